This is an optimization exercise on Yosys and OpenROAD, whose aim is small area and a short achievable clock period, not a production implementation.
The RTL was checked by simulation tests, not by an equivalence proof against the original design.
The runs stand in the order in which they began. Some may have run side by side, so a run need not build on the results above it, and the first need not be the original design.
Not every run is shown, and edits may drop behaviour that the tests do not exercise.
Power and IR drop assume default switching activity.

### flow/design.v
package rv_exec_pkg;
  localparam int XLEN = 64;
  typedef logic [XLEN-1:0] xlen_t;
  typedef logic [31:0]     word_t;
  typedef logic [31:0]     insn_t;
  typedef logic [6:0]      opcode_t;
  typedef logic [2:0]      funct3_t;
  typedef logic [6:0]      funct7_t;
  typedef logic [5:0]      shamt_t;
  localparam opcode_t OPC_OP        = 7'b0110011;
  localparam opcode_t OPC_OP_IMM    = 7'b0010011;
  localparam opcode_t OPC_OP_32     = 7'b0111011;
  localparam opcode_t OPC_OP_IMM_32 = 7'b0011011;
  localparam opcode_t OPC_AUIPC     = 7'b0010111;
  localparam opcode_t OPC_BRANCH    = 7'b1100011;
  localparam opcode_t OPC_JAL       = 7'b1101111;
  localparam opcode_t OPC_JALR      = 7'b1100111;
  localparam funct3_t F3_ADD  = 3'b000;
  localparam funct3_t F3_SLL  = 3'b001;
  localparam funct3_t F3_SLT  = 3'b010;
  localparam funct3_t F3_SLTU = 3'b011;
  localparam funct3_t F3_XOR  = 3'b100;
  localparam funct3_t F3_SR   = 3'b101;
  localparam funct3_t F3_OR   = 3'b110;
  localparam funct3_t F3_AND  = 3'b111;
  localparam funct3_t F3_BEQ  = 3'b000;
  localparam funct3_t F3_BNE  = 3'b001;
  localparam funct3_t F3_BLT  = 3'b100;
  localparam funct3_t F3_BGE  = 3'b101;
  localparam funct3_t F3_BLTU = 3'b110;
  localparam funct3_t F3_BGEU = 3'b111;
  localparam funct7_t F7_BASE = 7'b0000000;
  localparam funct7_t F7_ALT  = 7'b0100000;
  localparam xlen_t LINK_OFFSET = 64'd4;
  typedef enum logic [3:0] {
    ALU_ADD,
    ALU_SUB,
    ALU_SLL,
    ALU_SRL,
    ALU_SRA,
    ALU_SLT,
    ALU_SLTU,
    ALU_XOR,
    ALU_OR,
    ALU_AND
  } alu_op_t;
  typedef enum logic [3:0] {
    BR_NONE,
    BR_EQ,
    BR_NE,
    BR_LT,
    BR_GE,
    BR_LTU,
    BR_GEU,
    BR_JAL,
    BR_JALR
  } br_cond_t;
  typedef enum logic {
    DEST_ALU,
    DEST_LINK
  } dest_sel_t;
endpackage
module insn_decode (
  input  rv_exec_pkg::insn_t     insn,
  output rv_exec_pkg::alu_op_t   alu_op,
  output logic                   op_a_pc,
  output logic                   op_b_imm,
  output logic                   word_op,
  output logic                   dest_wr,
  output rv_exec_pkg::dest_sel_t dest_sel,
  output rv_exec_pkg::br_cond_t  br_cond
);
  rv_exec_pkg::opcode_t opcode;
  rv_exec_pkg::funct3_t funct3;
  rv_exec_pkg::funct7_t funct7;
  logic [5:0]           funct6;
  assign opcode = insn[6:0];
  assign funct3 = insn[14:12];
  assign funct7 = insn[31:25];
  assign funct6 = insn[31:26];
  function automatic rv_exec_pkg::alu_op_t base_op(input rv_exec_pkg::funct3_t f3);
    case (f3)
      rv_exec_pkg::F3_ADD:  base_op = rv_exec_pkg::ALU_ADD;
      rv_exec_pkg::F3_SLL:  base_op = rv_exec_pkg::ALU_SLL;
      rv_exec_pkg::F3_SLT:  base_op = rv_exec_pkg::ALU_SLT;
      rv_exec_pkg::F3_SLTU: base_op = rv_exec_pkg::ALU_SLTU;
      rv_exec_pkg::F3_XOR:  base_op = rv_exec_pkg::ALU_XOR;
      rv_exec_pkg::F3_SR:   base_op = rv_exec_pkg::ALU_SRL;
      rv_exec_pkg::F3_OR:   base_op = rv_exec_pkg::ALU_OR;
      default:              base_op = rv_exec_pkg::ALU_AND;
    endcase
  endfunction
  always_comb begin
    alu_op   = rv_exec_pkg::ALU_ADD;
    op_a_pc  = 1'b0;
    op_b_imm = 1'b0;
    word_op  = 1'b0;
    dest_wr  = 1'b0;
    dest_sel = rv_exec_pkg::DEST_ALU;
    br_cond  = rv_exec_pkg::BR_NONE;
    case (opcode)
      rv_exec_pkg::OPC_OP: begin
        if (funct7 == rv_exec_pkg::F7_BASE) begin
          alu_op  = base_op(funct3);
          dest_wr = 1'b1;
        end else if (funct7 == rv_exec_pkg::F7_ALT) begin
          if (funct3 == rv_exec_pkg::F3_ADD) begin
            alu_op  = rv_exec_pkg::ALU_SUB;
            dest_wr = 1'b1;
          end else if (funct3 == rv_exec_pkg::F3_SR) begin
            alu_op  = rv_exec_pkg::ALU_SRA;
            dest_wr = 1'b1;
          end
        end
      end
      rv_exec_pkg::OPC_OP_IMM: begin
        op_b_imm = 1'b1;
        if (funct3 == rv_exec_pkg::F3_SLL) begin
          alu_op  = rv_exec_pkg::ALU_SLL;
          dest_wr = (funct6 == 6'b000000);
        end else if (funct3 == rv_exec_pkg::F3_SR) begin
          if (insn[30]) begin
            alu_op = rv_exec_pkg::ALU_SRA;
          end else begin
            alu_op = rv_exec_pkg::ALU_SRL;
          end
          dest_wr = ({funct6[5], funct6[3:0]} == 5'b00000);
        end else begin
          alu_op  = base_op(funct3);
          dest_wr = 1'b1;
        end
      end
      rv_exec_pkg::OPC_OP_32: begin
        word_op = 1'b1;
        if (funct7 == rv_exec_pkg::F7_BASE &&
            (funct3 == rv_exec_pkg::F3_ADD || funct3 == rv_exec_pkg::F3_SLL ||
             funct3 == rv_exec_pkg::F3_SR)) begin
          alu_op  = base_op(funct3);
          dest_wr = 1'b1;
        end else if (funct7 == rv_exec_pkg::F7_ALT && funct3 == rv_exec_pkg::F3_ADD) begin
          alu_op  = rv_exec_pkg::ALU_SUB;
          dest_wr = 1'b1;
        end else if (funct7 == rv_exec_pkg::F7_ALT && funct3 == rv_exec_pkg::F3_SR) begin
          alu_op  = rv_exec_pkg::ALU_SRA;
          dest_wr = 1'b1;
        end
      end
      rv_exec_pkg::OPC_OP_IMM_32: begin
        word_op  = 1'b1;
        op_b_imm = 1'b1;
        if (funct3 == rv_exec_pkg::F3_ADD) begin
          dest_wr = 1'b1;
        end else if (funct3 == rv_exec_pkg::F3_SLL && funct7 == rv_exec_pkg::F7_BASE) begin
          alu_op  = rv_exec_pkg::ALU_SLL;
          dest_wr = 1'b1;
        end else if (funct3 == rv_exec_pkg::F3_SR && funct7 == rv_exec_pkg::F7_BASE) begin
          alu_op  = rv_exec_pkg::ALU_SRL;
          dest_wr = 1'b1;
        end else if (funct3 == rv_exec_pkg::F3_SR && funct7 == rv_exec_pkg::F7_ALT) begin
          alu_op  = rv_exec_pkg::ALU_SRA;
          dest_wr = 1'b1;
        end
      end
      rv_exec_pkg::OPC_AUIPC: begin
        op_a_pc  = 1'b1;
        op_b_imm = 1'b1;
        dest_wr  = 1'b1;
      end
      rv_exec_pkg::OPC_BRANCH: begin
        case (funct3)
          rv_exec_pkg::F3_BEQ:  br_cond = rv_exec_pkg::BR_EQ;
          rv_exec_pkg::F3_BNE:  br_cond = rv_exec_pkg::BR_NE;
          rv_exec_pkg::F3_BLT:  br_cond = rv_exec_pkg::BR_LT;
          rv_exec_pkg::F3_BGE:  br_cond = rv_exec_pkg::BR_GE;
          rv_exec_pkg::F3_BLTU: br_cond = rv_exec_pkg::BR_LTU;
          rv_exec_pkg::F3_BGEU: br_cond = rv_exec_pkg::BR_GEU;
          default:              br_cond = rv_exec_pkg::BR_NONE;
        endcase
      end
      rv_exec_pkg::OPC_JAL: begin
        dest_wr  = 1'b1;
        dest_sel = rv_exec_pkg::DEST_LINK;
        br_cond  = rv_exec_pkg::BR_JAL;
      end
      rv_exec_pkg::OPC_JALR: begin
        if (funct3 == 3'b000) begin
          dest_wr  = 1'b1;
          dest_sel = rv_exec_pkg::DEST_LINK;
          br_cond  = rv_exec_pkg::BR_JALR;
        end
      end
      default: begin
        dest_wr = 1'b0;
      end
    endcase
  end
endmodule
module int_alu (
  input  rv_exec_pkg::alu_op_t alu_op,
  input  logic                 op_a_pc,
  input  logic                 op_b_imm,
  input  logic                 word_op,
  input  rv_exec_pkg::xlen_t   pc,
  input  rv_exec_pkg::xlen_t   src1,
  input  rv_exec_pkg::xlen_t   src2,
  input  rv_exec_pkg::xlen_t   sign_ext,
  output rv_exec_pkg::xlen_t   alu_result
);
  rv_exec_pkg::xlen_t  op_a;
  rv_exec_pkg::xlen_t  op_b;
  rv_exec_pkg::xlen_t  sum;
  rv_exec_pkg::xlen_t  diff;
  rv_exec_pkg::xlen_t  res_long;
  rv_exec_pkg::word_t  a_w;
  rv_exec_pkg::word_t  res_w;
  rv_exec_pkg::shamt_t shamt;
  logic                lt;
  logic                ltu;
  assign op_a = op_a_pc ? pc : src1;
  assign op_b = op_b_imm ? sign_ext : src2;
  assign shamt = word_op ? {1'b0, op_b[4:0]} : op_b[5:0];
  assign sum  = op_a + op_b;
  assign diff = op_a - op_b;
  assign lt   = $signed(op_a) < $signed(op_b);
  assign ltu  = op_a < op_b;
  assign a_w = op_a[31:0];
  always_comb begin
    case (alu_op)
      rv_exec_pkg::ALU_ADD:  res_long = sum;
      rv_exec_pkg::ALU_SUB:  res_long = diff;
      rv_exec_pkg::ALU_SLL:  res_long = op_a << shamt;
      rv_exec_pkg::ALU_SRL:  res_long = op_a >> shamt;
      rv_exec_pkg::ALU_SRA:  res_long = $signed(op_a) >>> shamt;
      rv_exec_pkg::ALU_SLT:  res_long = {{(rv_exec_pkg::XLEN-1){1'b0}}, lt};
      rv_exec_pkg::ALU_SLTU: res_long = {{(rv_exec_pkg::XLEN-1){1'b0}}, ltu};
      rv_exec_pkg::ALU_XOR:  res_long = op_a ^ op_b;
      rv_exec_pkg::ALU_OR:   res_long = op_a | op_b;
      rv_exec_pkg::ALU_AND:  res_long = op_a & op_b;
      default:               res_long = sum;
    endcase
  end
  always_comb begin
    case (alu_op)
      rv_exec_pkg::ALU_SUB: res_w = diff[31:0];
      rv_exec_pkg::ALU_SLL: res_w = a_w << shamt;
      rv_exec_pkg::ALU_SRL: res_w = a_w >> shamt;
      rv_exec_pkg::ALU_SRA: res_w = $signed(a_w) >>> shamt;
      default:              res_w = sum[31:0];
    endcase
  end
  assign alu_result = word_op ? {{32{res_w[31]}}, res_w} : res_long;
endmodule
module branch_unit (
  input  rv_exec_pkg::br_cond_t br_cond,
  input  rv_exec_pkg::xlen_t    pc,
  input  rv_exec_pkg::xlen_t    src1,
  input  rv_exec_pkg::xlen_t    src2,
  input  rv_exec_pkg::xlen_t    sign_ext,
  output logic                  taken,
  output rv_exec_pkg::xlen_t    target,
  output rv_exec_pkg::xlen_t    link
);
  logic               eq;
  logic               lt;
  logic               ltu;
  logic               is_jalr;
  rv_exec_pkg::xlen_t base;
  rv_exec_pkg::xlen_t sum;
  assign eq  = (src1 == src2);
  assign lt  = $signed(src1) < $signed(src2);
  assign ltu = src1 < src2;
  always_comb begin
    case (br_cond)
      rv_exec_pkg::BR_EQ:   taken = eq;
      rv_exec_pkg::BR_NE:   taken = !eq;
      rv_exec_pkg::BR_LT:   taken = lt;
      rv_exec_pkg::BR_GE:   taken = !lt;
      rv_exec_pkg::BR_LTU:  taken = ltu;
      rv_exec_pkg::BR_GEU:  taken = !ltu;
      rv_exec_pkg::BR_JAL:  taken = 1'b1;
      rv_exec_pkg::BR_JALR: taken = 1'b1;
      default:              taken = 1'b0;
    endcase
  end
  assign is_jalr = (br_cond == rv_exec_pkg::BR_JALR);
  assign base    = is_jalr ? src1 : pc;
  assign sum     = base + sign_ext;
  assign target = is_jalr ? {sum[rv_exec_pkg::XLEN-1:1], 1'b0} : sum;
  assign link = pc + rv_exec_pkg::LINK_OFFSET;
endmodule
module exec_regs (
  input  logic                   clk,
  input  logic                   rst_n,
  input  logic                   insn_valid,
  input  logic                   dest_wr,
  input  rv_exec_pkg::dest_sel_t dest_sel,
  input  logic                   word_op,
  input  rv_exec_pkg::xlen_t     alu_result,
  input  rv_exec_pkg::xlen_t     link,
  input  logic                   taken,
  input  rv_exec_pkg::xlen_t     target,
  output logic                   dest_valid,
  output logic                   dest_long,
  output rv_exec_pkg::xlen_t     dest,
  output logic                   branch_target_valid,
  output rv_exec_pkg::xlen_t     branch_target
);
  rv_exec_pkg::xlen_t dest_next;
  assign dest_next = (dest_sel == rv_exec_pkg::DEST_LINK) ? link : alu_result;
  always_ff @(posedge clk or negedge rst_n) begin
    if (!rst_n) begin
      dest_valid          <= 1'b0;
      branch_target_valid <= 1'b0;
    end else begin
      dest_valid          <= insn_valid && dest_wr;
      branch_target_valid <= insn_valid && taken;
    end
  end
  always_ff @(posedge clk) begin
    dest          <= dest_next;
    dest_long     <= ~word_op;
    branch_target <= target;
  end
endmodule
module exec_unit (
  input  logic               clk,
  input  logic               rst_n,
  input  logic               insn_valid,
  input  rv_exec_pkg::insn_t insn,
  input  rv_exec_pkg::xlen_t pc,
  input  rv_exec_pkg::xlen_t sign_ext,
  input  rv_exec_pkg::xlen_t src1,
  input  rv_exec_pkg::xlen_t src2,
  output logic               dest_valid,
  output logic               dest_long,
  output rv_exec_pkg::xlen_t dest,
  output logic               branch_target_valid,
  output rv_exec_pkg::xlen_t branch_target
);
  rv_exec_pkg::alu_op_t   alu_op;
  logic                   op_a_pc;
  logic                   op_b_imm;
  logic                   word_op;
  logic                   dest_wr;
  rv_exec_pkg::dest_sel_t dest_sel;
  rv_exec_pkg::br_cond_t  br_cond;
  rv_exec_pkg::xlen_t     alu_result;
  logic                   taken;
  rv_exec_pkg::xlen_t     target;
  rv_exec_pkg::xlen_t     link;
  insn_decode u_decode (
    .insn     (insn),
    .alu_op   (alu_op),
    .op_a_pc  (op_a_pc),
    .op_b_imm (op_b_imm),
    .word_op  (word_op),
    .dest_wr  (dest_wr),
    .dest_sel (dest_sel),
    .br_cond  (br_cond)
  );
  int_alu u_alu (
    .alu_op     (alu_op),
    .op_a_pc    (op_a_pc),
    .op_b_imm   (op_b_imm),
    .word_op    (word_op),
    .pc         (pc),
    .src1       (src1),
    .src2       (src2),
    .sign_ext   (sign_ext),
    .alu_result (alu_result)
  );
  branch_unit u_branch (
    .br_cond  (br_cond),
    .pc       (pc),
    .src1     (src1),
    .src2     (src2),
    .sign_ext (sign_ext),
    .taken    (taken),
    .target   (target),
    .link     (link)
  );
  exec_regs u_regs (
    .clk                 (clk),
    .rst_n               (rst_n),
    .insn_valid          (insn_valid),
    .dest_wr             (dest_wr),
    .dest_sel            (dest_sel),
    .word_op             (word_op),
    .alu_result          (alu_result),
    .link                (link),
    .taken               (taken),
    .target              (target),
    .dest_valid          (dest_valid),
    .dest_long           (dest_long),
    .dest                (dest),
    .branch_target_valid (branch_target_valid),
    .branch_target       (branch_target)
  );
endmodule
### flow/run.sh
#!/bin/bash
# synth_recipe.tcl (not shown) runs the flow's synth.tcl, then flattens the netlist and writes it again
# the make line also repeats each setting of config.mk as NAME=value (left out here)
make -C /OpenROAD-flow-scripts/flow DESIGN_CONFIG=/design/flow/config.mk WORK_HOME=/design/flow/orfs CLKGATE_MAP_FILE= SYNTH_SCRIPT=/design/flow/synth_recipe.tcl finish
### flow/config.mk
export PLATFORM = sky130hd
export DESIGN_NAME = exec_unit
export DESIGN_NICKNAME = exec_unit
export VERILOG_FILES = /design/flow/design.v
export SDC_FILE = /design/flow/constraint.sdc
export NUM_CORES = 4
export LEC_CHECK = 0
export CAP_MARGIN = 20
export CORE_MARGIN = 2
export CORE_UTILIZATION = 30
export SETUP_SLACK_MARGIN = 0.5
export SLEW_MARGIN = 20
### flow/constraint.sdc
create_clock -name core_clock -period 7.0 [get_ports {clk}]
set_input_delay 1.4000 -clock core_clock [delete_from_list [all_inputs] [get_ports {clk}]]
set_output_delay 1.4000 -clock core_clock [all_outputs]
set_load 0.01 [all_outputs]
==> metrics.md, run 1 <==
| Metric | Value |
|---|---|
| Buf/Inv on CP | `6` |
| Critical path depth | `18` |
| Slew Viols, Final | `0` |
| Worst vdd ir | `0.246 mV` |
| Total track usage | `0.480` |
| Largest net degree at the start of global routing | `105` |
| Layout area overhead | `40.9%` |
| CTS tree | `built` |
| First-pass GRT wire length | `425 mm` |
| Worst EP arrival | `7.05 ns` |
| Post-Syn Area | `37300 sq um` |
| Met3 routed WL | `45.4 mm` |
| Power per cell area | `136 nW/um^2` |
| Relative slew slack | `0.184` |
| Metal1 wirelength | `127 mm` |
| Unrepaired setup endpoints after global routing | `true` |
| DRT antenna net count | `0` |
| Top Layer Used | `met5` |
| Status | `no timing/DRC/antenna violations` |
| Num CTS Buffers | `17` |
| Share of layout cells above drive strength 1 | `0.239` |
| Asr flop ratio synth | `0.0153` |
| Die Span Y | `357 um` |
| Most frequent cells in the layout | `buf_4, nand2_1, a21oi_1, nor2_1, clkdlybuf4s50_1` |
| Vias in the first global route | `50548` |
| HPWL Detailed | `263 mm` |
| Core Rows | `129` |
| GP Congestion | `1.09` |
| Placed inst area | `51400 sq um` |
| Register bit total from synthesis | `131` |
| CP endpoint kind | `register` |
| CTS sink cnt | `131` |
| Root Buffer | `clkbuf_16` |
| Final min period | `6.60 ns` |
| Die Span X | `357 um` |
| Design area | `52600 sq um` |
| WS Path Type | `input port to register` |
| Final setup viols | `0` |
| Crit path largest cell delay | `0.73 ns` |
| Worst slew pin tran | `1.22 ns` |
| Initial antenna violation count | `43` |
| Ys Warns | `4` |
| Max-cap violations | `0` |
| DR iter-0 viols | `8525` |
| Worst Hold Class | `input port to async pin` |
| Post-synth EDFFs | `0` |
| Wirelength, routed | `318 mm` |
| CTS clock-pin slew for the worst setup and hold paths | `0.09 ns` |
| Pleak | `22.7 nW` |
| Core area | `124000 sq um` |
| Port buffer count | `406` |
| I/O pin count | `422` |
| Avg Cell Area, Syn | `6.70 sq um` |
| Commonest non-fill, non-tap cell in the layout | `buf_4` |
| Delay-heaviest family, CP | `compound AO/OA/AOI/OAI gates` |
| TritonRoute pass-1 iters | `6` |
| Yosys cell types | `123` |
| Endpoints failing hold | `0` |
| Post-synth top flop | `dfxtp_1` |
| Routed vias | `54889` |
| Crit path cell chain | `clkdlybuf4s50_1, buf_4, buf_4, a21o_2, buf_12, o21ai_4, buf_4, a22oi_1, nor3_1, a21oi_1, a21oi_1, mux2i_1, a21oi_1, a21oi_1, a2111oi_0, and3_1, a221oi_1, buf_4` |
| Fmax | `152 MHz` |
| Metal2 WL | `122 mm` |
| Cell count after synthesis | `5575` |
| Syn nets | `6189` |
| Vias per cell | `6.49` |
| Final period utilization | `0.943` |
| Total power | `0.00715 W` |
| Seq/Total Area, Yosys | `0.0705` |
| H-Tree Depth | `4` |
| CP max stage cell | `buf_4` |
| Max FO, Critical Path | `75` |
| Initial Util | `0.302` |
| Final nets | `7410` |
| Hold WS | `0.992 ns` |
| Startpoint Class | `input port` |
| GRT overflow | `0` |
| Wire per inst | `37.6 um` |
| CP required | `7.45 ns` |
| Max clock buf depth | `2` |
| Remaining DRCs | `0` |
| Die area | `127000 sq um` |
metrics by stage:
stage	setup TNS (ns)	utilization	setup WS [ns]	std cells
2_1_floorplan	0	-	0.517	5575
3_3_place_gp	-5.46	0.416	-0.269	8408
3_5_place_dp	-6.24	0.416	-0.329	8408
4_1_cts	0	0.422	0.475	8442
5_1_grt	0	0.425	0.447	8454
6_report	0	0.426	0.402	8462
flip-flops by register name, indices dropped and copies added (netlist names):
register and count:
u_regs.branch_target_valid 1, u_regs.dest 64, u_regs.branch_target 64, u_regs.dest_valid 1
u_regs.dest_long 1
per-layer routing:
layer / track usage / vias up
li1: - / 23258
met4: 0.294 / 38
met1: 0.617 / 26727
met2: 0.654 / 3986
met5: 0 / -
met3: 0.205 / 880
Yosys cell counts (all sizes together), types with 13 or more instances:
master,n,share of area
nand2,541,0.055
a21oi,517,0.070
o21ai,460,0.062
nor2,431,0.043
ha,321,0.11
inv,283,0.028
clkbuf,229,0.023
nand3,219,0.030
buf,212,0.030
a211oi,181,0.037
mux2,159,0.048
nor3,134,0.019
xnor2,133,0.031
dfxtp,129,0.069
nand2b,124,0.021
o211ai,122,0.025
a21o,108,0.022
mux2i,93,0.025
nand4,81,0.014
and3,78,0.013
a31oi,71,0.012
xor2,70,0.016
a22oi,61,0.012
o31ai,48,0.0098
a311oi,47,0.011
o21bai,44,0.0088
o22ai,44,0.0074
a221oi,42,0.010
nor4,41,0.0069
a211o,38,0.0089
nor2b,36,0.0060
or2,31,0.0052
a21boi,30,0.0064
a221o,30,0.0080
o21a,29,0.0058
o221ai,26,0.0063
and2,24,0.0040
a22o,20,0.0047
a2bb2oi,19,0.0045
or3,19,0.0033
a2111oi,16,0.0054
and4,13,0.0030
logic make-up (layout without fill, tap and decap cells):
family	after synthesis	count (layout)	synth area share
flops	131	131	0.0705
fa+ha+maj	323	323	0.109
mux	262	262	0.0794
compound gates	2111	2111	0.378
simple gates	1814	1814	0.233
other cells	0	17	0
xor+xnor	203	203	0.0476
buf+inv	731	1964	0.0825
repair_timing:
item / 4_1_cts / 5_1_grt
hold buffers: 0 / 0
pin swaps: 2 / 16
cloned: 0 / 1
endpoints found under the setup margin: 35 / 51
setup buffers: 3 / 2
gates resized for setup: 22 / 77
power breakdown:
group | switching (W) | internal, W
clock network | 0.000491 | 0.000625
logic | 0.00301 | 0.00203
registers | 0.0000795 | 0.000922
layout make-up:
| class | count | area [sq um] |
|---|---|---|
| clock inverters | 11 | 174 |
| fillers | 13258 | 71000 |
| flip-flops and latches | 131 | 2630 |
| well taps | 1637 | 2050 |
| diodes | 17 | 42.5 |
| repair buffers | 1643 | 14000 |
| multi-input cells | 4713 | 32200 |
| inverters | 290 | 1090 |
| clock buffers | 20 | 467 |
final timing paths:
path	from	endpoint
hold / removal	rst_n	u_regs.dest_valid
min in group core_clock	insn[5]	u_regs.dest_valid
max in group asynchronous	rst_n	u_regs.branch_target_valid
setup / recovery	insn[3]	u_regs.dest[43]
==> inputs of run 2 (changes only) <==
==> flow/design.v (replaced) <==
package rv_exec_pkg;
  localparam int XLEN = 64;
  typedef logic [XLEN-1:0] xlen_t;
  typedef logic [31:0]     insn_t;
endpackage
module insn_decode (
  input  rv_exec_pkg::insn_t insn,
  output logic               dest_wr,     
  output logic               br_op,       
  output logic               jump,        
  output logic               a_pc,        
  output logic               b_imm,       
  output logic               b_four,      
  output logic               sub,         
  output logic               word_op,     
  output logic               base_src1,   
  output logic               sel_sum,     
  output logic               sel_slt,     
  output logic               sel_slt_u,   
  output logic               sel_xor,
  output logic               sel_or,
  output logic               sel_and,
  output logic               sel_sll,
  output logic               sel_sr,
  output logic               sh_arith
);
  logic [6:0] opc;
  logic [2:0] f3;
  logic [6:0] f7;
  logic       f7_zero;
  logic       f7_alt;
  logic       is_op, is_opimm, is_op32, is_opimm32, is_auipc, is_br, is_jal, is_jalr;
  logic       alu;
  assign opc = insn[6:0];
  assign f3  = insn[14:12];
  assign f7  = insn[31:25];
  assign f7_zero = (f7 == 7'b0000000);
  assign f7_alt  = (f7 == 7'b0100000);
  assign is_op      = (opc == 7'b0110011);
  assign is_opimm   = (opc == 7'b0010011);
  assign is_op32    = (opc == 7'b0111011);
  assign is_opimm32 = (opc == 7'b0011011);
  assign is_auipc   = (opc == 7'b0010111);
  assign is_br      = (opc == 7'b1100011);
  assign is_jal     = (opc == 7'b1101111);
  assign is_jalr    = (opc == 7'b1100111);
  always_comb begin
    dest_wr = 1'b0;
    if (is_op)
      dest_wr = f7_zero | (f7_alt & (f3 == 3'd0 | f3 == 3'd5));
    if (is_opimm)
      dest_wr = (f3 == 3'd1) ? (insn[31:26] == 6'd0) :
                (f3 == 3'd5) ? ({insn[31], insn[29:26]} == 5'd0) : 1'b1;
    if (is_op32)
      dest_wr = (f7_zero & (f3 == 3'd0 | f3 == 3'd1 | f3 == 3'd5)) |
                (f7_alt & (f3 == 3'd0 | f3 == 3'd5));
    if (is_opimm32)
      dest_wr = (f3 == 3'd0) | (f3 == 3'd1 & f7_zero) | (f3 == 3'd5 & (f7_zero | f7_alt));
    if (is_auipc | is_jal | (is_jalr & f3 == 3'd0))
      dest_wr = 1'b1;
  end
  assign br_op = is_br & (f3[2] | ~f3[1]);
  assign jump  = is_jal | (is_jalr & f3 == 3'd0);
  assign alu       = ~opc[6] & ~opc[2];
  assign a_pc      = opc[2];
  assign b_four    = opc[6] & opc[2];
  assign b_imm     = ~opc[5];
  assign sub       = (opc[6] & ~opc[2]) |
                     (alu & ((f3 == 3'd0 & insn[30] & opc[5]) | (f3[2:1] == 2'b01)));
  assign word_op   = opc[3] & ~opc[6];
  assign base_src1 = opc[2] & ~opc[3];
  assign sel_sum   = opc[2] | (f3 == 3'd0);
  assign sel_slt   = alu & (f3[2:1] == 2'b01);
  assign sel_slt_u = f3[0];
  assign sel_xor   = alu & (f3 == 3'd4);
  assign sel_or    = alu & (f3 == 3'd6);
  assign sel_and   = alu & (f3 == 3'd7);
  assign sel_sll   = alu & (f3 == 3'd1);
  assign sel_sr    = alu & (f3 == 3'd5);
  assign sh_arith  = insn[30];
endmodule
module prefix_add #(
  parameter int W    = 64,
  parameter int TOPO = 0
) (
  input  logic [W-1:0] a,
  input  logic [W-1:0] b,
  input  logic         cin,
  output logic [W-1:0] sum,
  output logic         cout,
  output logic [W-1:0] p,
  output logic [W-1:0] g
);
  localparam int L = (W > 32) ? 6 : (W > 16) ? 5 : 4;
  logic [W-1:0] gg [0:2*L];
  logic [W-1:0] pp [0:2*L];
  logic [W-1:0] c;
  assign p = a ^ b;
  assign g = a & b;
  assign gg[0] = {g[W-1:1], g[0] | (p[0] & cin)};
  assign pp[0] = p;
  genvar l, i;
  generate
    if (TOPO == 0) begin : g_sk
      for (l = 0; l < L; l++) begin : lv
        for (i = 0; i < W; i++) begin : bt
          if ((i >> l) & 1) begin : cmb
            localparam int J = ((i >> l) << l) - 1;
            assign gg[l+1][i] = gg[l][i] | (pp[l][i] & gg[l][J]);
            assign pp[l+1][i] = pp[l][i] & pp[l][J];
          end else begin : pas
            assign gg[l+1][i] = gg[l][i];
            assign pp[l+1][i] = pp[l][i];
          end
        end
      end
      assign c = {gg[L][W-2:0], cin};
      assign cout = gg[L][W-1];
    end else if (TOPO == 1) begin : g_ks
      for (l = 0; l < L; l++) begin : lv
        for (i = 0; i < W; i++) begin : bt
          if (i >= (1 << l)) begin : cmb
            assign gg[l+1][i] = gg[l][i] | (pp[l][i] & gg[l][i-(1<<l)]);
            assign pp[l+1][i] = pp[l][i] & pp[l][i-(1<<l)];
          end else begin : pas
            assign gg[l+1][i] = gg[l][i];
            assign pp[l+1][i] = pp[l][i];
          end
        end
      end
      assign c = {gg[L][W-2:0], cin};
      assign cout = gg[L][W-1];
    end else if (TOPO == 2) begin : g_bk
      for (l = 0; l < L; l++) begin : up
        for (i = 0; i < W; i++) begin : bt
          if ((i % (2 << l)) == (2 << l) - 1) begin : cmb
            assign gg[l+1][i] = gg[l][i] | (pp[l][i] & gg[l][i-(1<<l)]);
            assign pp[l+1][i] = pp[l][i] & pp[l][i-(1<<l)];
          end else begin : pas
            assign gg[l+1][i] = gg[l][i];
            assign pp[l+1][i] = pp[l][i];
          end
        end
      end
      for (l = L - 2; l >= 0; l--) begin : dn
        for (i = 0; i < W; i++) begin : bt
          if ((i % (2 << l)) == (1 << l) - 1 && i >= (2 << l)) begin : cmb
            assign gg[2*L-1-l][i] = gg[2*L-2-l][i] | (pp[2*L-2-l][i] & gg[2*L-2-l][i-(1<<l)]);
            assign pp[2*L-1-l][i] = pp[2*L-2-l][i] & pp[2*L-2-l][i-(1<<l)];
          end else begin : pas
            assign gg[2*L-1-l][i] = gg[2*L-2-l][i];
            assign pp[2*L-1-l][i] = pp[2*L-2-l][i];
          end
        end
      end
      assign c = {gg[2*L-1][W-2:0], cin};
      assign cout = gg[2*L-1][W-1];
    end else begin : g_hc
      for (l = 0; l < L; l++) begin : lv
        for (i = 0; i < W; i++) begin : bt
          if (l == 0 && (i % 2) == 1) begin : c0
            assign gg[l+1][i] = gg[l][i] | (pp[l][i] & gg[l][i-1]);
            assign pp[l+1][i] = pp[l][i] & pp[l][i-1];
          end else if (l > 0 && (i % 2) == 1 && i >= (1 << l) + 1) begin : cn
            assign gg[l+1][i] = gg[l][i] | (pp[l][i] & gg[l][i-(1<<l)]);
            assign pp[l+1][i] = pp[l][i] & pp[l][i-(1<<l)];
          end else begin : pas
            assign gg[l+1][i] = gg[l][i];
            assign pp[l+1][i] = pp[l][i];
          end
        end
      end
      for (i = 0; i < W; i++) begin : fin
        if ((i % 2) == 0 && i > 0) begin : cmb
          assign gg[L+1][i] = gg[L][i] | (pp[L][i] & gg[L][i-1]);
          assign pp[L+1][i] = pp[L][i] & pp[L][i-1];
        end else begin : pas
          assign gg[L+1][i] = gg[L][i];
          assign pp[L+1][i] = pp[L][i];
        end
      end
      assign c = {gg[L+1][W-2:0], cin};
      assign cout = gg[L+1][W-1];
    end
  endgenerate
  assign sum = p ^ c;
endmodule
module int_alu #(
  parameter int TOPO = 0
) (
  input  rv_exec_pkg::xlen_t pc,
  input  rv_exec_pkg::xlen_t src1,
  input  rv_exec_pkg::xlen_t src2,
  input  rv_exec_pkg::xlen_t sign_ext,
  input  logic               a_pc,
  input  logic               b_imm,
  input  logic               b_four,
  input  logic               sub,
  input  logic               word_op,
  input  logic               sel_sum,
  input  logic               sel_slt,
  input  logic               sel_slt_u,
  input  logic               sel_xor,
  input  logic               sel_or,
  input  logic               sel_and,
  input  logic               sel_sll,
  input  logic               sel_sr,
  input  logic               sh_arith,
  output rv_exec_pkg::xlen_t res,       
  output logic               eq,
  output logic               lt,
  output logic               ltu
);
  rv_exec_pkg::xlen_t op_a;
  rv_exec_pkg::xlen_t op_b;
  rv_exec_pkg::xlen_t op_bx;
  rv_exec_pkg::xlen_t sum;
  rv_exec_pkg::xlen_t p;
  rv_exec_pkg::xlen_t g;
  logic               cout;
  assign op_a  = a_pc ? pc : src1;
  assign op_b  = b_four ? 64'd4 : (b_imm ? sign_ext : src2);
  assign op_bx = op_b ^ {64{sub}};
  prefix_add #(.W(64), .TOPO(TOPO)) u_add (
    .a    (op_a),
    .b    (op_bx),
    .cin  (sub),
    .sum  (sum),
    .cout (cout),
    .p    (p),
    .g    (g)
  );
  assign eq  = &p;
  assign ltu = ~cout;
  assign lt  = (op_a[63] ^ op_b[63]) ? op_a[63] : ~cout;
  logic [5:0]  sh;
  logic [63:0] sx;
  logic [63:0] sr [0:6];
  logic        fill;
  logic [63:0] rev_r;
  assign sh   = {op_b[5] & ~word_op, op_b[4:0]};
  assign fill = sh_arith & (word_op ? src1[31] : src1[63]);
  genvar i, l;
  generate
    for (i = 0; i < 64; i++) begin : sin
      if (i < 32) begin : lo
        assign sx[i] = sel_sll ? src1[63-i] : src1[i];
      end else begin : hi
        assign sx[i] = sel_sll ? src1[63-i] : (word_op ? fill : src1[i]);
      end
    end
    for (l = 0; l < 6; l++) begin : lv
      for (i = 0; i < 64; i++) begin : bt
        if (i + (1 << l) < 64) begin : in
          assign sr[l+1][i] = sh[l] ? sr[l][i + (1 << l)] : sr[l][i];
        end else begin : fl
          assign sr[l+1][i] = sh[l] ? fill : sr[l][i];
        end
      end
    end
    for (i = 0; i < 64; i++) begin : rv
      assign rev_r[i] = sr[6][63-i];
    end
  endgenerate
  assign sr[0] = sx;
  always_comb begin
    res = ({64{sel_sum}} & sum) |
          ({64{sel_xor}} & p) |
          ({64{sel_or}}  & (p | g)) |
          ({64{sel_and}} & g) |
          ({64{sel_sr}}  & sr[6]) |
          ({64{sel_sll}} & rev_r);
    res[0] = res[0] | (sel_slt & (sel_slt_u ? ltu : lt));
  end
endmodule
module branch_unit #(
  parameter int TOPO = 0
) (
  input  rv_exec_pkg::insn_t insn,
  input  logic               br_op,
  input  logic               jump,
  input  logic               base_src1,
  input  rv_exec_pkg::xlen_t pc,
  input  rv_exec_pkg::xlen_t src1,
  input  rv_exec_pkg::xlen_t sign_ext,
  input  logic               eq,
  input  logic               lt,
  input  logic               ltu,
  output logic               taken,
  output rv_exec_pkg::xlen_t target
);
  logic [2:0]         f3;
  logic               cond;
  rv_exec_pkg::xlen_t base;
  rv_exec_pkg::xlen_t sum;
  rv_exec_pkg::xlen_t p_unused;
  rv_exec_pkg::xlen_t g_unused;
  logic               c_unused;
  assign f3    = insn[14:12];
  assign cond  = (f3[2] ? (f3[1] ? ltu : lt) : eq) ^ f3[0];
  assign taken = jump | (br_op & cond);
  assign base = base_src1 ? src1 : pc;
  prefix_add #(.W(64), .TOPO(TOPO)) u_add (
    .a    (base),
    .b    (sign_ext),
    .cin  (1'b0),
    .sum  (sum),
    .cout (c_unused),
    .p    (p_unused),
    .g    (g_unused)
  );
  assign target = {sum[63:1], sum[0] & ~base_src1};
endmodule
module exec_regs (
  input  logic               clk,
  input  logic               rst_n,
  input  logic               insn_valid,
  input  logic               dest_wr,
  input  logic               word_op,
  input  rv_exec_pkg::xlen_t res,
  input  logic               taken,
  input  rv_exec_pkg::xlen_t target,
  output logic               dest_valid,
  output logic               dest_long,
  output rv_exec_pkg::xlen_t dest,
  output logic               branch_target_valid,
  output rv_exec_pkg::xlen_t branch_target
);
  rv_exec_pkg::xlen_t res_q;
  always_ff @(posedge clk or negedge rst_n) begin
    if (!rst_n) begin
      dest_valid          <= 1'b0;
      branch_target_valid <= 1'b0;
    end else begin
      dest_valid          <= insn_valid && dest_wr;
      branch_target_valid <= insn_valid && taken;
    end
  end
  always_ff @(posedge clk) begin
    res_q         <= res;
    dest_long     <= ~word_op;
    branch_target <= target;
  end
  assign dest = {dest_long ? res_q[63:32] : {32{res_q[31]}}, res_q[31:0]};
endmodule
module exec_unit (
  input  logic               clk,
  input  logic               rst_n,
  input  logic               insn_valid,
  input  rv_exec_pkg::insn_t insn,
  input  rv_exec_pkg::xlen_t pc,
  input  rv_exec_pkg::xlen_t sign_ext,
  input  rv_exec_pkg::xlen_t src1,
  input  rv_exec_pkg::xlen_t src2,
  output logic               dest_valid,
  output logic               dest_long,
  output rv_exec_pkg::xlen_t dest,
  output logic               branch_target_valid,
  output rv_exec_pkg::xlen_t branch_target
);
  localparam int ALU_TOPO = 0;
  localparam int BR_TOPO  = 0;
  logic dest_wr, br_op, jump, a_pc, b_imm, b_four, sub, word_op, base_src1;
  logic sel_sum, sel_slt, sel_slt_u, sel_xor, sel_or, sel_and, sel_sll, sel_sr, sh_arith;
  rv_exec_pkg::xlen_t res;
  rv_exec_pkg::xlen_t target;
  logic               eq, lt, ltu, taken;
  insn_decode u_decode (
    .insn      (insn),
    .dest_wr   (dest_wr),
    .br_op     (br_op),
    .jump      (jump),
    .a_pc      (a_pc),
    .b_imm     (b_imm),
    .b_four    (b_four),
    .sub       (sub),
    .word_op   (word_op),
    .base_src1 (base_src1),
    .sel_sum   (sel_sum),
    .sel_slt   (sel_slt),
    .sel_slt_u (sel_slt_u),
    .sel_xor   (sel_xor),
    .sel_or    (sel_or),
    .sel_and   (sel_and),
    .sel_sll   (sel_sll),
    .sel_sr    (sel_sr),
    .sh_arith  (sh_arith)
  );
  int_alu #(.TOPO(ALU_TOPO)) u_alu (
    .pc        (pc),
    .src1      (src1),
    .src2      (src2),
    .sign_ext  (sign_ext),
    .a_pc      (a_pc),
    .b_imm     (b_imm),
    .b_four    (b_four),
    .sub       (sub),
    .word_op   (word_op),
    .sel_sum   (sel_sum),
    .sel_slt   (sel_slt),
    .sel_slt_u (sel_slt_u),
    .sel_xor   (sel_xor),
    .sel_or    (sel_or),
    .sel_and   (sel_and),
    .sel_sll   (sel_sll),
    .sel_sr    (sel_sr),
    .sh_arith  (sh_arith),
    .res       (res),
    .eq        (eq),
    .lt        (lt),
    .ltu       (ltu)
  );
  branch_unit #(.TOPO(BR_TOPO)) u_branch (
    .insn      (insn),
    .br_op     (br_op),
    .jump      (jump),
    .base_src1 (base_src1),
    .pc        (pc),
    .src1      (src1),
    .sign_ext  (sign_ext),
    .eq        (eq),
    .lt        (lt),
    .ltu       (ltu),
    .taken     (taken),
    .target    (target)
  );
  exec_regs u_regs (
    .clk                 (clk),
    .rst_n               (rst_n),
    .insn_valid          (insn_valid),
    .dest_wr             (dest_wr),
    .word_op             (word_op),
    .res                 (res),
    .taken               (taken),
    .target              (target),
    .dest_valid          (dest_valid),
    .dest_long           (dest_long),
    .dest                (dest),
    .branch_target_valid (branch_target_valid),
    .branch_target       (branch_target)
  );
endmodule
==> metrics.md, run 2 <==
| Metric | Value |
|---|---|
| Synth top cells by count | `nand2_1, nor2_1, mux2i_1` |
| Final setup viols | `0 (unchanged)` |
| TritonRoute pass-1 iters | `6 (unchanged)` |
| Routed vias | `22196 (-60%)` |
| Core area | `67200 sq um (-46%)` |
| Seq/Total Area, Yosys | `0.129 (+0.0587)` |
| Setup tns final | `0 ns (unchanged)` |
| Max clock buf depth | `2 (unchanged)` |
| Max FO, Critical Path | `11 (-85%)` |
| Combinational power share | `0.638 (-0.066)` |
| GRT overflow | `0 (unchanged)` |
| Final nets | `3555 (-52%)` |
| Syn nets | `3219 (-48%)` |
| Unrepaired setup endpoints after global routing | `false` |
| Core Rows | `95 (-26%)` |
| Startpoint Class | `input port` |
| Wirelength, routed | `102 mm (-68%)` |
| Synth area leader | `dfxtp_1` |
| Most frequent cells in the layout | `clkdlybuf4s50_1, nand2_1, nor2_1, mux2i_1, a21oi_1` |
| DRT antenna net count | `0 (unchanged)` |
| Root Buffer | `clkbuf_16` |
| Remaining DRCs | `0 (unchanged)` |
| Share of layout cells above drive strength 1 | `0.124 (-0.115)` |
| Synth area leaders | `dfxtp_1, ha_1, mux2i_1, mux2_2, a21oi_1` |
| Worst vdd ir | `0.207 mV (-16%)` |
| WS Path Type | `input port to register` |
| Total track usage | `0.282 (-0.198)` |
| Slew Viols, Final | `0 (unchanged)` |
| Register bit total from synthesis | `131 (unchanged)` |
| Top cell type's share of synthesized area | `0.127 (+0.0192)` |
| Top-count cell post-synth | `nand2_1` |
| I/O pin count | `422 (unchanged)` |
| Max-cap violations | `0 (unchanged)` |
| First-pass GRT wire length | `145 mm (-66%)` |
| Cts hold-fix bufs | `0 (unchanged)` |
| Pleak | `11.8 nW (-48%)` |
| DR iter-0 viols | `2194 (-74%)` |
| Cell count after synthesis | `2726 (-51%)` |
| Register share of total power | `0.187 (+0.047)` |
| Final min period | `6.25 ns (-0.350 ns)` |
| CP Capture Point | `u_regs.res_q[60]` |
| Worst slew pin tran | `1.20 ns (-0.0232 ns)` |
| Asr flop ratio synth | `0.0153 (unchanged)` |
| Power per cell area | `210 nW/um^2 (+54%)` |
| Port buffer count | `406 (unchanged)` |
| CP required | `7.39 ns (-0.06 ns)` |
| Largest net degree at the start of global routing | `76 (-28%)` |
| Yosys cell types | `81 (-34%)` |
| Initial antenna violation count | `20 (-53%)` |
| Vias per cell | `5.61 (-14%)` |
| Sw Pwr | `0.00247 W (-31%)` |
| Endpoints failing hold | `0 (unchanged)` |
| Net Sw Frac | `0.449 (-0.0516)` |
| Die area | `70000 sq um (-45%)` |
| Die Span Y | `265 um (-26%)` |
| Final period utilization | `0.893 (-0.0499)` |
| Top Registers | `u_regs.branch_target x64, u_regs.res_q x64` |
| CTS tree | `built` |
| Worst EP arrival | `6.64 ns (-0.41 ns)` |
| Power Internal | `0.00303 W (-15%)` |
| Initial Util | `0.303 (+0.00132)` |
| Avg Cell Area, Syn | `7.47 sq um (+12%)` |
| Fmax | `160 MHz (+5.6%)` |
| CP Launch Point | `insn[6]` |
| Ys Warns | `7 (+3)` |
| Relative slew slack | `0.197 (+0.0132)` |
| Post-synth top flop | `dfxtp_1` |
| Worst Hold Class | `input port to async pin` |
| CTS resizes | `0 (-100%)` |
| Total power | `0.00550 W (-23%)` |
| Num CTS Buffers | `17 (unchanged)` |
| Post-synth EDFFs | `0 (unchanged)` |
| CTS sink cnt | `131 (unchanged)` |
| Post-Syn Area | `20400 sq um (-45%)` |
| Vias in the first global route | `20890 (-59%)` |
| CTS clock-pin slew for the worst setup and hold paths | `0.07 ns (-0.02 ns)` |
| GP Congestion | `1.00 (-8.2%)` |
| Clock group share of total power | `0.174 (+0.018)` |
| Layout area overhead | `28.9%` |
| H-Tree Depth | `4 (unchanged)` |
| Post-CTS setup buffer count | `0 (-3)` |
| Wire per inst | `25.7 um (-32%)` |
| Commonest non-fill, non-tap cell in the layout | `clkdlybuf4s50_1` |
| HPWL Detailed | `84.5 mm (-68%)` |
| Die Span X | `265 um (-26%)` |
| CP endpoint kind | `register` |
| Status | `no timing/DRC/antenna violations` |
==> run 2: cell types whose count changed after synthesis, sizes merged, moves of 80 or more <==
cell,previous run,this run
a211oi,181,26
a21oi,517,216
buf,212,87
clkbuf,229,134
ha,321,190
inv,283,189
mux2i,93,221
nand2,541,257
nand2b,124,17
nand3,219,31
nor2,431,248
nor3,134,54
o211ai,122,37
o21ai,460,163
==> run 2: worst max-delay path: stages <==
cell and delay (ns):
clkdlybuf4s50_1 0.49, nand2_1 0.39, and2_0 0.31, nor2_1 0.07, a21oi_1 0.20, fa_1 0.25
nor2b_1 0.05, o21ai_0 0.15, nand2b_1 0.14, a221o_1 0.39, a21oi_2 0.25, o211a_1 0.31
inv_1 0.10, a2111o_1 0.41, buf_4 0.17, a31oi_4 0.26, o21ai_2 0.11, buf_4 0.17
a21o_1 0.18, or4b_1 0.59, nand4_1 0.23
==> run 2: cell families after synthesis <==
family / after synthesis / synth area share
adders and majority gates: 202 / 0.129
buffers and inverters: 411 / 0.0846
and+or+nand+nor: 717 / 0.156
DFF: 131 / 0.129
muxes: 391 / 0.208
xor gates and xnor gates: 148 / 0.0636
AOI/OAI and AO/OA: 726 / 0.231
==> run 2: worst min-delay path by stage <==
stage,startpoint,endpoint,depth (start not counted)
floorplan,rst_n,u_regs.branch_target_valid,0
global placement,rst_n,u_regs.branch_target_valid,1
detailed placement,rst_n,u_regs.branch_target_valid,1
CTS,rst_n,u_regs.branch_target_valid,1
global route,rst_n,u_regs.branch_target_valid,1
finish,rst_n,u_regs.dest_valid,1
==> run 2: cell type report <==
class,count,area (sq um)
clock buffer,19,443
sequential,131,2630
tap,873,1090
timing repair buffer,538,5120
fill,6992,40900
antenna,10,25.0
inverter,190,713
clock inverter,12,145
multi-input combinational,2184,16100
==> run 2: power groups by stage <==
stage          clock (W)  combinational, W  sequential [W]
6_report        0.000960           0.00351         0.00103
5_1_grt          0.00102           0.00372         0.00105
4_1_cts         0.000991           0.00343         0.00103
3_5_place_dp           0           0.00341         0.00105
3_3_place_gp           0           0.00342         0.00104
2_1_floorplan          0           0.00185         0.00108
==> run 2: through the flow <==
| stage | instance area, sq um | util | instances | setup WS, ns | hold WS, ns |
|---|---|---|---|---|---|
| 2_1_floorplan | 20400 | - | 2726 | 0.608 | 1.10 |
| 3_3_place_gp | 25600 | 0.382 | 3916 | 0.497 | 1.58 |
| 3_5_place_dp | 25600 | 0.382 | 3916 | 0.411 | 1.58 |
| 4_1_cts | 26200 | 0.391 | 3947 | 0.920 | 1.03 |
| 5_1_grt | 26300 | 0.391 | 3957 | 0.628 | 1.05 |
| 6_report | 26300 | 0.391 | 3957 | 0.751 | 1.07 |
==> run 2: routing by layer <==
metal | GRT usage | wire (um) | part of all wire
met5 | 0 | 17 | 0.00017
met1 | 0.383 | 44900 | 0.44
met4 | 0.124 | 4440 | 0.044
met3 | 0.0569 | 8520 | 0.084
met2 | 0.431 | 43800 | 0.43
==> inputs of run 3 (changes only) <==
--- a/flow/config.mk
+++ b/flow/config.mk
@@ -7,6 +7,6 @@
 export LEC_CHECK = 0
 export CAP_MARGIN = 20
 export CORE_MARGIN = 2
-export CORE_UTILIZATION = 30
-export SETUP_SLACK_MARGIN = 0.5
+export CORE_UTILIZATION = 45
+export SETUP_SLACK_MARGIN = 2
 export SLEW_MARGIN = 20
==> metrics.md, run 3 <==
| Metric | Value |
|---|---|
| Die Span X | `217 um (-18%)` |
| Crit path cell chain | `buf_16, a31oi_4, nor2_4, o21bai_4, buf_12, buf_12, xnor2_4, inv_2, fa_2, nor2b_2, o21ai_2, nand2b_1, a221o_1, a21oi_2, o211a_4, inv_4, buf_4, buf_6, fa_1, a222oi_1, o221ai_2, a21o_1` |
| Share of layout cells above drive strength 1 | `0.174 (+0.0496)` |
| Final min period | `5.39 ns (-0.854 ns)` |
| Vias in the first global route | `21914 (+4.9%)` |
| Synth area leaders | `dfxtp_1, ha_1, mux2i_1, mux2_2, a21oi_1` |
| Power per cell area | `210 nW/um^2 (+0.44%)` |
| Crit path largest cell delay | `0.69 ns (+0.10 ns)` |
| Clock group share of total power | `0.168 (-0.006)` |
| Ys Warns | `7 (unchanged)` |
| Startpoint Class | `input port` |
| Final period utilization | `0.771 (-0.122)` |
| CP endpoint kind | `register` |
| Register bit total from synthesis | `131 (unchanged)` |
| Status | `no timing/DRC/antenna violations` |
| Setup tns final | `0 ns (unchanged)` |
| Wire per inst | `27.9 um (+8.8%)` |
| Worst slew pin tran | `1.07 ns (-0.129 ns)` |
| Root Buffer | `clkbuf_16` |
| Register share of total power | `0.185 (-0.002)` |
| Port buffer count | `406 (unchanged)` |
| FILL cells | `3936 (-44%)` |
| Power Internal | `0.00314 W (+3.6%)` |
| Post-synth top flop | `dfxtp_1` |
| Wirelength, routed | `103 mm (+1.1%)` |
| Critical path depth | `22 (+4.8%)` |
| Synth top cells by count | `nand2_1, nor2_1, mux2i_1` |
| Max-cap violations | `0 (unchanged)` |
| Vias per cell | `6.33 (+13%)` |
| Sw Pwr | `0.00257 W (+4.0%)` |
| Top Registers | `u_regs.branch_target x64, u_regs.res_q x64` |
| Post-Syn Area | `20400 sq um (unchanged)` |
| Total power | `0.00571 W (+3.8%)` |
| Slew Viols, Final | `0 (unchanged)` |
| Core Rows | `77 (-19%)` |
| I/O pin count | `422 (unchanged)` |
| Pleak | `12.2 nW (+3.4%)` |
| Combinational power share | `0.647 (+0.009)` |
| Yosys cell types | `81 (unchanged)` |
| DR iter-0 viols | `3091 (+41%)` |
| CTS tree | `built` |
| Max clock buf depth | `2 (unchanged)` |
| Endpoints failing hold | `0 (unchanged)` |
| Final setup viols | `0 (unchanged)` |
| Top cell type's share of synthesized area | `0.127 (unchanged)` |
| TritonRoute pass-1 iters | `6 (unchanged)` |
| CTS sink cnt | `131 (unchanged)` |
| Most frequent CP cell | `buf_12` |
| Initial Util | `0.459 (+0.155)` |
| Buf/Inv on CP | `7 (+3)` |
| Initial antenna violation count | `8 (-60%)` |
| Max FO, Critical Path | `7 (-4)` |
| Fmax | `185 MHz (+16%)` |
| Synth area leader | `dfxtp_1` |
| Routed vias | `23269 (+4.8%)` |
| Layout area overhead | `33.2%` |
| Cell count after synthesis | `2726 (unchanged)` |
| Remaining DRCs | `0 (unchanged)` |
| GRT overflow | `0 (unchanged)` |
| Die Span Y | `217 um (-18%)` |
| Core area | `44400 sq um (-34%)` |
| H-Tree Depth | `4 (unchanged)` |
| GP Congestion | `1.08 (+7.4%)` |
| Top-count cell post-synth | `nand2_1` |
| HPWL Detailed | `80.6 mm (-4.7%)` |
| CP max stage cell | `a222oi_1` |
| Most frequent cells in the layout | `clkdlybuf4s50_1, nand2_1, nor2_1, mux2i_1, a21oi_1` |
| Die area | `47000 sq um (-33%)` |
| First-pass GRT wire length | `146 mm (+0.32%)` |
| Net Sw Frac | `0.450 (+0.000900)` |
| Seq/Total Area, Yosys | `0.129 (unchanged)` |
| Largest net degree at the start of global routing | `85 (+12%)` |
| Post-synth EDFFs | `0 (unchanged)` |
| CP Capture Point | `u_regs.res_q[16]` |
| Syn nets | `3219 (unchanged)` |
| WS Path Type | `input port to register` |
| Final core utilization | `0.611 (+0.220)` |
| DRT antenna net count | `0 (unchanged)` |
| Num CTS Buffers | `17 (unchanged)` |
| Worst vdd ir | `0.192 mV (-6.8%)` |
| Total track usage | `0.421 (+0.139)` |
| Unrepaired setup endpoints after global routing | `true` |
| Commonest non-fill, non-tap cell in the layout | `clkdlybuf4s50_1` |
| Worst Hold Class | `input port to async pin` |
| Worst EP arrival | `5.78 ns (-0.86 ns)` |
| Avg Cell Area, Syn | `7.47 sq um (unchanged)` |
| Final nets | `3564 (+0.25%)` |
| CTS clock-pin slew for the worst setup and hold paths | `0.07 ns (about the same)` |
| Delay-heaviest family, CP | `compound AO/OA/AOI/OAI gates` |
| CP required | `7.39 ns (about the same)` |
| Relative slew slack | `0.283 (+0.0856)` |
| Asr flop ratio synth | `0.0153 (unchanged)` |
| CP Launch Point | `insn[5]` |
## run 3: per-stage QoR
step                hold slack, ns  cells  instance area (sq um)  setup slack (ns)
detailed placement            1.57   3579                  25000             0.432
finish                        1.06   3678                  27100              1.61
CTS                           1.04   3653                  26500              1.87
floorplan                     1.10   2726                  20700              1.37
global placement              1.57   3579                  25000             0.469
global route                  1.06   3677                  27100              1.66
## run 3: power groups by stage
stage / clock network (W) / logic, W / registers, W
after global routing: 0.000999 / 0.00387 / 0.00107
after global placement: 0 / 0.00325 / 0.00106
after CTS: 0.000973 / 0.00343 / 0.00105
after floorplan: 0 / 0.00189 / 0.00108
after detailed placement: 0 / 0.00327 / 0.00106
final: 0.000962 / 0.00370 / 0.00105
## run 3: final cells by class
| cell class | instances | area, sq um | area share |
|---|---|---|---|
| clock inverters | 12 | 146 | 0.00539 |
| clock buffers | 19 | 443 | 0.0163 |
| repair buffers | 546 | 5480 | 0.202 |
| inverters | 190 | 717 | 0.0264 |
| multi-input cells | 2185 | 17000 | 0.625 |
| diodes | 3 | 7.51 | 0.000277 |
| flip-flops and latches | 131 | 2630 | 0.0970 |
| well taps | 592 | 741 | 0.0273 |
## run 3: logic make-up after synthesis
family	share of synthesized area
compound gates	0.231
xor+xnor	0.0636
fa+ha+maj	0.129
buf+inv	0.0846
flops	0.129
mux	0.208
simple gates	0.156
## run 3: worst min-delay path by stage
stage          startpoint                    endpoint  slack, ns  cells past startpoint
2_1_floorplan       rst_n  u_regs.branch_target_valid       1.10                      0
3_3_place_gp        rst_n           u_regs.dest_valid       1.57                      1
3_5_place_dp        rst_n  u_regs.branch_target_valid       1.57                      1
4_1_cts             rst_n  u_regs.branch_target_valid       1.04                      1
5_1_grt             rst_n  u_regs.branch_target_valid       1.06                      1
6_report            rst_n  u_regs.branch_target_valid       1.06                      1
## run 3: timing repair
item	CTS	global route
gates resized for setup	113	113
hold buffers	0	0
setup buffers	39	20
gates cloned	4	2
pin swaps	39	49
setup endpoints to repair	96	60
## run 3: layer usage
layer  routed length [um]  up-vias  GRT usage
li1                     -    10407          -
met1                41500    11040      0.558
met2                42900     1542      0.621
met3                12500      274      0.129
met4                 5810        6      0.201
met5                   40        -          0
==> inputs of run 4 (changes only) <==
--- a/flow/config.mk
+++ b/flow/config.mk
@@ -8,5 +8,5 @@
 export CAP_MARGIN = 20
 export CORE_MARGIN = 2
 export CORE_UTILIZATION = 45
-export SETUP_SLACK_MARGIN = 2
+export SETUP_SLACK_MARGIN = 3.5
 export SLEW_MARGIN = 20
==> metrics.md, run 4 <==
| Metric | Value |
|---|---|
| Max-cap violations | `0 (unchanged)` |
| Power Internal | `0.00356 W (+13%)` |
| Synth top cells by count | `nand2_1, nor2_1, mux2i_1` |
| Largest net degree at the start of global routing | `84 (-1.2%)` |
| Vias per cell | `6.48 (+2.4%)` |
| Crit path largest cell delay | `0.75 ns (+0.06 ns)` |
| Register share of total power | `0.160 (-0.025)` |
| Crit path cell chain | `buf_8, a31oi_4, nor2_4, o21bai_4, buf_12, buf_12, nor2_4, a21oi_4, fa_2, nor2b_1, o21ai_1, nand2b_2, a221o_1, a21oi_4, o211a_4, clkinv_4, buf_4, fa_2, a222oi_1, o221ai_1, a21o_1` |
| Commonest non-fill, non-tap cell in the layout | `clkdlybuf4s50_1` |
| Remaining DRCs | `0 (unchanged)` |
| Seq/Total Area, Yosys | `0.129 (unchanged)` |
| Ys Warns | `7 (unchanged)` |
| HPWL Detailed | `80.6 mm (+0.12%)` |
| Layout area overhead | `54.1%` |
| Slew Viols, Final | `0 (unchanged)` |
| Synth area leaders | `dfxtp_1, ha_1, mux2i_1, mux2_2, a21oi_1` |
| Unrepaired setup endpoints after global routing | `true` |
| Post-synth EDFFs | `0 (unchanged)` |
| WS Path Type | `input port to register` |
| Power per cell area | `208 nW/um^2 (-1.2%)` |
| Syn nets | `3219 (unchanged)` |
| Fmax | `184 MHz (-0.87%)` |
| Top-count cell post-synth | `nand2_1` |
| Final setup viols | `0 (unchanged)` |
| Combinational power share | `0.692 (+0.045)` |
| Post-synth top flop | `dfxtp_1` |
| CP endpoint kind | `register` |
| Startpoint Class | `input port` |
| Final core utilization | `0.707 (+0.0956)` |
| GRT overflow | `0 (unchanged)` |
| Wirelength, routed | `113 mm (+9.5%)` |
| Worst vdd ir | `0.191 mV (-0.97%)` |
| Avg Cell Area, Syn | `7.47 sq um (unchanged)` |
| Worst slew pin tran | `1.14 ns (+0.0685 ns)` |
| Endpoints failing hold | `0 (unchanged)` |
| Die Span X | `217 um (unchanged)` |
| H-Tree Depth | `4 (unchanged)` |
| Core area | `44400 sq um (unchanged)` |
| Initial Util | `0.459 (unchanged)` |
| CP max stage cell | `a222oi_1` |
| Asr flop ratio synth | `0.0153 (unchanged)` |
| FILL cells | `3390 (-14%)` |
| Top cell type's share of synthesized area | `0.127 (unchanged)` |
| Core Rows | `77 (unchanged)` |
| Vias in the first global route | `23934 (+9.2%)` |
| Final period utilization | `0.777 (+0.00674)` |
| Top Registers | `u_regs.branch_target x64, u_regs.res_q x64` |
| Cts hold-fix bufs | `0 (unchanged)` |
| Routed vias | `25027 (+7.6%)` |
| Port buffer count | `406 (unchanged)` |
| Final min period | `5.44 ns (+0.0472 ns)` |
| Post-Syn Area | `20400 sq um (unchanged)` |
| Worst EP arrival | `5.83 ns (+0.05 ns)` |
| GP Congestion | `1.10 (+1.9%)` |
| Register bit total from synthesis | `131 (unchanged)` |
| Placed cells | `3578 (-0.028%)` |
| Delay-heaviest family, CP | `compound AO/OA/AOI/OAI gates` |
| CTS tree | `built` |
| Num CTS Buffers | `17 (unchanged)` |
| Synth area leader | `dfxtp_1` |
| DR iter-0 viols | `3386 (+9.5%)` |
| Hold WS | `1.06 ns (-0.00442 ns)` |
| CP required | `7.39 ns (about the same)` |
| Net Sw Frac | `0.454 (+0.00476)` |
| Share of layout cells above drive strength 1 | `0.306 (+0.132)` |
| DRT antenna net count | `0 (unchanged)` |
| First-pass GRT wire length | `157 mm (+8.0%)` |
| Total track usage | `0.454 (+0.0324)` |
| Most frequent cells in the layout | `clkdlybuf4s50_1, nand2_1, nor2_1, inv_1, buf_4` |
| TritonRoute pass-1 iters | `6 (unchanged)` |
| Clock group share of total power | `0.148 (-0.020)` |
| Initial antenna violation count | `10 (+2)` |
| Worst Hold Class | `input port to async pin` |
| Setup tns final | `0 ns (unchanged)` |
| Die Span Y | `217 um (unchanged)` |
| Max FO, Critical Path | `4 (-3)` |
| Max clock buf depth | `2 (unchanged)` |
| Die area | `47000 sq um (unchanged)` |
| I/O pin count | `422 (unchanged)` |
| Buf/Inv on CP | `5 (-2)` |
| Total power | `0.00653 W (+14%)` |
| Status | `no timing/DRC/antenna violations` |
| Sw Pwr | `0.00297 W (+15%)` |
| Final Non-Filler Cells | `3865 (+5.1%)` |
| Root Buffer | `clkbuf_16` |
| Relative slew slack | `0.239 (-0.0438)` |
| Yosys cell types | `81 (unchanged)` |
| Pleak | `13.7 nW (+13%)` |
| Wire per inst | `29.1 um (+4.2%)` |
| CTS sink cnt | `131 (unchanged)` |
| Final nets | `3743 (+5.0%)` |
| Cell count after synthesis | `2726 (unchanged)` |
| CTS clock-pin slew for the worst setup and hold paths | `0.07 ns (about the same)` |
run 4: cell types whose count changed in the layout (fill, tap and decap cells not counted), sizes merged, moves of 2 or more:
cell / change
inv: +4
diode: +7
buf: +176
nand2b: +2
clkinvlp: -2
clkinv: +2
clkdlybuf4s15: +2
clkbuf: -2
dlygate4sd2: -5
run 4: cells by family (layout without fill, tap and decap cells):
family	after synthesis	count (layout)	synth area share
AND/OR/NAND/NOR	717	722	0.156
adder cells (fa/ha/maj)	202	202	0.129
multiplexers	391	391	0.208
flip-flops	131	131	0.129
AO/OA/AOI/OAI	726	726	0.231
buffers and inverters	411	943	0.0846
other	0	10	0
XOR/XNOR	148	148	0.0636
run 4: repair_timing:
item	CTS	global route
setup buffers	171	58
pin swaps	153	129
endpoints found under the hold margin	0	0
cloned	13	2
resized for setup	582	197
setup endpoints to repair	157	149
run 4: power by group through the flow:
stage / logic, W / registers, W / clock network (W)
2_1_floorplan: 0.00191 / 0.00108 / 0
3_3_place_gp: 0.00326 / 0.00106 / 0
3_5_place_dp: 0.00330 / 0.00106 / 0
4_1_cts: 0.00401 / 0.00104 / 0.000967
5_1_grt: 0.00468 / 0.00106 / 0.000986
6_report: 0.00452 / 0.00105 / 0.000967
run 4: area by class of cell:
| cell class | count | area (sq um) | share of cell area |
|---|---|---|---|
| multi-input cells | 2189 | 19300 | 0.615 |
| repair buffers | 721 | 7380 | 0.235 |
| flip-flops and latches | 131 | 2630 | 0.0839 |
| well taps | 592 | 741 | 0.0236 |
| inverters | 190 | 728 | 0.0232 |
| clock buffers | 17 | 425 | 0.0136 |
| clock inverters | 15 | 158 | 0.00502 |
| diodes | 10 | 25.0 | 0.000797 |
run 4: stage by stage:
| step | setup WS [ns] | instance area [sq um] |
|---|---|---|
| 2_1_floorplan | 1.37 | 20900 |
| 3_3_place_gp | 0.219 | 25100 |
| 3_5_place_dp | 0.277 | 25100 |
| 4_1_cts | 1.81 | 29900 |
| 5_1_grt | 1.55 | 31400 |
| 6_report | 1.56 | 31400 |
run 4: metal layers:
| metal | global-route usage | up-vias | part of all wire | wire length [um] |
|---|---|---|---|---|
| met3 | 0.146 | 395 | 0.13 | 14700 |
| met5 | 0.0135 | - | 0.00092 | 103 |
| met1 | 0.576 | 12023 | 0.38 | 42400 |
| li1 | - | 10771 | - | - |
| met4 | 0.225 | 4 | 0.064 | 7230 |
| met2 | 0.690 | 1834 | 0.43 | 48000 |
run 4: path summary, 6_finish.rpt:
check | from | endpoint | slack (ns) | cells past startpoint
max in group asynchronous | rst_n | u_regs.branch_target_valid | 5.82 | 1
worst max-delay path | insn[30] | u_regs.res_q[16] | 1.56 | 21
worst min-delay path | rst_n | u_regs.dest_valid | 1.06 | 1
min in group core_clock | sign_ext[1] | u_regs.branch_target[1] | 1.22 | 2
==> inputs of run 5 (changes only) <==
--- a/flow/design.v
+++ b/flow/design.v
@@ -83,20 +83,15 @@
   parameter int W    = 64,
   parameter int TOPO = 0
 ) (
-  input  logic [W-1:0] a,
-  input  logic [W-1:0] b,
+  input  logic [W-1:0] p,
+  input  logic [W-1:0] g,
   input  logic         cin,
-  output logic [W-1:0] sum,
-  output logic         cout,
-  output logic [W-1:0] p,
-  output logic [W-1:0] g
+  output logic [W-1:0] c,
+  output logic         cout
 );
   localparam int L = (W > 32) ? 6 : (W > 16) ? 5 : 4;
   logic [W-1:0] gg [0:2*L];
   logic [W-1:0] pp [0:2*L];
-  logic [W-1:0] c;
-  assign p = a ^ b;
-  assign g = a & b;
   assign gg[0] = {g[W-1:1], g[0] | (p[0] & cin)};
   assign pp[0] = p;
   genvar l, i;
@@ -183,7 +178,6 @@
       assign cout = gg[L+1][W-1];
     end
   endgenerate
-  assign sum = p ^ c;
 endmodule
 module int_alu #(
   parameter int TOPO = 0
@@ -214,22 +208,28 @@
   rv_exec_pkg::xlen_t op_a;
   rv_exec_pkg::xlen_t op_b;
   rv_exec_pkg::xlen_t op_bx;
-  rv_exec_pkg::xlen_t sum;
   rv_exec_pkg::xlen_t p;
   rv_exec_pkg::xlen_t g;
+  rv_exec_pkg::xlen_t x;
+  rv_exec_pkg::xlen_t c;
+  rv_exec_pkg::xlen_t sum;
+  logic               logic_op;
   logic               cout;
   assign op_a  = a_pc ? pc : src1;
   assign op_b  = b_four ? 64'd4 : (b_imm ? sign_ext : src2);
   assign op_bx = op_b ^ {64{sub}};
+  assign logic_op = sel_xor | sel_or | sel_and;
+  assign p = op_a ^ op_bx;
+  assign g = op_a & op_bx & {64{~logic_op}};
+  assign x = sel_and ? (op_a & op_b) : (sel_or ? (op_a | op_b) : p);
   prefix_add #(.W(64), .TOPO(TOPO)) u_add (
-    .a    (op_a),
-    .b    (op_bx),
-    .cin  (sub),
-    .sum  (sum),
-    .cout (cout),
     .p    (p),
-    .g    (g)
+    .g    (g),
+    .cin  (sub),
+    .c    (c),
+    .cout (cout)
   );
+  assign sum = x ^ c;
   assign eq  = &p;
   assign ltu = ~cout;
   assign lt  = (op_a[63] ^ op_b[63]) ? op_a[63] : ~cout;
@@ -264,10 +264,7 @@
   endgenerate
   assign sr[0] = sx;
   always_comb begin
-    res = ({64{sel_sum}} & sum) |
-          ({64{sel_xor}} & p) |
-          ({64{sel_or}}  & (p | g)) |
-          ({64{sel_and}} & g) |
+    res = ({64{~(sel_sll | sel_sr | sel_slt)}} & sum) |
           ({64{sel_sr}}  & sr[6]) |
           ({64{sel_sll}} & rev_r);
     res[0] = res[0] | (sel_slt & (sel_slt_u ? ltu : lt));
@@ -293,22 +290,20 @@
   logic               cond;
   rv_exec_pkg::xlen_t base;
   rv_exec_pkg::xlen_t sum;
-  rv_exec_pkg::xlen_t p_unused;
-  rv_exec_pkg::xlen_t g_unused;
+  rv_exec_pkg::xlen_t c;
   logic               c_unused;
   assign f3    = insn[14:12];
   assign cond  = (f3[2] ? (f3[1] ? ltu : lt) : eq) ^ f3[0];
   assign taken = jump | (br_op & cond);
   assign base = base_src1 ? src1 : pc;
   prefix_add #(.W(64), .TOPO(TOPO)) u_add (
-    .a    (base),
-    .b    (sign_ext),
+    .p    (base ^ sign_ext),
+    .g    (base & sign_ext),
     .cin  (1'b0),
-    .sum  (sum),
-    .cout (c_unused),
-    .p    (p_unused),
-    .g    (g_unused)
+    .c    (c),
+    .cout (c_unused)
   );
+  assign sum = base ^ sign_ext ^ c;
   assign target = {sum[63:1], sum[0] & ~base_src1};
 endmodule
 module exec_regs (
==> flow/flow/run.sh (new file) <==
#!/bin/bash
# Standard ORFS layout (standard.sh, standard synthesis unchanged),
# except that the port buffers use sky130_fd_sc_hd__buf_1 instead of the default choice.
set -o pipefail
bash standard.sh "BUFFER_PORTS_ARGS=-buffer_cell sky130_fd_sc_hd__buf_1" finish > standard.log 2>&1
==> flow/standard.sh (new file) <==
#!/bin/bash
# synth_recipe.tcl (not shown) runs the flow's synth.tcl, then flattens the netlist and writes it again
# the make line also repeats each setting of config.mk as NAME=value (left out here)
make -C /OpenROAD-flow-scripts/flow DESIGN_CONFIG=/design/flow/config.mk WORK_HOME=/design/flow/orfs CLKGATE_MAP_FILE= SYNTH_SCRIPT=/design/flow/synth_recipe.tcl "${@:-finish}"
--- a/flow/config.mk
+++ b/flow/config.mk
@@ -8,5 +8,5 @@
 export CAP_MARGIN = 20
 export CORE_MARGIN = 2
 export CORE_UTILIZATION = 45
-export SETUP_SLACK_MARGIN = 3.5
+export SETUP_SLACK_MARGIN = 2
 export SLEW_MARGIN = 20
removed: flow/run.sh
==> metrics.md, run 5 <==
| Metric | Value |
|---|---|
| Vias per cell | `6.57 (+1.5%)` |
| Total power | `0.00518 W (-21%)` |
| Die Span X | `212 um (-2.0%)` |
| Post-synth EDFFs | `0 (unchanged)` |
| Hold WS | `0.669 ns (-0.390 ns)` |
| Total track usage | `0.442 (-0.0114)` |
| Endpoints failing hold | `0 (unchanged)` |
| TritonRoute pass-1 iters | `8 (+2)` |
| Worst EP arrival | `5.45 ns (-0.38 ns)` |
| Register bit total from synthesis | `131 (unchanged)` |
| Unrepaired setup endpoints after global routing | `true` |
| Simple-gate portion of the synthesized area | `0.157 (+0.000875)` |
| Share of layout cells above drive strength 1 | `0.178 (-0.128)` |
| GRT overflow | `0 (unchanged)` |
| Layout area overhead | `18.6%` |
| Syn nets | `2921 (-9.3%)` |
| H-Tree Depth | `4 (unchanged)` |
| CTS sink cnt | `131 (unchanged)` |
| Die Span Y | `212 um (-2.0%)` |
| Final min period | `5.12 ns (-0.323 ns)` |
| CP required | `7.33 ns (-0.06 ns)` |
| Power Internal | `0.00266 W (-25%)` |
| Largest family of logic cells by synthesized area | `compound AO/OA/AOI/OAI gates` |
| Clock group share of total power | `0.169 (+0.021)` |
| Top cell type's share of synthesized area | `0.132 (+0.00530)` |
| Routed vias | `22520 (-10%)` |
| Wirelength, routed | `102 mm (-9.3%)` |
| Net Sw Frac | `0.486 (+0.0315)` |
| WS Path Type | `input port to register` |
| Crit path largest cell delay | `0.44 ns (-0.31 ns)` |
| Remaining DRCs | `0 (unchanged)` |
| Final period utilization | `0.731 (-0.0462)` |
| Avg Cell Area, Syn | `7.83 sq um (+4.8%)` |
| First-pass GRT wire length | `144 mm (-8.3%)` |
| Max-cap violations | `0 (unchanged)` |
| Cell count after synthesis | `2496 (-8.4%)` |
| Max FO, Critical Path | `9 (+5)` |
| Pleak | `9.37 nW (-32%)` |
| Post-synthesis mux area share | `0.239 (+0.0311)` |
| I/O pin count | `422 (unchanged)` |
| DR iter-0 viols | `2983 (-12%)` |
| Status | `no timing/DRC/antenna violations` |
| Adder-Cell Fraction of Synth Area | `0.108 (-0.0210)` |
| Synth top cells by count | `nand2_1, mux2i_1, a21oi_1, nor2_1, mux2_2` |
| FILL cells | `4224 (+25%)` |
| Worst slew pin tran | `1.17 ns (+0.0319 ns)` |
| Most frequent cells in the layout | `buf_1, nand2_1, mux2i_1, nor2_1, mux2_2` |
| Wire per inst | `29.8 um (+2.3%)` |
| Worst Hold Class | `input port to async pin` |
| Most frequent CP cell | `a31o_4` |
| Core area | `43000 sq um (-3.2%)` |
| Final setup viols | `0 (unchanged)` |
| Fmax | `195 MHz (+6.3%)` |
| Root Buffer | `clkbuf_16` |
| Relative slew slack | `0.218 (-0.0205)` |
| CTS tree | `built` |
| Register share of total power | `0.210 (+0.050)` |
| Final nets | `3254 (-13%)` |
| Max clock buf depth | `2 (unchanged)` |
| Num CTS Buffers | `17 (unchanged)` |
| Synth area leader | `dfxtp_1` |
| Combinational power share | `0.621 (-0.071)` |
| Ys Warns | `7 (unchanged)` |
| Asr flop ratio synth | `0.0153 (unchanged)` |
| CTS clock-pin slew for the worst setup and hold paths | `0.07 ns (about the same)` |
| Sw Pwr | `0.00252 W (-15%)` |
| Worst vdd ir | `0.186 mV (-2.5%)` |
| HPWL Detailed | `79.5 mm (-1.5%)` |
| Cts hold-fix bufs | `0 (unchanged)` |
| DRT antenna net count | `0 (unchanged)` |
| Core Rows | `76 (-1.3%)` |
| Slew Viols, Final | `0 (unchanged)` |
| Startpoint Class | `input port` |
| Synth area leaders | `dfxtp_1, mux2_2, mux2i_1, ha_1, nand2_1` |
| Die area | `45100 sq um (-3.9%)` |
| Post-synth top flop | `dfxtp_1` |
| Top Registers | `u_regs.branch_target x64, u_regs.res_q x64` |
| Initial Util | `0.455 (-0.00372)` |
| Commonest non-fill, non-tap cell in the layout | `buf_1` |
| Seq/Total Area, Yosys | `0.135 (+0.00540)` |
| CP max stage cell | `o31ai_2` |
| Setup tns final | `0 ns (unchanged)` |
| Xor/xnor share of the synthesized area | `0.0650 (+0.00132)` |
| Compound-Gate Fraction of Synth Area | `0.239 (+0.00829)` |
| Power per cell area | `223 nW/um^2 (+7.4%)` |
| Yosys cell types | `90 (+11%)` |
| Vias in the first global route | `21429 (-10%)` |
| CP endpoint kind | `register` |
| Port buffer count | `406 (unchanged)` |
| Post-Syn Area | `19600 sq um (-4.0%)` |
| Largest net degree at the start of global routing | `48 (-43%)` |
| Initial antenna violation count | `10 (unchanged)` |
| Crit path cell chain | `buf_1, nand4bb_4, a31o_4, buf_12, xor2_1, ha_1, nand4_1, nor2_1, o31ai_4, a21oi_2, or3_4, a21bo_4, a31o_4, a22oi_2, nor3b_1, o31ai_2, buf_4, o221ai_1` |
| GP Congestion | `1.02 (-7.4%)` |
| Top-count cell post-synth | `nand2_1` |
[run 5: what timing repair did]
item	in CTS	in global routing
pin swaps	5	25
setup buffers	8	19
hold endpoints to repair	0	0
endpoints found under the setup margin	51	57
gates resized for setup	20	84
cloned	1	4
[run 5: routing by layer]
layer | wire length [um] | global-route usage | part of all wire
met4 | 7600 | 0.287 | 0.075
met2 | 43600 | 0.672 | 0.43
met5 | 25 | 0 | 0.00024
met1 | 39400 | 0.545 | 0.39
met3 | 11400 | 0.128 | 0.11
[run 5: worst max-delay path, delay by kind of cell]
kind / cells / cell delay (ns)
AO/OA/AOI/OAI: 8 / 2.03
AND/OR/NAND/NOR: 5 / 1.01
buffers and inverters: 3 / 0.51
adder cells (fa/ha/maj): 1 / 0.33
XOR/XNOR: 1 / 0.16
[run 5: how the worst max path moves through the flow]
stage                     depth (start not counted)                        to  slack [ns]        start
after detailed placement                         18          u_regs.res_q[44]        0.76      insn[5]
final                                            18          u_regs.res_q[44]        1.88     insn[14]
after global placement                           18          u_regs.res_q[44]        0.82      insn[5]
after CTS                                        18          u_regs.res_q[44]        1.95  sign_ext[4]
after global routing                             18          u_regs.res_q[44]        1.85     insn[14]
after floorplan                                  19  u_regs.branch_target[63]        1.89      insn[2]
[run 5: through the flow]
step | setup WS [ns] | utilization | area [sq um] | instances
4_1_cts | 1.95 | 0.524 | 22500 | 3404
6_report | 1.88 | 0.539 | 23200 | 3428
5_1_grt | 1.85 | 0.539 | 23200 | 3427
2_1_floorplan | 1.89 | - | 20000 | 2496
3_5_place_dp | 0.757 | 0.507 | 21800 | 3363
3_3_place_gp | 0.821 | 0.507 | 21800 | 3363
[run 5: cell families (layout without fill, tap and decap cells)]
family	count (synthesis)	count (layout)
buffers and inverters	250	595
flip-flops	131	131
adder cells (fa/ha/maj)	172	172
AND/OR/NAND/NOR	706	707
XOR/XNOR	145	145
AO/OA/AOI/OAI	688	688
multiplexers	404	404
other	0	1
[run 5: layout make-up]
cell class,instances,area (sq um),area share
inverter,35,131,0.00567
sequential,131,2630,0.114
clock inverter,13,103,0.00443
clock buffer,19,443,0.0191
antenna,1,2.50,0.000108
multi-input combinational,2116,16400,0.710
tap,585,732,0.0316
timing repair buffer,528,2690,0.116
[run 5: power by group through the flow]
stage | clock, W | combinational [W] | sequential [W]
finish | 0.000875 | 0.00322 | 0.00109
global route | 0.000917 | 0.00340 | 0.00111
floorplan | 0 | 0.00195 | 0.00112
detailed placement | 0 | 0.00298 | 0.00110
CTS | 0.000888 | 0.00303 | 0.00109
global placement | 0 | 0.00297 | 0.00110
==> inputs of run 6 (changes only) <==
--- a/flow/config.mk
+++ b/flow/config.mk
@@ -5,8 +5,9 @@
 export SDC_FILE = /design/flow/constraint.sdc
 export NUM_CORES = 4
 export LEC_CHECK = 0
+export ABC_AREA = 1
 export CAP_MARGIN = 20
 export CORE_MARGIN = 2
 export CORE_UTILIZATION = 45
-export SETUP_SLACK_MARGIN = 2
+export SETUP_SLACK_MARGIN = 2.8
 export SLEW_MARGIN = 20
==> metrics.md, run 6 <==
| Metric | Value |
|---|---|
| Seq/Total Area, Yosys | `0.134 (-0.000720)` |
| Asr flop ratio synth | `0.0153 (unchanged)` |
| Final Non-Filler Cells | `4398 (+28%)` |
| Unrepaired setup endpoints after global routing | `true` |
| Die Span Y | `213 um (+0.26%)` |
| Top Registers | `u_regs.branch_target x64, u_regs.res_q x64` |
| GP Congestion | `1.05 (+3.7%)` |
| Layout area overhead | `28.6%` |
| Cts hold-fix bufs | `0 (unchanged)` |
| Avg Cell Area, Syn | `5.76 sq um (-27%)` |
| CP required | `7.36 ns (+0.03 ns)` |
| Initial antenna violation count | `11 (+1)` |
| CTS clock-pin slew for the worst setup and hold paths | `0.08 ns (about the same)` |
| Yosys cell types | `67 (-26%)` |
| Setup tns final | `0 ns (unchanged)` |
| Max FO, Critical Path | `8 (-1)` |
| Core Rows | `76 (unchanged)` |
| Wirelength, routed | `116 mm (+13%)` |
| Register bit total from synthesis | `131 (unchanged)` |
| Placed cells | `4204 (+25%)` |
| Core area | `43100 sq um (+0.22%)` |
| Die Span X | `213 um (+0.26%)` |
| TritonRoute pass-1 iters | `9 (+1)` |
| HPWL Detailed | `86.1 mm (+8.4%)` |
| Fmax | `233 MHz (+19%)` |
| First-pass GRT wire length | `156 mm (+8.3%)` |
| Routed vias | `27447 (+22%)` |
| Synth top cells by count | `nand2_1, nand3_1, o21ai_0` |
| Endpoints failing hold | `0 (unchanged)` |
| Share of layout cells above drive strength 1 | `0.153 (-0.0250)` |
| Syn nets | `3840 (+31%)` |
| Wire per inst | `26.3 um (-12%)` |
| Post-synth top flop | `dfxtp_1` |
| WS Path Type | `input port to register` |
| H-Tree Depth | `4 (unchanged)` |
| Final nets | `4218 (+30%)` |
| Most frequent cells in the layout | `nand2_1, buf_1, nand3_1, inv_1, o21ai_0` |
| Max clock buf depth | `2 (unchanged)` |
| Final setup viols | `0 (unchanged)` |
| Synth area leaders | `nand2_1, dfxtp_1, nand3_1, o21ai_0, ha_1` |
| Total power | `0.00541 W (+4.5%)` |
| Port buffer count | `406 (unchanged)` |
| Final min period | `4.29 ns (-0.826 ns)` |
| GRT overflow | `0 (unchanged)` |
| Max-cap violations | `0 (unchanged)` |
| Power per cell area | `214 nW/um^2 (-4.2%)` |
| Worst Hold Class | `input port to async pin` |
| Post-synth EDFFs | `0 (unchanged)` |
| Largest net degree at the start of global routing | `81 (+69%)` |
| DR iter-0 viols | `4091 (+37%)` |
| Num CTS Buffers | `17 (unchanged)` |
| Die area | `45400 sq um (+0.53%)` |
| Total track usage | `0.478 (+0.0352)` |
| Root Buffer | `clkbuf_16` |
| Worst slew pin tran | `1.17 ns (-0.00603 ns)` |
| DRT antenna net count | `0 (unchanged)` |
| Top cell type's share of synthesized area | `0.173 (+0.0407)` |
| Cell count after synthesis | `3415 (+37%)` |
| Final period utilization | `0.613 (-0.118)` |
| Post-Syn Area | `19700 sq um (+0.54%)` |
| Vias per cell | `6.24 (-5.0%)` |
| Status | `no timing/DRC/antenna violations` |
| Vias in the first global route | `23955 (+12%)` |
| I/O pin count | `422 (unchanged)` |
| Worst vdd ir | `0.194 mV (+4.2%)` |
| Synth area leader | `nand2_1` |
| Relative slew slack | `0.214 (-0.00420)` |
| Startpoint Class | `input port` |
| CTS sink cnt | `131 (unchanged)` |
| Top-count cell post-synth | `nand2_1` |
| CTS tree | `built` |
| Remaining DRCs | `0 (unchanged)` |
| Ys Warns | `7 (unchanged)` |
| Worst EP arrival | `4.66 ns (-0.79 ns)` |
| CP endpoint kind | `register` |
| Commonest non-fill, non-tap cell in the layout | `nand2_1` |
| Initial Util | `0.456 (+0.00144)` |
| Pleak | `11.5 nW (+23%)` |
| Slew Viols, Final | `0 (unchanged)` |
| Hold WS | `0.675 ns (+0.00572 ns)` |
## run 6: cell count changes after synthesis, sizes merged, moves of 78 or more
| cell | change |
|---|---|
| inv | +249 |
| mux2 | -177 |
| mux2i | -171 |
| nand2 | +587 |
| nand3 | +315 |
| nor2 | +78 |
| o21ai | +364 |
## run 6: worst max-delay path: stages
cell and delay, ns:
clkbuf_16 0.19, nand2_4 0.07, inv_4 0.07, nand3_4 0.07, nand2_4 0.12, nand2_8 0.13, xnor2_2 0.17, ha_1 0.34
a21oi_2 0.21, o21bai_2 0.12, a21oi_2 0.17, nor2_2 0.06, nand2_1 0.09, o21ai_2 0.06, nand2_1 0.10, nand2_2 0.07
a21oi_4 0.21, nand2_8 0.11, a21oi_4 0.27, o21bai_1 0.13, or2_1 0.27, nand3_4 0.14, nand3_4 0.09
## run 6: worst paths after layout
kind                                               to       start  slack [ns]
min                                 u_regs.dest_valid       rst_n        0.68
min in group core_clock    u_regs.branch_target_valid  insn_valid        1.12
max in group asynchronous  u_regs.branch_target_valid       rst_n        6.19
max                                  u_regs.res_q[55]     insn[5]        2.71
## run 6: routing by layer
metal / up-vias / track usage / routed length (um)
li1: 12215 / - / -
met1: 12576 / 0.608 / 43200
met2: 2110 / 0.688 / 46300
met3: 540 / 0.154 / 16500
met4: 6 / 0.312 / 9400
met5: - / 0 / 127
## run 6: area by class of cell
type / instances / area, sq um
fill: 4365 / 17800
multi-input combinational: 2758 / 16300
timing repair buffer: 595 / 3790
sequential: 131 / 2630
inverter: 284 / 1160
tap: 585 / 732
clock buffer: 20 / 457
clock inverter: 12 / 146
timing repair inverter: 6 / 50.0
antenna: 7 / 17.5
## run 6: timing repair
item	in CTS	in global routing
gates cloned	16	17
setup buffers	39	83
endpoints found under the setup margin	101	100
pin swaps	32	138
gates resized for setup	166	320
## run 6: cell families (layout without fill, tap and decap cells)
| group | Yosys count | after routing | synth area share |
|---|---|---|---|
| mux | 25 | 25 | 0.0127 |
| fa+ha+maj | 134 | 134 | 0.0876 |
| other cells | 0 | 7 | 0 |
| compound gates | 825 | 825 | 0.240 |
| flops | 131 | 131 | 0.134 |
| buf+inv | 530 | 917 | 0.115 |
| simple gates | 1648 | 1652 | 0.356 |
| xor+xnor | 122 | 122 | 0.0544 |
## run 6: power breakdown
part           leakage [nW]  internal [W]  switching (W)
combinational          10.1       0.00112        0.00226
sequential             1.12      0.000992      0.0000812
clock                 0.285      0.000548       0.000410
## run 6: metrics by stage
stage                     area (sq um)  worst slack, ns  utilization
after floorplan                  19900             2.40            -
after global placement           21300             1.06        0.494
after detailed placement         21300             1.01        0.494
after CTS                        23100             2.78        0.536
after global routing             25300             2.56        0.587
final                            25300             2.71        0.587
==> inputs of run 7 (changes only) <==
--- a/flow/config.mk
+++ b/flow/config.mk
@@ -9,5 +9,5 @@
 export CAP_MARGIN = 20
 export CORE_MARGIN = 2
 export CORE_UTILIZATION = 45
-export SETUP_SLACK_MARGIN = 2.8
+export SETUP_SLACK_MARGIN = 2.5
 export SLEW_MARGIN = 20
==> metrics.md, run 7 <==
| Metric | Value |
|---|---|
| Asr flop ratio synth | `0.0153 (unchanged)` |
| Sw Pwr | `0.00258 W (-6.2%)` |
| Routed vias | `26117 (-4.8%)` |
| Wire per inst | `24.7 um (-6.0%)` |
| First-pass GRT wire length | `149 mm (-4.4%)` |
| Xor/xnor share of the synthesized area | `0.0544 (unchanged)` |
| CTS sink cnt | `131 (unchanged)` |
| Crit path largest cell delay | `0.44 ns (+0.10 ns)` |
| Post-synthesis mux area share | `0.0127 (unchanged)` |
| Final period utilization | `0.650 (+0.0369)` |
| Top cell type's share of synthesized area | `0.173 (unchanged)` |
| Max FO, Critical Path | `22 (+14)` |
| Relative slew slack | `0.241 (+0.0268)` |
| TritonRoute pass-1 iters | `6 (-3)` |
| Endpoints failing hold | `0 (unchanged)` |
| Yosys cell types | `67 (unchanged)` |
| Layout area overhead | `17.2%` |
| Core Rows | `76 (unchanged)` |
| Cell count after synthesis | `3415 (unchanged)` |
| Commonest non-fill, non-tap cell in the layout | `nand2_1` |
| Avg Cell Area, Syn | `5.76 sq um (unchanged)` |
| Initial Util | `0.456 (unchanged)` |
| Remaining DRCs | `0 (unchanged)` |
| Synth top cells by count | `nand2_1, nand3_1, o21ai_0` |
| Most frequent CP cell | `nand2_1` |
| Vias in the first global route | `23123 (-3.5%)` |
| Wirelength, routed | `106 mm (-8.1%)` |
| Cts hold-fix bufs | `0 (unchanged)` |
| Top Registers | `u_regs.branch_target x64, u_regs.res_q x64` |
| Worst slew pin tran | `1.13 ns (-0.0397 ns)` |
| CP required | `7.43 ns (+0.07 ns)` |
| Clock group share of total power | `0.188 (+0.011)` |
| Worst EP arrival | `4.98 ns (+0.32 ns)` |
| Ys Warns | `7 (unchanged)` |
| Largest net degree at the start of global routing | `94 (+16%)` |
| Final min period | `4.55 ns (+0.258 ns)` |
| Compound-Gate Fraction of Synth Area | `0.240 (unchanged)` |
| Power Internal | `0.00249 W (-6.7%)` |
| Startpoint Class | `input port` |
| Worst Hold Class | `input port to async pin` |
| Placed cells | `4206 (+0.048%)` |
| Pre-CTS setup slack | `0.907 ns (-0.108 ns)` |
| Final worst slack | `2.45 ns (-0.258 ns)` |
| Max clock buf depth | `2 (unchanged)` |
| Simple-gate portion of the synthesized area | `0.356 (unchanged)` |
| Register share of total power | `0.211 (+0.013)` |
| DR iter-0 viols | `3548 (-13%)` |
| Die Span X | `213 um (unchanged)` |
| Share of layout cells above drive strength 1 | `0.0836 (-0.0691)` |
| Vias per cell | `6.07 (-2.7%)` |
| H-Tree Depth | `4 (unchanged)` |
| Post-synth EDFFs | `0 (unchanged)` |
| Final nets | `4121 (-2.3%)` |
| Top-count cell post-synth | `nand2_1` |
| Root Buffer | `clkbuf_16` |
| Worst vdd ir | `0.161 mV (-17%)` |
| Final Non-Filler Cells | `4301 (-2.2%)` |
| Synth area leaders | `nand2_1, dfxtp_1, nand3_1, o21ai_0, ha_1` |
| Unrepaired setup endpoints after global routing | `true` |
| I/O pin count | `422 (unchanged)` |
| Pleak | `10.5 nW (-8.3%)` |
| Power per cell area | `220 nW/um^2 (+2.7%)` |
| CP endpoint kind | `register` |
| Die Span Y | `213 um (unchanged)` |
| DRT antenna net count | `0 (unchanged)` |
| CP max stage cell | `nor2_1` |
| Port buffer count | `406 (unchanged)` |
| Adder-Cell Fraction of Synth Area | `0.0876 (unchanged)` |
| Syn nets | `3840 (unchanged)` |
| CTS tree | `built` |
| Slew Viols, Final | `0 (unchanged)` |
| Initial antenna violation count | `13 (+2)` |
| Max-cap violations | `0 (unchanged)` |
| Core area | `43100 sq um (unchanged)` |
| Setup tns final | `0 ns (unchanged)` |
| GRT overflow | `0 (unchanged)` |
| WS Path Type | `input port to register` |
| Total track usage | `0.455 (-0.0225)` |
| Register bit total from synthesis | `131 (unchanged)` |
| Synth area leader | `nand2_1` |
| Combinational power share | `0.601 (-0.024)` |
| Most frequent cells in the layout | `nand2_1, buf_1, nand3_1, o21ai_0, inv_1` |
| Post-Syn Area | `19700 sq um (unchanged)` |
| Crit path cell chain | `clkbuf_4, nand2_8, buf_12, o21ai_0, nor2_1, xnor2_1, ha_1, a21oi_1, o21ai_0, nand2_1, o221ai_2, nand2_1, o211ai_4, a21oi_4, nand2_1, a21oi_2, nand2_1, nand2_1, nand3_1, a21oi_2` |
| Status | `no timing/DRC/antenna violations` |
| CTS clock-pin slew for the worst setup and hold paths | `0.09 ns (about the same)` |
| Net Sw Frac | `0.509 (+0.00129)` |
| HPWL Detailed | `84.6 mm (-1.7%)` |
| GP Congestion | `1.06 (+0.19%)` |
| Largest family of logic cells by synthesized area | `simple AND/OR/NAND/NOR gates` |
| Fmax | `220 MHz (-5.7%)` |
| FILL cells | `4655 (+6.6%)` |
| Seq/Total Area, Yosys | `0.134 (unchanged)` |
| Final setup viols | `0 (unchanged)` |
| Die area | `45400 sq um (unchanged)` |
| Post-synth top flop | `dfxtp_1` |
| Num CTS Buffers | `17 (unchanged)` |
[run 7: cell counts after synthesis]
No cell type changed its count.
[run 7: stage by stage]
stage,hold WS [ns],total power [W],area [sq um],util
detailed placement,1.19,0.00385,21200,0.493
finish,0.667,0.00506,23000,0.535
global route,0.667,0.00533,23000,0.535
global placement,1.18,0.00382,21200,0.493
floorplan,1.10,0.00291,19800,-
CTS,0.660,0.00486,22300,0.518
[run 7: logic make-up after synthesis]
kind of cell               after synthesis
and+or+nand+nor                       1648
xor gates and xnor gates               122
AOI/OAI and AO/OA                      825
DFF                                    131
adders and majority gates              134
muxes                                   25
buffers and inverters                  530
[run 7: path summary, 6_finish.rpt]
kind	start	end	depth (start not counted)
worst max-delay path	insn[6]	u_regs.branch_target_valid	20
worst min-delay path	rst_n	u_regs.branch_target_valid	1
max in group asynchronous	rst_n	u_regs.dest_valid	1
min in group core_clock	insn_valid	u_regs.branch_target_valid	3
[run 7: power by group through the flow]
stage	registers, W	logic [W]	clock network, W
global placement	0.00108	0.00274	0
detailed placement	0.00108	0.00277	0
finish	0.00107	0.00304	0.000952
CTS	0.00107	0.00283	0.000957
floorplan	0.00111	0.00180	0
global route	0.00109	0.00325	0.000992
[run 7: critical path, delay by kind of cell]
kind	cells	cell delay, ns
compound gates	8	1.36
xor+xnor	1	0.15
fa+ha+maj	1	0.34
buf+inv	2	0.38
simple gates	8	1.30
[run 7: routing by layer]
layer  up-vias  wire length (um)  GRT usage
li1      11999                 -          -
met1     11889             40900      0.576
met2      1818             43100      0.664
met3       399             14000      0.144
met4        12              8190      0.292
met5         -                75          0
[run 7: area by class of cell]
| cell class | count | area (sq um) | area share |
|---|---|---|---|
| multi-input cells | 2757 | 15400 | 0.668 |
| flip-flops and latches | 131 | 2630 | 0.114 |
| repair buffers | 502 | 2540 | 0.110 |
| inverters | 284 | 1110 | 0.0481 |
| well taps | 585 | 732 | 0.0318 |
| clock buffers | 18 | 429 | 0.0186 |
| clock inverters | 14 | 166 | 0.00722 |
| repair inverters | 3 | 17.5 | 0.000760 |
| diodes | 7 | 17.5 | 0.000760 |
[run 7: repair_timing]
action | CTS | global route
cloned | 5 | 6
gates resized for setup | 77 | 108
setup endpoints to repair | 110 | 96
pin swaps | 6 | 32
setup buffers | 11 | 34
==> inputs of run 8 (changes only) <==
--- a/flow/design.v
+++ b/flow/design.v
@@ -65,8 +65,7 @@
   assign a_pc      = opc[2];
   assign b_four    = opc[6] & opc[2];
   assign b_imm     = ~opc[5];
-  assign sub       = (opc[6] & ~opc[2]) |
-                     (alu & ((f3 == 3'd0 & insn[30] & opc[5]) | (f3[2:1] == 2'b01)));
+  assign sub       = ~opc[2] & (opc[6] | (~f3[2] & (f3[1] | (insn[30] & opc[5]))));
   assign word_op   = opc[3] & ~opc[6];
   assign base_src1 = opc[2] & ~opc[3];
   assign sel_sum   = opc[2] | (f3 == 3'd0);
==> flow/flow/run.sh (replaced) <==
#!/bin/bash
# Standard ORFS layout (standard.sh, standard synthesis unchanged),
# except that the port buffers use sky130_fd_sc_hd__buf_1 instead of the
# default choice. The full make output goes to standard.log.
set -o pipefail
bash standard.sh "BUFFER_PORTS_ARGS=-buffer_cell sky130_fd_sc_hd__buf_1" finish > standard.log 2>&1
--- a/flow/config.mk
+++ b/flow/config.mk
@@ -9,5 +9,6 @@
 export CAP_MARGIN = 20
 export CORE_MARGIN = 2
 export CORE_UTILIZATION = 45
-export SETUP_SLACK_MARGIN = 2.5
+export CTS_BUF_LIST = sky130_fd_sc_hd__clkbuf_4 sky130_fd_sc_hd__clkbuf_8
+export SETUP_SLACK_MARGIN = 2.7
 export SLEW_MARGIN = 20
==> metrics.md, run 8 <==
| Metric | Value |
|---|---|
| Pleak | `10.3 nW (-2.1%)` |
| Setup tns final | `0 ns (unchanged)` |
| Sequential cell area | `2630 sq um (unchanged)` |
| Delay-heaviest family, CP | `simple AND/OR/NAND/NOR gates` |
| Top Registers | `u_regs.branch_target x64, u_regs.res_q x64` |
| Die area | `44800 sq um (-1.2%)` |
| Yosys cell types | `58 (-13%)` |
| Post-synth top flop | `dfxtp_1` |
| Register bit total from synthesis | `131 (unchanged)` |
| Remaining DRCs | `0 (unchanged)` |
| CP endpoint kind | `register` |
| Cell count after synthesis | `3370 (-1.3%)` |
| Final setup viols | `0 (unchanged)` |
| Largest net degree at the start of global routing | `69 (-27%)` |
| Status | `no timing/DRC/antenna violations` |
| FILL cells | `4624 (-0.67%)` |
| CP required | `7.40 ns (-0.03 ns)` |
| First-pass GRT wire length | `141 mm (-5.4%)` |
| Root Buffer | `clkbuf_8` |
| HPWL Detailed | `79.1 mm (-6.5%)` |
| Final core utilization | `0.528 (-0.00690)` |
| Unrepaired setup endpoints after global routing | `true` |
| Power per cell area | `209 nW/um^2 (-4.7%)` |
| Initial Util | `0.454 (-0.00269)` |
| CP max stage cell | `nor3_4` |
| Relative slew slack | `0.251 (+0.00987)` |
| Final period utilization | `0.607 (-0.0425)` |
| Core Rows | `76 (unchanged)` |
| GRT overflow | `0 (unchanged)` |
| Placed cells | `4123 (-2.0%)` |
| Endpoints failing hold | `0 (unchanged)` |
| Total power | `0.00473 W (-6.6%)` |
| WS Path Type | `input port to register` |
| Vias in the first global route | `22804 (-1.4%)` |
| H-Tree Depth | `4 (unchanged)` |
| Worst Hold Class | `input port to async pin` |
| Asr flop ratio synth | `0.0153 (unchanged)` |
| Most frequent cells in the layout | `nand2_1, buf_1, o21ai_0, nand3_1, inv_1` |
| Die Span X | `212 um (-0.61%)` |
| Most frequent CP cell | `nand2_1` |
| Worst vdd ir | `0.138 mV (-15%)` |
| Final Non-Filler Cells | `4224 (-1.8%)` |
| CTS sink cnt | `131 (unchanged)` |
| Die Span Y | `212 um (-0.61%)` |
| Max clock buf depth | `2 (unchanged)` |
| Synth top cells by count | `nand2_1, o21ai_0, nand3_1` |
| Layout area overhead | `16.4%` |
| GP Congestion | `1.06 (+0.60%)` |
| CTS clock-pin slew for the worst setup and hold paths | `0.10 ns (about the same)` |
| Routed vias | `25250 (-3.3%)` |
| Top cell type's share of synthesized area | `0.166 (-0.00710)` |
| DRT antenna net count | `0 (unchanged)` |
| Buf/Inv on CP | `4 (+2)` |
| Num CTS Buffers | `17 (unchanged)` |
| Synth area leader | `nand2_1` |
| Worst slew pin tran | `1.12 ns (-0.00454 ns)` |
| Commonest non-fill, non-tap cell in the layout | `nand2_1` |
| Crit path cell chain | `clkbuf_16, nand2_8, inv_12, buf_4, nor3_4, xnor2_1, ha_1, a21oi_1, or2_1, nand2_1, nand2_1, nand2_1, nand2_1, nand2_2, inv_1, nor2_2, o21ai_1, nand2_1, nand2_1, nand2_1, nand2_1, nand2_1, o211ai_1` |
| Syn nets | `3795 (-1.2%)` |
| Worst EP arrival | `4.65 ns (-0.33 ns)` |
| Wirelength, routed | `99.8 mm (-6.1%)` |
| Max-cap violations | `0 (unchanged)` |
| Seq/Total Area, Yosys | `0.136 (+0.00169)` |
| Share of layout cells above drive strength 1 | `0.0896 (+0.00599)` |
| Max FO, Critical Path | `26 (+18%)` |
| Vias per cell | `5.98 (-1.6%)` |
| Wire per inst | `23.6 um (-4.4%)` |
| Final nets | `4085 (-0.87%)` |
| Cts hold-fix bufs | `0 (unchanged)` |
| Area of the multi-input gates | `15100 sq um (-1.6%)` |
| Synth area leaders | `nand2_1, dfxtp_1, o21ai_0, ha_1, nand3_1` |
| Avg Cell Area, Syn | `5.76 sq um (about the same)` |
| I/O pin count | `422 (unchanged)` |
| DR iter-0 viols | `3190 (-10%)` |
| Fmax | `235 MHz (+7.0%)` |
| Slew Viols, Final | `0 (unchanged)` |
| Total track usage | `0.432 (-0.0226)` |
| Final min period | `4.25 ns (-0.298 ns)` |
| Post-Syn Area | `19400 sq um (-1.2%)` |
| Post-synth EDFFs | `0 (unchanged)` |
| Final worst slack | `2.75 ns (+0.298 ns)` |
| Core area | `42800 sq um (-0.66%)` |
| TritonRoute pass-1 iters | `6 (unchanged)` |
| Ys Warns | `7 (unchanged)` |
| Port buffer count | `406 (unchanged)` |
| Crit path largest cell delay | `0.38 ns (-0.06 ns)` |
| Pre-CTS setup slack | `1.33 ns (+0.422 ns)` |
| Initial antenna violation count | `5 (-8)` |
| Top-count cell post-synth | `nand2_1` |
| Startpoint Class | `input port` |
| CTS tree | `built` |
## run 8: worst paths after layout
check	start	to	depth (start not counted)
setup / recovery	insn[2]	u_regs.res_q[31]	23
hold / removal	rst_n	u_regs.branch_target_valid	1
max in group asynchronous	rst_n	u_regs.dest_valid	1
min in group core_clock	insn_valid	u_regs.branch_target_valid	3
## run 8: final cells by class
cell class	instances	area share
inverters	276	0.0489
diodes	5	0.000554
multi-input cells	2731	0.671
clock inverters	14	0.00892
well taps	546	0.0302
flip-flops and latches	131	0.117
repair inverters	1	0.000499
clock buffers	18	0.0107
repair buffers	502	0.113
## run 8: kinds of logic after synthesis
family,count (synthesis),share of synthesized area
xor+xnor,125,0.0564
compound gates,921,0.266
mux,21,0.0108
buf+inv,516,0.114
fa+ha+maj,134,0.0887
flops,131,0.136
simple gates,1522,0.329
## run 8: routing by layer
layer,global-route usage,routed length [um],vias to the layer above
met4,0.321,8540,2
met5,0,13,-
li1,-,-,11860
met2,0.677,43100,1503
met1,0.518,37800,11571
met3,0.100,10400,314
## run 8: power breakdown
part	internal, W	total [W]	switching, W
clock	0.000396	0.000772	0.000376
combinational	0.000942	0.00288	0.00194
sequential	0.000993	0.00108	0.0000832
total	0.00233	0.00473	0.00240
## run 8: repair_timing
action	CTS	global route
setup buffers	23	26
setup endpoints to repair	106	90
resized for setup	65	121
pin swaps	15	26
cloned	9	5
## run 8: through the flow
| stage | area (sq um) | hold slack (ns) |
|---|---|---|
| floorplan | 19600 | 1.10 |
| CTS | 21900 | 0.595 |
| detailed placement | 21000 | 1.20 |
| global route | 22600 | 0.612 |
| finish | 22600 | 0.630 |
| global placement | 21000 | 1.20 |
==> inputs of run 9 (changes only) <==
--- a/flow/config.mk
+++ b/flow/config.mk
@@ -6,9 +6,9 @@
 export NUM_CORES = 4
 export LEC_CHECK = 0
 export ABC_AREA = 1
-export CAP_MARGIN = 20
+export CAP_MARGIN = 10
 export CORE_MARGIN = 2
 export CORE_UTILIZATION = 45
 export CTS_BUF_LIST = sky130_fd_sc_hd__clkbuf_4 sky130_fd_sc_hd__clkbuf_8
-export SETUP_SLACK_MARGIN = 2.7
-export SLEW_MARGIN = 20
+export SETUP_SLACK_MARGIN = 2.6
+export SLEW_MARGIN = 10
==> metrics.md, run 9 <==
| Metric | Value |
|---|---|
| Status | `no timing/DRC/antenna violations` |
| WS Path Type | `input port to register` |
| Asr flop ratio synth | `0.0153 (unchanged)` |
| Worst Hold Class | `input port to async pin` |
| CP required | `7.39 ns (about the same)` |
| Clock group share of total power | `0.142 (-0.021)` |
| Setup tns final | `0 ns (unchanged)` |
| Final setup viols | `0 (unchanged)` |
| First-pass GRT wire length | `142 mm (+0.71%)` |
| DRT antenna net count | `0 (unchanged)` |
| Core Rows | `76 (unchanged)` |
| Commonest non-fill, non-tap cell in the layout | `nand2_1` |
| CP endpoint kind | `register` |
| Sw Pwr | `0.00247 W (+2.7%)` |
| Register share of total power | `0.228 (about the same)` |
| Syn nets | `3795 (unchanged)` |
| Final core utilization | `0.523 (-0.00497)` |
| Initial antenna violation count | `7 (+2)` |
| Worst vdd ir | `0.142 mV (+2.9%)` |
| Core area | `42800 sq um (unchanged)` |
| Final nets | `4072 (-0.32%)` |
| Top-count cell post-synth | `nand2_1` |
| Post-Syn Area | `19400 sq um (unchanged)` |
| Top Registers | `u_regs.branch_target x64, u_regs.res_q x64` |
| Synth area leader | `nand2_1` |
| CTS sink cnt | `131 (unchanged)` |
| HPWL Detailed | `80.7 mm (+1.9%)` |
| I/O pin count | `422 (unchanged)` |
| Final min period | `4.40 ns (+0.151 ns)` |
| Die Span X | `212 um (unchanged)` |
| Remaining DRCs | `0 (unchanged)` |
| Pleak | `10.2 nW (-1.1%)` |
| Power per cell area | `210 nW/um^2 (about the same)` |
| Wirelength, routed | `103 mm (+2.8%)` |
| Seq/Total Area, Yosys | `0.136 (unchanged)` |
| Layout area overhead | `15.3%` |
| Design area | `22400 sq um (-0.94%)` |
| Max clock buf depth | `2 (unchanged)` |
| Yosys cell types | `58 (unchanged)` |
| CTS clock-pin slew for the worst setup and hold paths | `0.08 ns (-0.02 ns)` |
| Vias per cell | `6.01 (+0.60%)` |
| Vias in the first global route | `22582 (-0.97%)` |
| Routed vias | `25324 (+0.29%)` |
| Root Buffer | `clkbuf_8` |
| Relative slew slack | `0.249 (-0.00175)` |
| Final period utilization | `0.629 (+0.0216)` |
| Die Span Y | `212 um (unchanged)` |
| CTS tree | `built` |
| DR iter-0 viols | `3440 (+7.8%)` |
| Most frequent cells in the layout | `nand2_1, buf_1, o21ai_0, nand3_1, inv_1` |
| Max-cap violations | `0 (unchanged)` |
| H-Tree Depth | `4 (unchanged)` |
| Endpoints failing hold | `0 (unchanged)` |
| Port buffer count | `406 (unchanged)` |
| Combinational power share | `0.630 (+0.021)` |
| Placed inst area | `20900 sq um (-0.12%)` |
| TritonRoute pass-1 iters | `8 (+2)` |
| Wire per inst | `24.4 um (+3.1%)` |
| Avg Cell Area, Syn | `5.76 sq um (unchanged)` |
| CP Launch Point | `insn[2]` |
| Unrepaired setup endpoints after global routing | `true` |
| Cell count after synthesis | `3370 (unchanged)` |
| Synth top cells by count | `nand2_1, o21ai_0, nand3_1` |
| Worst EP arrival | `4.79 ns (+0.14 ns)` |
| Fmax | `227 MHz (-3.4%)` |
| Total track usage | `0.439 (+0.00660)` |
| Startpoint Class | `input port` |
| Post-synth EDFFs | `0 (unchanged)` |
| Synth area leaders | `nand2_1, dfxtp_1, o21ai_0, ha_1, nand3_1` |
| Power Internal | `0.00222 W (-4.5%)` |
| Largest net degree at the start of global routing | `80 (+16%)` |
| Net Sw Frac | `0.526 (+0.0184)` |
| Initial Util | `0.454 (unchanged)` |
| Worst slew pin tran | `1.11 ns (-0.00753 ns)` |
| Ys Warns | `7 (unchanged)` |
| Register bit total from synthesis | `131 (unchanged)` |
| Post-synth top flop | `dfxtp_1` |
| Share of layout cells above drive strength 1 | `0.0852 (-0.00433)` |
| Top cell type's share of synthesized area | `0.166 (unchanged)` |
| Max FO, Critical Path | `33 (+27%)` |
| Num CTS Buffers | `17 (unchanged)` |
| Die area | `44800 sq um (unchanged)` |
| GP Congestion | `1.03 (-2.7%)` |
| GRT overflow | `0 (unchanged)` |
| Slew Viols, Final | `0 (unchanged)` |
run 9: cell count changes in the layout (fill, tap and decap cells not counted), sizes merged:
| cell | before | now |
|---|---|---|
| inv | 276 | 282 |
| nand3 | 295 | 294 |
| bufbuf | 2 | 1 |
| clkbuf | 24 | 22 |
| buf | 494 | 482 |
| clkinv | 8 | 7 |
| a21oi | 185 | 186 |
| bufinv | 4 | 1 |
run 9: metal layers:
layer  vias up  part of all wire  track usage
li1      11843                 -            -
met3       318              0.11        0.103
met2      1521              0.43        0.678
met5         -           0.00026            0
met1     11638              0.39        0.542
met4         4             0.078        0.299
run 9: worst max path at each step:
stage	cells past startpoint	to
after floorplan	26	u_regs.branch_target[60]
final	19	u_regs.res_q[55]
after detailed placement	25	u_regs.branch_target_valid
after CTS	25	u_regs.res_q[55]
after global placement	25	u_regs.branch_target_valid
after global routing	22	u_regs.res_q[55]
run 9: stage by stage:
step	power (W)	hold slack, ns	setup WS [ns]	cells
after floorplan	0.00289	1.10	2.55	3370
after global placement	0.00376	1.19	1.29	4124
after detailed placement	0.00379	1.19	1.21	4124
after CTS	0.00452	0.605	2.52	4175
after global routing	0.00497	0.621	2.47	4207
final	0.00469	0.637	2.60	4211
run 9: logic make-up (layout without fill, tap and decap cells):
family / Yosys count / after routing / synth area share
adders and majority gates: 134 / 134 / 0.0887
muxes: 21 / 21 / 0.0108
buffers and inverters: 516 / 798 / 0.114
and+or+nand+nor: 1522 / 1529 / 0.329
AOI/OAI and AO/OA: 921 / 922 / 0.266
other: 0 / 5 / 0
xor gates and xnor gates: 125 / 125 / 0.0564
DFF: 131 / 131 / 0.136
run 9: power by group through the flow:
stage               logic (W)  registers (W)  clock network [W]
finish                0.00295        0.00107           0.000668
global route          0.00317        0.00109           0.000707
CTS                   0.00277        0.00107           0.000679
detailed placement    0.00271        0.00108                  0
global placement      0.00268        0.00108                  0
floorplan             0.00177        0.00112                  0
run 9: worst max-delay path, stage by stage:
cell and delay (ns):
buf_6 0.15, buf_16 0.18, o21ai_0 0.89, ha_1 0.30, inv_1 0.06, nor3_1 0.25, nand2_1 0.08, nand2_1 0.10
nand2_1 0.07, nand2_2 0.13, nand2_1 0.11, nand2_4 0.16, a21oi_4 0.11, o21bai_1 0.21, nand2_1 0.13, nand2_1 0.08
nand2_1 0.07, nand3_2 0.13, nand3_1 0.15
run 9: cell type report:
type                       count  area, sq um
timing repair inverter         2         16.3
multi-input combinational   2731        15100
clock inverter                15          144
timing repair buffer         488         2430
clock buffer                  17          234
inverter                     276         1110
tap                          546          683
antenna                        5         12.5
fill                        4581        20400
sequential                   131         2630
run 9: timing repair:
action	CTS	global route
pin swaps	8	23
hold buffers	0	0
setup buffers	14	22
resized for setup	84	100
cloned	5	9
setup endpoints to repair	99	93
==> inputs of run 10 (changes only) <==
--- a/flow/config.mk
+++ b/flow/config.mk
@@ -6,9 +6,9 @@
 export NUM_CORES = 4
 export LEC_CHECK = 0
 export ABC_AREA = 1
-export CAP_MARGIN = 10
+export CAP_MARGIN = 20
 export CORE_MARGIN = 2
 export CORE_UTILIZATION = 45
 export CTS_BUF_LIST = sky130_fd_sc_hd__clkbuf_4 sky130_fd_sc_hd__clkbuf_8
-export SETUP_SLACK_MARGIN = 2.6
-export SLEW_MARGIN = 10
+export SETUP_SLACK_MARGIN = 2.8
+export SLEW_MARGIN = 20
==> metrics.md, run 10 <==
| Metric | Value |
|---|---|
| Die area | `44800 sq um (unchanged)` |
| Yosys cell types | `58 (unchanged)` |
| Design area | `23300 sq um (+4.3%)` |
| Initial antenna violation count | `11 (+4)` |
| Max clock buf depth | `2 (unchanged)` |
| TritonRoute pass-1 iters | `8 (unchanged)` |
| Asr flop ratio synth | `0.0153 (unchanged)` |
| Share of layout cells above drive strength 1 | `0.112 (+0.0268)` |
| Top cell type's share of synthesized area | `0.166 (unchanged)` |
| HPWL Detailed | `79.5 mm (-1.4%)` |
| Num CTS Buffers | `17 (unchanged)` |
| M3 GR Usage | `0.0921 (-0.0113)` |
| Synth area leaders | `nand2_1, dfxtp_1, o21ai_0, ha_1, nand3_1` |
| M2 GR Usage | `0.715 (+0.0377)` |
| Power Internal | `0.00235 W (+5.8%)` |
| GRT overflow | `0 (unchanged)` |
| Worst Hold Class | `input port to async pin` |
| Crit path cell chain | `buf_12, buf_16, buf_4, buf_12, nor2_4, nand3_4, buf_12, buf_4, o21ai_0, o21ai_0, mux2i_1, nand2_1, o21ai_1, o21ai_1, nand2_1, o21ai_1, or2_1, nand3_1, nand3_1, o211ai_1` |
| Total power | `0.00481 W (+2.5%)` |
| Register bit total from synthesis | `131 (unchanged)` |
| Final period utilization | `0.621 (-0.00828)` |
| Core Rows | `76 (unchanged)` |
| Relative slew slack | `0.283 (+0.0340)` |
| Top Registers | `u_regs.branch_target x64, u_regs.res_q x64` |
| Vias in the first global route | `23431 (+3.8%)` |
| I/O pin count | `422 (unchanged)` |
| Max-cap violations | `0 (unchanged)` |
| GP Congestion | `1.02 (-1.6%)` |
| Slew Viols, Final | `0 (unchanged)` |
| Die Span Y | `212 um (unchanged)` |
| Most frequent cells in the layout | `nand2_1, buf_1, o21ai_0, nand3_1, inv_1` |
| Cell count after synthesis | `3370 (unchanged)` |
| Port buffer count | `406 (unchanged)` |
| Sw Pwr | `0.00246 W (-0.42%)` |
| CP required | `7.41 ns (+0.02 ns)` |
| Status | `no timing/DRC/antenna violations` |
| Worst EP arrival | `4.75 ns (-0.04 ns)` |
| Post-synth EDFFs | `0 (unchanged)` |
| Seq/Total Area, Yosys | `0.136 (unchanged)` |
| Placed inst area | `21000 sq um (+0.17%)` |
| Commonest non-fill, non-tap cell in the layout | `nand2_1` |
| CP endpoint kind | `register` |
| GRT met1 Usage | `0.540 (-0.00164)` |
| Die Span X | `212 um (unchanged)` |
| Power per cell area | `206 nW/um^2 (-1.7%)` |
| Synth area leader | `nand2_1` |
| Largest net degree at the start of global routing | `68 (-15%)` |
| Wirelength, routed | `103 mm (+0.59%)` |
| Post-synth top flop | `dfxtp_1` |
| Register share of total power | `0.224 (-0.004)` |
| Routed vias | `25959 (+2.5%)` |
| Remaining DRCs | `0 (unchanged)` |
| Final min period | `4.35 ns (-0.0579 ns)` |
| Combinational power share | `0.623 (-0.007)` |
| Max FO, Critical Path | `18 (-45%)` |
| Syn nets | `3795 (unchanged)` |
| CTS clock-pin slew for the worst setup and hold paths | `0.08 ns (about the same)` |
| Synth top cells by count | `nand2_1, o21ai_0, nand3_1` |
| CP max stage cell | `mux2i_1` |
| Fmax | `230 MHz (+1.3%)` |
| Worst vdd ir | `0.126 mV (-11%)` |
| Unrepaired setup endpoints after global routing | `true` |
| Final Non-Filler Cells | `4263 (+1.2%)` |
| Cts hold-fix bufs | `0 (unchanged)` |
| DR iter-0 viols | `3648 (+6.0%)` |
| Pleak | `10.6 nW (+4.1%)` |
| Layout area overhead | `20.2%` |
| Total track usage | `0.446 (+0.00732)` |
| Endpoints failing hold | `0 (unchanged)` |
| Net Sw Frac | `0.511 (-0.0151)` |
| First-pass GRT wire length | `146 mm (+3.0%)` |
| Final setup viols | `0 (unchanged)` |
| Post-Syn Area | `19400 sq um (unchanged)` |
| Placed cells | `4122 (-0.048%)` |
| Avg Cell Area, Syn | `5.76 sq um (unchanged)` |
| Top-count cell post-synth | `nand2_1` |
| Worst slew pin tran | `1.07 ns (-0.0408 ns)` |
| FILL cells | `4523 (-1.3%)` |
| Vias per cell | `6.09 (+1.3%)` |
| H-Tree Depth | `4 (unchanged)` |
| Root Buffer | `clkbuf_8` |
| CTS sink cnt | `131 (unchanged)` |
| Ys Warns | `7 (unchanged)` |
| Setup tns final | `0 ns (unchanged)` |
| Core area | `42800 sq um (unchanged)` |
| Wire per inst | `24.2 um (-0.63%)` |
| DRT antenna net count | `0 (unchanged)` |
| Startpoint Class | `input port` |
| Final nets | `4116 (+1.1%)` |
| CTS tree | `built` |
| GRT busiest layer | `met2` |
| Clock group share of total power | `0.153 (+0.011)` |
| WS Path Type | `input port to register` |
| Crit path largest cell delay | `0.33 ns (-0.56 ns)` |
| Initial Util | `0.454 (unchanged)` |
## run 10: cell counts after synthesis
No cell type changed its count.
## run 10: logic make-up (layout without fill, tap and decap cells)
family	Yosys count	after routing	synth area share
xor gates and xnor gates	125	125	0.0564
muxes	21	21	0.0108
other	0	14	0
adders and majority gates	134	134	0.0887
and+or+nand+nor	1522	1528	0.329
AOI/OAI and AO/OA	921	922	0.266
buffers and inverters	516	842	0.114
DFF	131	131	0.136
## run 10: critical path, delay by kind of cell
kind,cells,cell delay [ns]
AND/OR/NAND/NOR,7,1.09
AO/OA/AOI/OAI,6,0.99
buffers and inverters,6,0.90
multiplexers,1,0.33
## run 10: metal layers
layer,share of wire,wire length (um)
met5,0.00012,12
met4,0.078,8060
met3,0.11,11000
met2,0.44,45500
met1,0.37,38700
## run 10: what timing repair did
action	in CTS	in global routing
endpoints found under the setup margin	114	128
resized for setup	112	154
cloned	15	5
setup buffers	29	47
pin swaps	24	59
## run 10: through the flow
stage	hold WS, ns	setup slack, ns	util
after floorplan	1.10	2.56	-
after global placement	1.20	1.26	0.490
after detailed placement	1.21	1.21	0.490
after CTS	0.637	2.75	0.521
after global routing	0.652	2.61	0.545
final	0.660	2.65	0.545
## run 10: area by class of cell
cell class / count / area [sq um] / area share
Antenna cell: 14 / 35.0 / 0.00150
Clock buffer: 18 / 248 / 0.0106
Clock inverter: 13 / 173 / 0.00740
Inverter: 276 / 1130 / 0.0485
Multi-Input combinational cell: 2730 / 15400 / 0.661
Sequential cell: 131 / 2630 / 0.113
Tap cell: 546 / 683 / 0.0293
Timing Repair Buffer: 530 / 2950 / 0.127
Timing Repair inverter: 5 / 61.3 / 0.00263
## run 10: worst max path at each step
stage | cells after the start | end | start | slack (ns)
floorplan | 26 | u_regs.branch_target[60] | insn[2] | 2.56
global placement | 22 | u_regs.branch_target[56] | insn[2] | 1.26
detailed placement | 22 | u_regs.branch_target[56] | insn[2] | 1.21
CTS | 22 | u_regs.branch_target[51] | insn[2] | 2.75
global route | 23 | u_regs.res_q[61] | insn[2] | 2.61
finish | 20 | u_regs.res_q[60] | insn[2] | 2.65
## run 10: power by group through the flow
stage / Sequential (W) / Clock [W] / Combinational (W)
after floorplan: 0.00112 / 0 / 0.00179
after global placement: 0.00109 / 0 / 0.00265
after detailed placement: 0.00110 / 0 / 0.00268
after CTS: 0.00108 / 0.000743 / 0.00279
after global routing: 0.00109 / 0.000765 / 0.00322
final: 0.00108 / 0.000737 / 0.00299
==> inputs of run 11 (changes only) <==
--- a/flow/config.mk
+++ b/flow/config.mk
@@ -8,7 +8,7 @@
 export ABC_AREA = 1
 export CAP_MARGIN = 20
 export CORE_MARGIN = 2
-export CORE_UTILIZATION = 45
+export CORE_UTILIZATION = 40
 export CTS_BUF_LIST = sky130_fd_sc_hd__clkbuf_4 sky130_fd_sc_hd__clkbuf_8
-export SETUP_SLACK_MARGIN = 2.8
+export SETUP_SLACK_MARGIN = 2.7
 export SLEW_MARGIN = 20
==> metrics.md, run 11 <==
| Metric | Value |
|---|---|
| Worst Hold Class | `input port to async pin` |
| Seq/Total Area, Yosys | `0.136 (unchanged)` |
| Final period utilization | `0.607 (-0.0133)` |
| Worst slew pin tran | `1.16 ns (+0.0846 ns)` |
| Synth top cells by count | `nand2_1, o21ai_0, nand3_1` |
| Pleak | `10.4 nW (-1.9%)` |
| Final worst slack | `2.75 ns (+0.0933 ns)` |
| Worst vdd ir | `0.127 mV (+0.93%)` |
| GP Congestion | `1.01 (-0.51%)` |
| Remaining DRCs | `0 (unchanged)` |
| Design area | `23000 sq um (-1.6%)` |
| Core Rows | `80 (+5.3%)` |
| Endpoints failing hold | `0 (unchanged)` |
| Power per cell area | `203 nW/um^2 (-1.4%)` |
| Top cell type's share of synthesized area | `0.166 (unchanged)` |
| Final Non-Filler Cells | `4313 (+1.2%)` |
| I/O pin count | `422 (unchanged)` |
| Asr flop ratio synth | `0.0153 (unchanged)` |
| Crit path cell chain | `clkbuf_4, nand2_8, clkinv_8, buf_4, nor3_2, xnor2_1, ha_1, a21oi_1, o21bai_1, a21oi_1, nor2_1, inv_1, o21bai_1, a21oi_4, nand2_8, a21oi_4, o21bai_1, nand2_1, nand3b_1, nand3_2, nand3_4` |
| Max clock buf depth | `2 (unchanged)` |
| TritonRoute pass-1 iters | `9 (+1)` |
| Final setup viols | `0 (unchanged)` |
| Initial Util | `0.406 (-0.0479)` |
| Synth area leader | `nand2_1` |
| FILL cells | `5343 (+18%)` |
| Largest net degree at the start of global routing | `80 (+18%)` |
| Die Span Y | `224 um (+5.9%)` |
| CP required | `7.41 ns (about the same)` |
| Vias per cell | `5.81 (-4.6%)` |
| Total track usage | `0.378 (-0.0680)` |
| First-pass GRT wire length | `141 mm (-4.0%)` |
| Layout area overhead | `18.3%` |
| Root Buffer | `clkbuf_8` |
| Die area | `50300 sq um (+12%)` |
| Most frequent cells in the layout | `nand2_1, buf_1, o21ai_0, nand3_1, inv_1` |
| CTS sink cnt | `131 (unchanged)` |
| Avg Cell Area, Syn | `5.76 sq um (unchanged)` |
| Relative slew slack | `0.220 (-0.0635)` |
| Crit path largest cell delay | `0.33 ns (about the same)` |
| Post-synth top flop | `dfxtp_1` |
| GRT overflow | `0 (unchanged)` |
| Startpoint Class | `input port` |
| Status | `no timing/DRC/antenna violations` |
| Register bit total from synthesis | `131 (unchanged)` |
| Wire per inst | `23.3 um (-3.9%)` |
| Wirelength, routed | `100 mm (-2.8%)` |
| Yosys cell types | `58 (unchanged)` |
| Vias in the first global route | `22003 (-6.1%)` |
| Cts hold-fix bufs | `0 (unchanged)` |
| Unrepaired setup endpoints after global routing | `true` |
| Routed vias | `25063 (-3.5%)` |
| Ys Warns | `7 (unchanged)` |
| Num CTS Buffers | `17 (unchanged)` |
| Top Registers | `u_regs.branch_target x64, u_regs.res_q x64` |
| DR iter-0 viols | `3394 (-7.0%)` |
| CTS tree | `built` |
| CP endpoint kind | `register` |
| Setup tns final | `0 ns (unchanged)` |
| Synth area leaders | `nand2_1, dfxtp_1, o21ai_0, ha_1, nand3_1` |
| Worst EP arrival | `4.66 ns (-0.09 ns)` |
| Placed inst area | `21100 sq um (+0.75%)` |
| Initial antenna violation count | `8 (-3)` |
| Final nets | `4100 (-0.39%)` |
| Share of layout cells above drive strength 1 | `0.101 (-0.0115)` |
| WS Path Type | `input port to register` |
| CP Launch Point | `insn[6]` |
| Commonest non-fill, non-tap cell in the layout | `nand2_1` |
| Pre-CTS setup slack | `1.25 ns (+0.0473 ns)` |
| DRT antenna net count | `0 (unchanged)` |
| Max FO, Critical Path | `13 (-5)` |
| Slew Viols, Final | `0 (unchanged)` |
| CP max stage cell | `nor3_2` |
| Top-count cell post-synth | `nand2_1` |
| H-Tree Depth | `4 (unchanged)` |
| Post-synth EDFFs | `0 (unchanged)` |
| Max-cap violations | `0 (unchanged)` |
| HPWL Detailed | `78.4 mm (-1.4%)` |
| Placed cells | `4203 (+2.0%)` |
| Fmax | `235 MHz (+2.2%)` |
| Cell count after synthesis | `3370 (unchanged)` |
| Syn nets | `3795 (unchanged)` |
| Port buffer count | `406 (unchanged)` |
| Core area | `47800 sq um (+12%)` |
| Final min period | `4.25 ns (-0.0933 ns)` |
| Most frequent CP cell | `o21bai_1` |
| Post-Syn Area | `19400 sq um (unchanged)` |
| Total power | `0.00466 W (-3.0%)` |
| Die Span X | `224 um (+5.9%)` |
| CTS clock-pin slew for the worst setup and hold paths | `0.08 ns (about the same)` |
## run 11: worst max-delay path, delay by kind of cell
kind / cells / cell delay (ns)
AOI/OAI and AO/OA: 7 / 1.22
xor gates and xnor gates: 1 / 0.13
adders and majority gates: 1 / 0.23
buffers and inverters: 4 / 0.58
and+or+nand+nor: 8 / 1.07
## run 11: where the power goes
part	switching (W)	internal, W	total, W
Clock	0.000365	0.000261	0.000626
Combinational	0.00199	0.000977	0.00296
Sequential	0.0000823	0.000993	0.00108
Total	0.00243	0.00223	0.00466
## run 11: area by class of cell
cell class | instances | area, sq um | area share
diodes | 10 | 25.0 | 0.00109
clock buffers | 19 | 255 | 0.0111
clock inverters | 13 | 101 | 0.00441
inverters | 276 | 1090 | 0.0475
multi-input cells | 2728 | 15300 | 0.667
flip-flops and latches | 131 | 2630 | 0.115
well taps | 615 | 769 | 0.0335
repair buffers | 519 | 2770 | 0.121
repair inverters | 2 | 13.8 | 0.000600
## run 11: worst paths after layout
path / cells past startpoint / end / slack, ns
setup / recovery: 21 / u_regs.res_q[55] / 2.75
hold / removal: 1 / u_regs.branch_target_valid / 0.64
max in group asynchronous: 1 / u_regs.dest_valid / 6.23
min in group core_clock: 3 / u_regs.branch_target_valid / 1.14
## run 11: per-stage QoR
stage,utilization,hold slack [ns]
finish,0.480,0.635
global route,0.479,0.618
CTS,0.458,0.609
detailed placement,0.442,1.21
global placement,0.442,1.21
floorplan,-,1.10
## run 11: logic make-up after synthesis
group / count (synthesis) / synth area share
muxes: 21 / 0.0108
DFF: 131 / 0.136
adders and majority gates: 134 / 0.0887
buffers and inverters: 516 / 0.114
and+or+nand+nor: 1522 / 0.329
AOI/OAI and AO/OA: 921 / 0.266
xor gates and xnor gates: 125 / 0.0564
## run 11: repair_timing
action | CTS | global route
pin swaps | 11 | 53
gates cloned | 6 | 11
endpoints found under the setup margin | 103 | 94
resized for setup | 65 | 166
setup buffers | 8 | 43
## run 11: per-layer routing
layer  global-route usage  part of all wire
met4                0.194             0.061
met3               0.0760              0.11
met5                    0           0.00034
met2                0.590              0.43
met1                0.495              0.40
==> inputs of run 12 (changes only) <==
==> flow/run.sh (new file) <==
#!/bin/bash
# synth_recipe.tcl (not shown) runs the flow's synth.tcl, then flattens the netlist and writes it again
# the make line also repeats each setting of config.mk as NAME=value (left out here)
make -C /OpenROAD-flow-scripts/flow DESIGN_CONFIG=/design/flow/config.mk WORK_HOME=/design/flow/orfs CLKGATE_MAP_FILE= SYNTH_SCRIPT=/design/flow/synth_recipe.tcl finish
--- a/flow/config.mk
+++ b/flow/config.mk
@@ -8,7 +8,7 @@
 export ABC_AREA = 1
 export CAP_MARGIN = 20
 export CORE_MARGIN = 2
-export CORE_UTILIZATION = 40
+export CORE_UTILIZATION = 45
 export CTS_BUF_LIST = sky130_fd_sc_hd__clkbuf_4 sky130_fd_sc_hd__clkbuf_8
 export SETUP_SLACK_MARGIN = 2.7
 export SLEW_MARGIN = 20
removed: flow/flow/run.sh
removed: flow/standard.sh
==> metrics.md, run 12 <==
| Metric | Value |
|---|---|
| Status | `no timing/DRC/antenna violations` |
| Die area | `44800 sq um (-11%)` |
| Syn nets | `3795 (unchanged)` |
| Post-synth top flop | `dfxtp_1` |
| CTS tree | `built` |
| Top cell type's share of synthesized area | `0.166 (unchanged)` |
| CP max stage cell | `clkdlybuf4s50_1` |
| I/O pin count | `422 (unchanged)` |
| Top Registers | `u_regs.branch_target x64, u_regs.res_q x64` |
| Root Buffer | `clkbuf_8` |
| Most frequent cells in the layout | `nand2_1, clkdlybuf4s50_1, o21ai_0, nand3_1, inv_1` |
| Metal1 wirelength | `38.2 mm (-4.5%)` |
| Initial Util | `0.454 (+0.0479)` |
| Sw Pwr | `0.00248 W (+1.7%)` |
| Layout area overhead | `31.0%` |
| Die Span Y | `212 um (-5.6%)` |
| Vias in the first global route | `23730 (+7.8%)` |
| Clock group share of total power | `0.131 (-0.003)` |
| Unrepaired setup endpoints after global routing | `true` |
| WS Path Type | `input port to register` |
| Metal2 WL | `44.3 mm (+2.7%)` |
| Share of layout cells above drive strength 1 | `0.104 (+0.00377)` |
| Commonest non-fill, non-tap cell in the layout | `nand2_1` |
| Final setup viols | `0 (unchanged)` |
| H-Tree Depth | `4 (unchanged)` |
| Final core utilization | `0.594 (+0.114)` |
| Routed vias | `26005 (+3.8%)` |
| Vias per cell | `6.11 (+5.2%)` |
| Buf/Inv on CP | `3 (-1)` |
| HPWL Detailed | `80.0 mm (+2.0%)` |
| Top Layer Used | `met5` |
| Register bit total from synthesis | `131 (unchanged)` |
| Worst slew pin tran | `0.900 ns (-0.258 ns)` |
| CP required | `7.48 ns (+0.07 ns)` |
| Cell count after synthesis | `3370 (unchanged)` |
| Register share of total power | `0.211 (-0.020)` |
| First-pass GRT wire length | `146 mm (+3.7%)` |
| Relative slew slack | `0.398 (+0.179)` |
| Combinational power share | `0.658 (+0.023)` |
| Worst vdd ir | `0.158 mV (+25%)` |
| Asr flop ratio synth | `0.0153 (unchanged)` |
| Core Rows | `76 (-5.0%)` |
| DRT antenna net count | `0 (unchanged)` |
| Post-Syn Area | `19400 sq um (unchanged)` |
| Top-count cell post-synth | `nand2_1` |
| Worst Hold Class | `input port to async pin` |
| Crit path cell chain | `clkdlybuf4s50_1, inv_1, o21ai_0, ha_1, a21oi_1, or2_1, nand2_1, nand2_1, nand2_1, nand2_2, nand2_4, inv_2, nor2_4, o21ai_0, nand2_1, xnor2_1, a21o_1` |
| Slew Viols, Final | `0 (unchanged)` |
| Most frequent CP cell | `nand2_1` |
| Setup tns final | `0 ns (unchanged)` |
| Final Non-Filler Cells | `4253 (-1.4%)` |
| Placed cells | `4122 (-1.9%)` |
| Port buffer count | `406 (unchanged)` |
| Max-cap violations | `0 (unchanged)` |
| Total track usage | `0.444 (+0.0652)` |
| Final period utilization | `0.619 (+0.0114)` |
| Synth area leader | `nand2_1` |
| CP endpoint kind | `register` |
| Post-synth EDFFs | `0 (unchanged)` |
| Met3 routed WL | `11.5 mm (+4.2%)` |
| DR iter-0 viols | `3403 (+0.27%)` |
| Delay-heaviest family, CP | `compound AO/OA/AOI/OAI gates` |
| Seq/Total Area, Yosys | `0.136 (unchanged)` |
| Cts hold-fix bufs | `0 (unchanged)` |
| Fmax | `231 MHz (-1.8%)` |
| CTS sink cnt | `131 (unchanged)` |
| Largest net degree at the start of global routing | `82 (+2.5%)` |
| Power per cell area | `201 nW/um^2 (-0.92%)` |
| Num CTS Buffers | `17 (unchanged)` |
| Wirelength, routed | `104 mm (+3.7%)` |
| Remaining DRCs | `0 (unchanged)` |
| Total power | `0.00512 W (+9.8%)` |
| GRT overflow | `0 (unchanged)` |
| Startpoint Class | `input port` |
| Core area | `42800 sq um (-11%)` |
| CTS clock-pin slew for the worst setup and hold paths | `0.09 ns (about the same)` |
| Crit path largest cell delay | `0.51 ns (+0.18 ns)` |
| Max FO, Critical Path | `4 (-9)` |
| Avg Cell Area, Syn | `5.76 sq um (unchanged)` |
| Die Span X | `212 um (-5.6%)` |
| Worst EP arrival | `4.81 ns (+0.15 ns)` |
| Design area | `25400 sq um (+11%)` |
| Placed inst area | `23500 sq um (+11%)` |
| Synth top cells by count | `nand2_1, o21ai_0, nand3_1` |
| FILL cells | `4207 (-21%)` |
| GP Congestion | `1.06 (+4.7%)` |
| Synth area leaders | `nand2_1, dfxtp_1, o21ai_0, ha_1, nand3_1` |
| Max clock buf depth | `2 (unchanged)` |
| TritonRoute pass-1 iters | `6 (-3)` |
| Final nets | `4101 (+0.024%)` |
| Net Sw Frac | `0.483 (-0.0384)` |
| Endpoints failing hold | `0 (unchanged)` |
| Ys Warns | `7 (unchanged)` |
| Yosys cell types | `58 (unchanged)` |
| Final min period | `4.33 ns (+0.0797 ns)` |
| Wire per inst | `24.5 um (+5.1%)` |
| Pleak | `11.6 nW (+11%)` |
| Initial antenna violation count | `19 (+11)` |
| Power Internal | `0.00264 W (+19%)` |
[run 12: cell types whose count changed in the layout (fill, tap and decap cells not counted), moves of 4 or more]
cell / before / now
buf_1: 398 / 0
buf_6: 8 / 4
buf_8: 1 / 5
clkdlybuf4s50_1: 0 / 393
diode_2: 10 / 18
dlymetal6s2s_1: 0 / 5
nand3_2: 9 / 14
nor3_2: 6 / 1
nor3_4: 5 / 9
o21ai_0: 333 / 305
o21ai_1: 207 / 225
o21ai_2: 33 / 45
[run 12: stage by stage]
stage	hold WS, ns	worst slack [ns]
after floorplan	1.10	2.56
after global placement	1.59	1.24
after detailed placement	1.59	1.18
after CTS	0.977	2.67
after global routing	1.03	2.60
final	1.02	2.67
[run 12: area by class of cell]
class                           count  area [sq um]  share of cell area
Multi-Input combinational cell   2729         15300               0.602
Tap cell                          546           683              0.0269
Timing Repair Buffer              518          5200               0.205
Antenna cell                       18          45.0             0.00177
Clock inverter                     14           141             0.00556
Timing Repair inverter              3          31.3             0.00123
Clock buffer                       18           241             0.00950
Sequential cell                   131          2630               0.104
Inverter                          276          1140              0.0448
[run 12: what timing repair did]
item | in CTS | in global routing
resized for setup | 90 | 204
setup buffers | 21 | 46
cloned | 7 | 7
endpoints found under the setup margin | 143 | 101
pin swaps | 19 | 45
[run 12: worst max path at each step]
stage,startpoint,endpoint,slack (ns),cells past startpoint
after floorplan,insn[2],u_regs.branch_target[60],2.56,26
after global placement,insn[6],u_regs.res_q[34],1.24,17
after detailed placement,insn[3],u_regs.branch_target[63],1.18,22
after CTS,insn[3],u_regs.branch_target[63],2.67,20
after global routing,insn[5],u_regs.res_q[27],2.60,22
final,src1[3],u_regs.res_q[27],2.67,17
[run 12: power by group through the flow]
stage          Clock [W]  Combinational, W  Sequential [W]
6_report        0.000673           0.00337         0.00108
5_1_grt         0.000702           0.00359         0.00110
4_1_cts         0.000681           0.00313         0.00108
3_5_place_dp           0           0.00306         0.00110
3_3_place_gp           0           0.00302         0.00109
2_1_floorplan          0           0.00178         0.00112
[run 12: logic make-up (layout without fill, tap and decap cells)]
family                   Yosys count  count (layout)  synth area share
AND/OR/NAND/NOR                 1522            1527             0.329
AO/OA/AOI/OAI                    921             922             0.266
buffers and inverters            516             829             0.114
adder cells (fa/ha/maj)          134             134            0.0887
flip-flops                       131             131             0.136
XOR/XNOR                         125             125            0.0564
multiplexers                      21              21            0.0108
other                              0              18                 0
[run 12: layer usage]
layer | GRT usage | vias to the layer above
li1 | - | 11905
met1 | 0.517 | 11850
met2 | 0.693 | 1789
met3 | 0.108 | 453
met4 | 0.360 | 8
met5 | 0 | -

==> separate check: timing with driven ports <==
In the flow no input, the clock included, has a driving cell. The finished layouts below were timed again as built, in two steps. Step 1: set_driving_cell puts a clkbuf_16 on clk and a buf_2 on each other input, an assumption about the parent block. Step 2 adds t to the input delays and takes it off the output delays; t is the mean of the earliest and latest rising clock arrival at the registers after step 1. Input paths then give back, and output paths get back, about the clock's delay inside the block. Slacks: ideal ports / drivers / drivers and shift; pairs: ideal ports / drivers.
| run | t, ns | setup slack, ns | hold WS [ns] |
|---|---|---|---|
| run 1 | 0.639 | 0.402 / 0.462 / -0.177 | 0.992 / 0.941 / 1.580 |
| run 2 | 0.546 | 0.751 / 0.780 / 0.234 | 1.070 / 1.033 / 1.579 |
| run 3 | 0.555 | 1.606 / 1.603 / 1.048 | 1.063 / 1.043 / 1.598 |
| run 4 | 0.562 | 1.559 / 1.570 / 1.008 | 1.059 / 1.036 / 1.598 |
| run 5 | 0.549 | 1.882 / 1.877 / 1.328 | 0.669 / 0.635 / 1.184 |
| run 6 | 0.545 | 2.708 / 2.646 / 2.101 | 0.675 / 0.643 / 1.188 |
| run 7 | 0.551 | 2.450 / 2.398 / 1.847 | 0.667 / 0.626 / 1.177 |
| run 8 | 0.591 | 2.748 / 2.604 / 2.014 | 0.630 / 0.637 / 1.228 |
| run 9 | 0.594 | 2.597 / 2.599 / 2.005 | 0.637 / 0.602 / 1.196 |
| run 10 | 0.583 | 2.655 / 2.648 / 2.065 | 0.660 / 0.642 / 1.225 |
| run 11 | 0.603 | 2.748 / 2.557 / 1.954 | 0.635 / 0.607 / 1.210 |
| run 12 | 0.604 | 2.668 / 2.488 / 1.884 | 1.017 / 1.007 / 1.611 |
With both steps, setup timing fails in run 1, where it was met with ideal ports. The setup slack of run 11, which loses most, moves by -0.191 ns with the drivers and by -0.794 ns with both steps.
